From an optimization exercise on the open Yosys and OpenROAD flow, aimed at small area; shortcuts taken in it are not production practice.
Function was checked by simulation only, so behaviour that the tests miss may differ from the original.
The runs stand in the order in which they began. Some may have run side by side, so a run need not build on the results above it, and the first need not be the original design.
Not every run is shown, and edits may drop behaviour that the tests do not exercise. No driver is modelled on the clock port, so clocking that relies on it looks cheaper here than on a real chip.

==> design.v <==
`timescale 1ns/1ps
package hic_pkg;
    typedef logic [31:0] word_t;
    typedef logic [3:0]  sel_t;
    typedef logic [31:0] adr_t;
    typedef logic [15:0] fifo_level_t;
    typedef enum logic {
        IDLE,
        PUSH
    } frame_state_t;
    localparam adr_t ADR_ID          = 32'h0000_0000;
    localparam adr_t ADR_VERSION     = 32'h0000_0004;
    localparam adr_t ADR_CTRL        = 32'h0000_0008;
    localparam adr_t ADR_IRQ_EN      = 32'h0000_000C;
    localparam adr_t ADR_STATUS      = 32'h0000_0010;
    localparam adr_t ADR_TIME_NOW    = 32'h0000_0014;
    localparam adr_t ADR_ADC_CMD     = 32'h0000_0020;
    localparam adr_t ADR_FIFO_STATUS = 32'h0000_0024;
    localparam adr_t ADR_FIFO_DATA   = 32'h0000_0028;
    localparam adr_t ADR_SNAP_COUNT  = 32'h0000_002C;
    localparam adr_t ADR_RAW_BASE    = 32'h0000_0040;
    localparam word_t CHIP_ID      = 32'h4849_4348;
    localparam word_t CHIP_VERSION = 32'h0000_0001;
    localparam word_t RAW_BASE = 32'h0000_1000;
    localparam int IRQ_EN_BITS = 3;
    typedef struct packed {
        logic  fire;
        logic  we;
        adr_t  adr;
        sel_t  sel;
        word_t dat;
    } wb_cmd_t;
    typedef struct packed {
        logic time_wr;
        logic count_wr;
        logic snapshot;
        logic ovr_clear;
        logic fifo_pop;
    } wr_strobe_t;
endpackage
`timescale 1ns/1ps
`default_nettype none
module hic_wb_front (
    input  wire                                 wb_clk_i,
    input  wire                                 wb_rst_i,
    input  wire                                 wbs_cyc_i,
    input  wire                                 wbs_stb_i,
    input  wire                                 wbs_we_i,
    input  hic_pkg::sel_t                       wbs_sel_i,
    input  hic_pkg::adr_t                       wbs_adr_i,
    input  hic_pkg::word_t                      wbs_dat_i,
    output logic                                wbs_ack_o,
    output hic_pkg::wb_cmd_t                    cmd_o,
    output hic_pkg::wr_strobe_t                 strobe_o,
    output logic                                ctrl_enable_o,
    output logic                                ctrl_start_o,
    output logic [hic_pkg::IRQ_EN_BITS-1:0]     irq_en_o
);
    logic fire;
    logic wr_fire;
    logic start_req;
    logic start_pending_q;
    assign fire    = wbs_cyc_i & wbs_stb_i & ~wbs_ack_o;
    assign wr_fire = fire & cmd_o.we;
    always_ff @(posedge wb_clk_i) begin
        if (wb_rst_i) begin
            wbs_ack_o <= 1'b0;
        end else begin
            wbs_ack_o <= fire;
        end
    end
    assign cmd_o.fire = fire;
    assign cmd_o.we   = wbs_we_i;
    assign cmd_o.adr  = {wbs_adr_i[31:2], 2'b00};
    assign cmd_o.sel  = wbs_sel_i;
    assign cmd_o.dat  = wbs_dat_i;
    assign strobe_o.snapshot = wr_fire && (cmd_o.adr == hic_pkg::ADR_ADC_CMD)
                               && cmd_o.sel[0] && cmd_o.dat[0];
    assign strobe_o.ovr_clear = wr_fire && (cmd_o.adr == hic_pkg::ADR_FIFO_STATUS)
                                && cmd_o.sel[2] && cmd_o.dat[16];
    assign strobe_o.time_wr  = wr_fire && (cmd_o.adr == hic_pkg::ADR_TIME_NOW);
    assign strobe_o.count_wr = wr_fire && (cmd_o.adr == hic_pkg::ADR_SNAP_COUNT);
    assign strobe_o.fifo_pop = fire && !cmd_o.we && (cmd_o.adr == hic_pkg::ADR_FIFO_DATA);
    assign start_req = wr_fire && (cmd_o.adr == hic_pkg::ADR_CTRL)
                       && cmd_o.sel[0] && cmd_o.dat[1];
    always_ff @(posedge wb_clk_i) begin
        if (wb_rst_i) begin
            ctrl_enable_o   <= 1'b0;
            irq_en_o        <= '0;
            start_pending_q <= 1'b0;
            ctrl_start_o    <= 1'b0;
        end else begin
            start_pending_q <= start_req;
            ctrl_start_o    <= start_pending_q;
            if (wr_fire && (cmd_o.adr == hic_pkg::ADR_CTRL) && cmd_o.sel[0]) begin
                ctrl_enable_o <= cmd_o.dat[0];
            end
            if (wr_fire && (cmd_o.adr == hic_pkg::ADR_IRQ_EN) && cmd_o.sel[0]) begin
                irq_en_o <= cmd_o.dat[hic_pkg::IRQ_EN_BITS-1:0];
            end
        end
    end
endmodule
`default_nettype wire
`timescale 1ns/1ps
`default_nettype none
module hic_snapshot_seq #(
    parameter int NUM_CH = 8
) (
    input  wire                          wb_clk_i,
    input  wire                          wb_rst_i,
    input  wire                          snapshot_i,
    input  wire                          count_wr_i,
    input  hic_pkg::sel_t                count_sel_i,
    input  hic_pkg::word_t               count_dat_i,
    output hic_pkg::word_t               snap_count_o,
    output hic_pkg::word_t [NUM_CH-1:0]  raw_o,
    output logic                         push_o,
    output hic_pkg::word_t               push_data_o,
    output logic                         frame_drop_o
);
    localparam int IDX_W = $clog2(NUM_CH + 1);
    hic_pkg::frame_state_t state_q;
    logic [IDX_W-1:0]      idx_q;
    hic_pkg::word_t        frame_base_q;
    hic_pkg::word_t        next_count;
    logic                  frame_start;
    assign next_count  = snap_count_o + 32'h1;
    assign frame_start = snapshot_i && (state_q == hic_pkg::IDLE);
    always_ff @(posedge wb_clk_i) begin
        if (wb_rst_i) begin
            snap_count_o <= '0;
            raw_o        <= '0;
        end else if (snapshot_i) begin
            snap_count_o <= next_count;
            for (int c = 0; c < NUM_CH; c++) begin
                raw_o[c] <= hic_pkg::RAW_BASE + next_count + hic_pkg::word_t'(c);
            end
        end else if (count_wr_i) begin
            for (int b = 0; b < 4; b++) begin
                if (count_sel_i[b]) begin
                    snap_count_o[8*b +: 8] <= count_dat_i[8*b +: 8];
                end
            end
        end
    end
    always_ff @(posedge wb_clk_i) begin
        if (wb_rst_i) begin
            state_q <= hic_pkg::IDLE;
            idx_q   <= '0;
        end else begin
            case (state_q)
                hic_pkg::IDLE: begin
                    if (snapshot_i) begin
                        state_q <= hic_pkg::PUSH;
                        idx_q   <= '0;
                    end
                end
                hic_pkg::PUSH: begin
                    if (idx_q == IDX_W'(NUM_CH)) begin
                        state_q <= hic_pkg::IDLE;
                    end else begin
                        idx_q <= idx_q + 1'b1;
                    end
                end
                default: state_q <= hic_pkg::IDLE;
            endcase
        end
    end
    always_ff @(posedge wb_clk_i) begin
        if (wb_rst_i) begin
            frame_base_q <= '0;
        end else if (frame_start) begin
            frame_base_q <= hic_pkg::RAW_BASE + next_count;
        end
    end
    assign push_o      = (state_q == hic_pkg::PUSH);
    assign push_data_o = (idx_q == '0) ? '0
                         : frame_base_q + hic_pkg::word_t'(idx_q) - 32'h1;
    assign frame_drop_o = snapshot_i && (state_q == hic_pkg::PUSH);
endmodule
`default_nettype wire
`timescale 1ns/1ps
`default_nettype none
module hic_sample_fifo #(
    parameter int FIFO_DEPTH = 16
) (
    input  wire                  wb_clk_i,
    input  wire                  wb_rst_i,
    input  wire                  push_i,
    input  hic_pkg::word_t       push_data_i,
    input  wire                  pop_i,
    input  wire                  ovr_clear_i,
    input  wire                  frame_drop_i,
    output hic_pkg::word_t       head_o,
    output hic_pkg::fifo_level_t level_o,
    output logic                 overrun_o
);
    localparam int AW = $clog2(FIFO_DEPTH);
    localparam hic_pkg::fifo_level_t FULL_LEVEL = hic_pkg::fifo_level_t'(FIFO_DEPTH);
    hic_pkg::word_t mem [FIFO_DEPTH];
    logic [AW-1:0]  wr_ptr_q;
    logic [AW-1:0]  rd_ptr_q;
    logic           full;
    logic           do_push;
    logic           do_pop;
    assign full    = (level_o == FULL_LEVEL);
    assign do_push = push_i && !full;
    assign do_pop  = pop_i && (level_o != '0);
    always_ff @(posedge wb_clk_i) begin
        if (do_push) begin
            mem[wr_ptr_q] <= push_data_i;
        end
    end
    assign head_o = (level_o == '0) ? '0 : mem[rd_ptr_q];
    always_ff @(posedge wb_clk_i) begin
        if (wb_rst_i) begin
            wr_ptr_q  <= '0;
            rd_ptr_q  <= '0;
            level_o   <= '0;
            overrun_o <= 1'b0;
        end else begin
            if (do_push) begin
                wr_ptr_q <= wr_ptr_q + 1'b1;
            end
            if (do_pop) begin
                rd_ptr_q <= rd_ptr_q + 1'b1;
            end
            if (do_push && !do_pop) begin
                level_o <= level_o + 1'b1;
            end else if (do_pop && !do_push) begin
                level_o <= level_o - 1'b1;
            end
            if ((push_i && full) || frame_drop_i) begin
                overrun_o <= 1'b1;
            end else if (ovr_clear_i) begin
                overrun_o <= 1'b0;
            end
        end
    end
endmodule
`default_nettype wire
`timescale 1ns/1ps
`default_nettype none
module hic_read_mux #(
    parameter int NUM_CH = 8
) (
    input  wire                              wb_clk_i,
    input  wire                              wb_rst_i,
    input  hic_pkg::wb_cmd_t                 cmd_i,
    input  wire [7:0]                        core_status_i,
    input  wire                              ctrl_enable_i,
    input  wire [hic_pkg::IRQ_EN_BITS-1:0]   irq_en_i,
    input  hic_pkg::word_t                   time_now_i,
    input  hic_pkg::word_t                   snap_count_i,
    input  hic_pkg::word_t [NUM_CH-1:0]      raw_i,
    input  hic_pkg::word_t                   fifo_head_i,
    input  hic_pkg::fifo_level_t             fifo_level_i,
    input  wire                              fifo_overrun_i,
    output hic_pkg::word_t                   wbs_dat_o
);
    hic_pkg::word_t rd_word;
    always_comb begin
        rd_word = '0;
        case (cmd_i.adr)
            hic_pkg::ADR_ID:          rd_word = hic_pkg::CHIP_ID;
            hic_pkg::ADR_VERSION:     rd_word = hic_pkg::CHIP_VERSION;
            hic_pkg::ADR_CTRL:        rd_word = hic_pkg::word_t'(ctrl_enable_i);
            hic_pkg::ADR_IRQ_EN:      rd_word = hic_pkg::word_t'(irq_en_i);
            hic_pkg::ADR_STATUS:      rd_word = hic_pkg::word_t'(core_status_i);
            hic_pkg::ADR_TIME_NOW:    rd_word = time_now_i;
            hic_pkg::ADR_ADC_CMD:     rd_word = '0;
            hic_pkg::ADR_FIFO_STATUS: rd_word = {15'h0, fifo_overrun_i, fifo_level_i};
            hic_pkg::ADR_FIFO_DATA:   rd_word = fifo_head_i;
            hic_pkg::ADR_SNAP_COUNT:  rd_word = snap_count_i;
            default: begin
                for (int c = 0; c < NUM_CH; c++) begin
                    if (cmd_i.adr == hic_pkg::ADR_RAW_BASE + hic_pkg::adr_t'(4 * c)) begin
                        rd_word = raw_i[c];
                    end
                end
            end
        endcase
    end
    always_ff @(posedge wb_clk_i) begin
        if (wb_rst_i) begin
            wbs_dat_o <= '0;
        end else if (cmd_i.fire) begin
            wbs_dat_o <= rd_word;
        end
    end
endmodule
`default_nettype wire
`timescale 1ns/1ps
`default_nettype none
module home_inventory_wb #(
    parameter int NUM_CH     = 8,
    parameter int FIFO_DEPTH = 16
) (
    input  wire                               wb_clk_i,
    input  wire                               wb_rst_i,
    input  wire                               wbs_cyc_i,
    input  wire                               wbs_stb_i,
    input  wire                               wbs_we_i,
    input  hic_pkg::sel_t                     wbs_sel_i,
    input  hic_pkg::adr_t                     wbs_adr_i,
    input  hic_pkg::word_t                    wbs_dat_i,
    output logic                              wbs_ack_o,
    output hic_pkg::word_t                    wbs_dat_o,
    input  wire [7:0]                         core_status_i,
    output logic                              ctrl_enable_o,
    output logic                              ctrl_start_o,
    output logic [hic_pkg::IRQ_EN_BITS-1:0]   irq_en_o
);
    hic_pkg::wb_cmd_t            cmd;
    hic_pkg::wr_strobe_t         strobe;
    hic_pkg::word_t              time_now_q;
    hic_pkg::word_t              snap_count;
    hic_pkg::word_t [NUM_CH-1:0] raw;
    logic                        push;
    hic_pkg::word_t              push_data;
    logic                        frame_drop;
    hic_pkg::word_t              fifo_head;
    hic_pkg::fifo_level_t        fifo_level;
    logic                        fifo_overrun;
    always_ff @(posedge wb_clk_i) begin
        if (wb_rst_i) begin
            time_now_q <= '0;
        end else if (strobe.time_wr) begin
            for (int b = 0; b < 4; b++) begin
                if (cmd.sel[b]) begin
                    time_now_q[8*b +: 8] <= cmd.dat[8*b +: 8];
                end
            end
        end else begin
            time_now_q <= time_now_q + 32'h1;
        end
    end
    hic_wb_front u_front (
        .wb_clk_i      (wb_clk_i),
        .wb_rst_i      (wb_rst_i),
        .wbs_cyc_i     (wbs_cyc_i),
        .wbs_stb_i     (wbs_stb_i),
        .wbs_we_i      (wbs_we_i),
        .wbs_sel_i     (wbs_sel_i),
        .wbs_adr_i     (wbs_adr_i),
        .wbs_dat_i     (wbs_dat_i),
        .wbs_ack_o     (wbs_ack_o),
        .cmd_o         (cmd),
        .strobe_o      (strobe),
        .ctrl_enable_o (ctrl_enable_o),
        .ctrl_start_o  (ctrl_start_o),
        .irq_en_o      (irq_en_o)
    );
    hic_snapshot_seq #(
        .NUM_CH (NUM_CH)
    ) u_snap (
        .wb_clk_i     (wb_clk_i),
        .wb_rst_i     (wb_rst_i),
        .snapshot_i   (strobe.snapshot),
        .count_wr_i   (strobe.count_wr),
        .count_sel_i  (cmd.sel),
        .count_dat_i  (cmd.dat),
        .snap_count_o (snap_count),
        .raw_o        (raw),
        .push_o       (push),
        .push_data_o  (push_data),
        .frame_drop_o (frame_drop)
    );
    hic_sample_fifo #(
        .FIFO_DEPTH (FIFO_DEPTH)
    ) u_fifo (
        .wb_clk_i     (wb_clk_i),
        .wb_rst_i     (wb_rst_i),
        .push_i       (push),
        .push_data_i  (push_data),
        .pop_i        (strobe.fifo_pop),
        .ovr_clear_i  (strobe.ovr_clear),
        .frame_drop_i (frame_drop),
        .head_o       (fifo_head),
        .level_o      (fifo_level),
        .overrun_o    (fifo_overrun)
    );
    hic_read_mux #(
        .NUM_CH (NUM_CH)
    ) u_rdmux (
        .wb_clk_i       (wb_clk_i),
        .wb_rst_i       (wb_rst_i),
        .cmd_i          (cmd),
        .core_status_i  (core_status_i),
        .ctrl_enable_i  (ctrl_enable_o),
        .irq_en_i       (irq_en_o),
        .time_now_i     (time_now_q),
        .snap_count_i   (snap_count),
        .raw_i          (raw),
        .fifo_head_i    (fifo_head),
        .fifo_level_i   (fifo_level),
        .fifo_overrun_i (fifo_overrun),
        .wbs_dat_o      (wbs_dat_o)
    );
endmodule
`default_nettype wire
==> run.sh <==
#!/bin/bash
# synth_recipe.tcl (not shown) runs the flow's synth.tcl, then flattens the netlist and writes it again
# the make line also repeats each setting of config.mk as NAME=value (left out here)
make -C /OpenROAD-flow-scripts/flow DESIGN_CONFIG=/design/flow/config.mk WORK_HOME=/design/flow/orfs CLKGATE_MAP_FILE= SYNTH_SCRIPT=/design/flow/synth_recipe.tcl finish
==> config.mk <==
export PLATFORM = sky130hd
export DESIGN_NAME = home_inventory_wb
export DESIGN_NICKNAME = home_inventory_wb
export VERILOG_FILES = /design/flow/design.v
export SDC_FILE = /design/flow/constraint.sdc
export NUM_CORES = 4
export LEC_CHECK = 0
export CAP_MARGIN = 20
export CORE_MARGIN = 2
export CORE_UTILIZATION = 40
export SLEW_MARGIN = 20
==> constraint.sdc <==
create_clock -name core_clock -period 6.0 [get_ports {wb_clk_i}]
set_input_delay 1.2000 -clock core_clock [delete_from_list [all_inputs] [get_ports {wb_clk_i}]]
set_output_delay 1.2000 -clock core_clock [all_outputs]
set_load 0.01 [all_outputs]
==> results.yml, run 1 <==
cts:
  post-cts-setup-buffer-count: 0
  cts_buffers: 98
  clk_latency_ns: 0.71
  root_buffer: "clkbuf_16"
  tritoncts: "done"
  htree_levels: 3
  clockBufferDepth: 3
  cts.sinks: 927
  postCtsResizedCells: 0
  path_clk_slew_ns: 0.06
  hold_buffers: 0
global_routing:
  grt_max_degree: 171
  grt_pass1_wl_um: 208000
  top_usage_layer: "met2"
  met3_usage: 0.0427
  gr-usage-met1: 0.326
  grt_pass1_vias: 31977
  use_met2: 0.399
  gr-usage-all-layers: 0.244
  antenna_found_initial: 5
  grt-ovfl-total: 0
route:
  avgRoutedWirePerCell_um: 24.6
  routed_via_density: 5.86
  routed_wl_um: 140000
  dr.first_iter.drc_count: 3498
  vias: 33469
  drc: 0
  drt_pass1_iterations: 6
  antenna_left: 0
synthesis:
  synth_edf_count: 512
  ys_seq_area_frac: 0.533
  synth.cell_area_um2: 44400
  ys_dominant_reg_cell: "edfxtp_1"
  yosysWarningCount: 5
  ys_top_cells_by_area: "edfxtp_1 35%, dfxtp_1 19%, mux4_2 8.1%"
  synth_top_area_share: 0.346
  synth_top_cell_by_area: "edfxtp_1"
  netlist_instances: 4098
  synth.avg_cell_area_um2: 10.8
  synth_fp_nets: 4250
  ys_seq_elements: 927
  async_flop_share: 0
  ys_types: 93
die:
  die_h_um: 337
  die_w_um: 337
  start_util: 0.403
  pin_count: 119
  row_count: 122
  core-area_um2: 110000
  die_area_um2: 114000
timing:
  finClkSkew_ns: 0.0622
  hold_ws_ns: 0.448
  setup_violations: 0
  period_minus_slack_ns: 5.56
  maxSlewHeadroom: 0.256
  period_share: 0.927
  final-hold-violation-count: 0
  worst_slew_pin_slew_ns: 1.11
  slew_violations: 0
  rsz0062_at_grt: "false"
  max_freq_ghz: 0.180
  fin_setup_tns_ns: 0
critical_path:
  endpoint_kind: "flop"
  worstSetupStartpointType: "flop"
  arrival_ns: 6.10
  path_class: "flop to flop"
  cp.required_ns: 6.54
  worstPathMaxFanout: 10
finish:
  area_growth_pct: 14.2
  nets: 4299
  drive_gt1_frac: 0.126
job:
  drv_cap: 0
hold_path:
  hold_class: "flop to flop"
place:
  place.port_buffers: 116
  place_congestion: 0.936
  dpl.hpwl_um: 93900
outcome:
  status: "complete, no violations"
per-layer routing:
metal  routed length, µm  share of wire
met1               58800           0.42
met5                  41        0.00029
met3               10200          0.073
met2               66300           0.47
met4                5100          0.036
final cells by class:
class	count	area, µm²
fillers	10165	59600
flip-flops and latches	927	23700
multi-input cells	2787	19500
clock buffers	135	2690
repair buffers	246	2220
well taps	1488	1860
clock inverters	42	497
inverters	87	327
diodes	1	2.50
path summary, 6_finish.rpt:
path	startpoint	to	slack (ns)	cells after the start
setup / recovery	u_snap.snap_count_o[1]	u_snap.raw_o[222]	0.44	13
hold / removal	u_front.start_pending_q	u_front.ctrl_start_o	0.45	1
setup reg to reg	u_snap.snap_count_o[1]	u_snap.raw_o[222]	0.44	13
hold reg to reg	u_front.start_pending_q	u_front.ctrl_start_o	0.45	1
critical path: stages, from the launching register on:
cell      delay (ns)
dfxtp_1         0.52
ha_1            0.57
and3_1          0.32
nand4_4         0.25
xnor2_4         0.43
ha_1            0.30
o221ai_4        0.17
or4_1           0.61
o21bai_1        0.28
nand4b_1        0.19
or4b_1          0.80
nor4b_4         0.50
nand4_1         0.15
a311oi_1        0.31
layout by cell type (no fill, tap or decap), types with 22 or more instances in the layout:
| master | synthesis | layout |
|---|---|---|
| nand4_1 | 35 | 35 |
| nor4_1 | 58 | 55 |
| and2_1 | 25 | 25 |
| clkdlybuf4s50_1 | 0 | 114 |
| a21oi_1 | 324 | 324 |
| buf_4 | 6 | 122 |
| nand3_1 | 108 | 108 |
| o21ai_0 | 147 | 147 |
| mux4_2 | 160 | 160 |
| a221oi_1 | 27 | 27 |
| nand2_1 | 396 | 396 |
| clkbuf_1 | 242 | 27 |
| mux2i_1 | 33 | 33 |
| ha_1 | 69 | 69 |
| nor3_1 | 81 | 74 |
| and3_1 | 39 | 38 |
| or3_1 | 32 | 32 |
| nor2_1 | 485 | 466 |
| inv_1 | 85 | 85 |
| a211oi_1 | 155 | 155 |
| xor2_1 | 59 | 59 |
| xnor2_1 | 163 | 162 |
| edfxtp_1 | 512 | 512 |
| nor3b_1 | 23 | 22 |
| a22oi_1 | 55 | 55 |
| clkbuf_16 | 0 | 98 |
| dfxtp_1 | 415 | 411 |
| a311oi_1 | 41 | 41 |
synth_stat cells, types with 8 or more instances:
master and number:
o21bai_1 8, clkbuf_1 242, or2_2 12, or3_1 32, xor2_1 59, mux4_2 160, a21o_1 13, buf_2 20
nor4_2 10, a31oi_1 18, nand3_1 108, and4_1 11, a221oi_1 27, edfxtp_1 512, nor2_1 485, ha_1 69
a21oi_1 324, o21ai_0 147, dfxtp_1 415, inv_1 85, nor3b_1 23, xnor2_1 163, o22ai_1 15, a211oi_1 155
a311oi_1 41, a222oi_1 9, nand4_1 35, nor3_1 81, nor2b_1 16, and2_1 25, nand2_1 396, o21a_1 10
nor4_1 58, buf_1 29, nand2b_1 20, mux2i_1 33, and3_1 39, a22oi_1 55, mux2_2 9
cell families after synthesis:
kind of cell,Yosys count,synth area share
AO/OA/AOI/OAI,893,0.128
flip-flops,927,0.533
adder cells (fa/ha/maj),71,0.0203
XOR/XNOR,225,0.0451
multiplexers,202,0.0908
AND/OR/NAND/NOR,1396,0.149
buffers and inverters,384,0.0335
registers in the layout, summed over array words and instances (netlist names), 3 cells and up, named ones only:
| register | count |
|---|---|
| u_fifo.mem | 512 |
| u_rdmux.wbs_dat_o | 32 |
| u_fifo.level_o | 16 |
| u_fifo.wr_ptr_q | 4 |
| u_front.irq_en_o | 3 |
| time_now_q | 32 |
| u_snap.snap_count_o | 32 |
| u_fifo.rd_ptr_q | 4 |
| u_snap.idx_q | 4 |
| u_snap.raw_o | 246 |
| u_snap.frame_base_q | 32 |
stage by stage:
step / worst slack [ns] / util / std cells / cell area, µm²
5_1_grt: 0.174 / 0.460 / 5712 / 50700
3_3_place_gp: 0.102 / 0.431 / 5534 / 47500
2_1_floorplan: 0.165 / - / 4098 / 44400
6_report: 0.438 / 0.460 / 5713 / 50700
3_5_place_dp: 0.0944 / 0.431 / 5534 / 47500
4_1_cts: 0.540 / 0.460 / 5711 / 50700
Power of run 1 is not shown: the default activity estimate is doubtful for this run.
==> inputs of run 2 (changes only) <==
==> design.v (replaced) <==
`timescale 1ns/1ps
package hic_pkg;
    typedef logic [31:0] word_t;
    typedef logic [3:0]  sel_t;
    typedef logic [31:0] adr_t;
    typedef logic [15:0] fifo_level_t;
    typedef enum logic {
        IDLE,
        PUSH
    } frame_state_t;
    localparam adr_t ADR_ID          = 32'h0000_0000;
    localparam adr_t ADR_VERSION     = 32'h0000_0004;
    localparam adr_t ADR_CTRL        = 32'h0000_0008;
    localparam adr_t ADR_IRQ_EN      = 32'h0000_000C;
    localparam adr_t ADR_STATUS      = 32'h0000_0010;
    localparam adr_t ADR_TIME_NOW    = 32'h0000_0014;
    localparam adr_t ADR_ADC_CMD     = 32'h0000_0020;
    localparam adr_t ADR_FIFO_STATUS = 32'h0000_0024;
    localparam adr_t ADR_FIFO_DATA   = 32'h0000_0028;
    localparam adr_t ADR_SNAP_COUNT  = 32'h0000_002C;
    localparam adr_t ADR_RAW_BASE    = 32'h0000_0040;
    localparam word_t CHIP_ID      = 32'h4849_4348;
    localparam word_t CHIP_VERSION = 32'h0000_0001;
    localparam word_t RAW_BASE = 32'h0000_1000;
    localparam int IRQ_EN_BITS = 3;
    typedef struct packed {
        logic  fire;
        logic  we;
        adr_t  adr;
        sel_t  sel;
        word_t dat;
    } wb_cmd_t;
    typedef struct packed {
        logic time_wr;
        logic count_wr;
        logic snapshot;
        logic ovr_clear;
        logic fifo_pop;
    } wr_strobe_t;
endpackage
`timescale 1ns/1ps
`default_nettype none
module home_inventory_wb (
    input  wire        wb_clk_i,
    input  wire        wb_rst_i,
    input  wire        wbs_cyc_i,
    input  wire        wbs_stb_i,
    input  wire        wbs_we_i,
    input  wire [3:0]  wbs_sel_i,
    input  wire [31:0] wbs_adr_i,
    input  wire [31:0] wbs_dat_i,
    output logic       wbs_ack_o,
    output logic [31:0] wbs_dat_o,
    input  wire [7:0]  core_status_i,
    output logic       ctrl_enable_o,
    output logic       ctrl_start_o,
    output logic [2:0] irq_en_o
);
    wire fire = wbs_cyc_i & wbs_stb_i & ~wbs_ack_o;
    wire wr   = fire & wbs_we_i;
    wire rd   = fire & ~wbs_we_i;
    wire       hi0 = (wbs_adr_i[31:7] == 25'd0);
    wire [4:0] wa  = wbs_adr_i[6:2];
    wire a_id    = hi0 & (wa == 5'h00);
    wire a_ver   = hi0 & (wa == 5'h01);
    wire a_ctrl  = hi0 & (wa == 5'h02);
    wire a_irq   = hi0 & (wa == 5'h03);
    wire a_stat  = hi0 & (wa == 5'h04);
    wire a_time  = hi0 & (wa == 5'h05);
    wire a_cmd   = hi0 & (wa == 5'h08);
    wire a_fstat = hi0 & (wa == 5'h09);
    wire a_fdata = hi0 & (wa == 5'h0A);
    wire a_snap  = hi0 & (wa == 5'h0B);
    wire a_raw   = hi0 & (wa[4:3] == 2'b10);
    wire snapshot  = wr & a_cmd & wbs_sel_i[0] & wbs_dat_i[0];
    wire ovr_clear = wr & a_fstat & wbs_sel_i[2] & wbs_dat_i[16];
    wire time_wr   = wr & a_time;
    wire count_wr  = wr & a_snap;
    wire pop_req   = rd & a_fdata;
    wire ctrl_wr   = wr & a_ctrl & wbs_sel_i[0];
    wire irq_wr    = wr & a_irq & wbs_sel_i[0];
    logic start_pending_q;
    always_ff @(posedge wb_clk_i) begin
        if (wb_rst_i) begin
            wbs_ack_o       <= 1'b0;
            ctrl_enable_o   <= 1'b0;
            irq_en_o        <= 3'd0;
            start_pending_q <= 1'b0;
            ctrl_start_o    <= 1'b0;
        end else begin
            wbs_ack_o       <= fire;
            start_pending_q <= ctrl_wr & wbs_dat_i[1];
            ctrl_start_o    <= start_pending_q;
            if (ctrl_wr) ctrl_enable_o <= wbs_dat_i[0];
            if (irq_wr)  irq_en_o      <= wbs_dat_i[2:0];
        end
    end
    logic [31:0] time_q;
    always_ff @(posedge wb_clk_i) begin
        if (wb_rst_i) begin
            time_q <= 32'd0;
        end else if (time_wr) begin
            for (int b = 0; b < 4; b++)
                if (wbs_sel_i[b]) time_q[8*b +: 8] <= wbs_dat_i[8*b +: 8];
        end else begin
            time_q <= time_q + 32'd1;
        end
    end
    logic [31:0] snap_q;
    logic [31:0] raw_q;       
    logic        raw_vld_q;   
    logic [31:0] frm_q;       
    logic [3:0]  seq_q;       
    wire [31:0] next_count = snap_q + 32'd1;
    wire        seq_idle   = seq_q[3] & seq_q[0];
    wire        frame_start = snapshot & seq_idle;
    wire        push        = ~seq_idle;
    wire        frame_drop  = snapshot & ~seq_idle;
    always_ff @(posedge wb_clk_i) begin
        if (wb_rst_i) begin
            snap_q <= 32'd0;
        end else if (snapshot) begin
            snap_q <= next_count;
        end else if (count_wr) begin
            for (int b = 0; b < 4; b++)
                if (wbs_sel_i[b]) snap_q[8*b +: 8] <= wbs_dat_i[8*b +: 8];
        end
    end
    always_ff @(posedge wb_clk_i) begin
        if (wb_rst_i) raw_vld_q <= 1'b0;
        else if (snapshot) raw_vld_q <= 1'b1;
    end
    always_ff @(posedge wb_clk_i) begin
        if (snapshot) raw_q <= next_count;
    end
    always_ff @(posedge wb_clk_i) begin
        if (frame_start) frm_q <= next_count;
    end
    always_ff @(posedge wb_clk_i) begin
        if (wb_rst_i) begin
            seq_q <= 4'b1001;
        end else if (seq_idle) begin
            if (snapshot) seq_q <= 4'b1000;
        end else if (seq_q[3]) begin
            seq_q <= 4'b0000;
        end else if (seq_q[2:0] == 3'd7) begin
            seq_q <= 4'b1001;
        end else begin
            seq_q <= seq_q + 4'd1;
        end
    end
    wire [31:0] push_data = seq_q[3] ? 32'd0 : frm_q + 32'h0000_1000 + {29'd0, seq_q[2:0]};
    logic [31:0] mem [16];
    logic [4:0]  lvl_q;
    logic        ovr_q;
    wire full    = lvl_q[4];
    wire empty   = (lvl_q == 5'd0);
    wire do_push = push & ~full;
    wire do_pop  = pop_req & ~empty;
    always_ff @(posedge wb_clk_i) begin
        if (do_push) begin
            mem[0] <= push_data;
            for (int i = 1; i < 16; i++) mem[i] <= mem[i-1];
        end
    end
    always_ff @(posedge wb_clk_i) begin
        if (wb_rst_i) begin
            lvl_q <= 5'd0;
            ovr_q <= 1'b0;
        end else begin
            if (do_push && !do_pop) lvl_q <= lvl_q + 5'd1;
            else if (do_pop && !do_push) lvl_q <= lvl_q - 5'd1;
            if ((push && full) || frame_drop) ovr_q <= 1'b1;
            else if (ovr_clear) ovr_q <= 1'b0;
        end
    end
    logic [31:0] head;
    always_comb begin
        head = 32'd0;
        for (int i = 0; i < 16; i++)
            head = head | ({32{lvl_q == 5'(i + 1)}} & mem[i]);
    end
    wire [31:0] raw_word = raw_q + 32'h0000_1000 + {29'd0, wa[2:0]};
    always_ff @(posedge wb_clk_i) begin
        wbs_dat_o <= ({32{a_id}}    & 32'h4849_4348)
                   | ({32{a_ver}}   & 32'h0000_0001)
                   | ({32{a_ctrl}}  & {31'd0, ctrl_enable_o})
                   | ({32{a_irq}}   & {29'd0, irq_en_o})
                   | ({32{a_stat}}  & {24'd0, core_status_i})
                   | ({32{a_time}}  & time_q)
                   | ({32{a_fstat}} & {15'd0, ovr_q, 11'd0, lvl_q})
                   | ({32{a_fdata}} & head)
                   | ({32{a_snap}}  & snap_q)
                   | ({32{a_raw & raw_vld_q}} & raw_word);
    end
endmodule
`default_nettype wire
==> results.yml, run 2 <==
die:
  pin_count: 119
  row_count: 97
  die_w_um: 269
  die_area_um2: 72200
  start_util: 0.402
  core-area_um2: 69700
  die_h_um: 269
cts:
  hold_buffers: 0
  root_buffer: "clkbuf_16"
  cts.sinks: 690
  postCtsResizedCells: 0
  htree_levels: 3
  post-cts-setup-buffer-count: 0
  clk_latency_ns: 0.62
  clockBufferDepth: 3
  path_clk_slew_ns: 0.06
  cts_buffers: 70
  tritoncts: "done"
finish:
  design_area_um2: 32800
  area_growth_pct: 17.0
  drive_gt1_frac: 0.0898
  final_cell_mix: "576 x edfxtp_1, 162 x a22oi_1, 115 x clkdlybuf4s50_1, 112 x dfxtp_1, 107 x nand2_1"
  mostFrequentLayoutCell: "edfxtp_1"
  diodes: 0
  largest_reg_flops: 512
  nets: 2246
  largest_register: "mem"
synthesis:
  synth_edf_count: 576
  synth_top_area_share: 0.617
  ys_seq_area_frac: 0.698
  ys_seq_elements: 690
  ys_types: 70
  synth_fp_nets: 2122
  synth.most_common_cell: "edfxtp_1"
  ys_dominant_reg_cell: "edfxtp_1"
  ys_top_cells_by_area: "edfxtp_1 62%, dfxtp_1 8.1%, a22oi_1 4.3%"
  synth.avg_cell_area_um2: 13.9
  yosysWarningCount: 2
  synth.cell_area_um2: 28000
  synth_top_cell_by_area: "edfxtp_1"
  netlist_instances: 2022
  ys_top_cells_by_count: "576 x edfxtp_1, 162 x a22oi_1, 114 x dfxtp_1, 107 x nand2_1, 107 x nor2_1"
  async_flop_share: 0
timing:
  period_share: 0.693
  maxSlewHeadroom: 0.293
  period_minus_slack_ns: 4.16
  setup_slack_ns: 1.84
  finClkSkew_ns: 0.0278
  rsz0062_at_grt: "false"
  max_freq_ghz: 0.241
  slew_violations: 0
  hold_ws_ns: 0.435
  final-hold-violation-count: 0
  fin_setup_tns_ns: 0
  setup_violations: 0
  worst_slew_pin_slew_ns: 1.06
hold_path:
  min_from: "mem[11][14]"
  min_path_cells: 0
  hold_class: "flop to flop"
  holdPathEnd: "mem[12][14]"
critical_path:
  crit_path_max_incr_delay_ns: 0.54
  worstPathMaxFanout: 9
  r2r_setup_slack_ns: 2.66
  path_class: "primary input to flop"
  path_cells: "clkdlybuf4s50_1 > nor3b_1 > nand4_4 > nor2_1 > nand2_1 > or4_1 > ha_1 > or4_1 > a21oi_1 > xnor2_1 > nor2_1"
  cp_num_buf_inv: 1
  cp.required_ns: 6.48
  crit_family: "simple AND/OR/NAND/NOR gates"
  slowest_stage: "or4_1"
  regToRegStartpoint: "lvl_q[4]"
  cp.depth: 11
  worstSetupStartpointType: "primary input"
  endpoint_kind: "flop"
  arrival_ns: 4.63
  r2r_end: "wbs_dat_o[13]"
  worstRegToRegCells: 7
route:
  avgRoutedWirePerCell_um: 23.8
  dr.first_iter.drc_count: 2291
  routed_wl_um: 74800
  drt_pass1_iterations: 6
  antenna_left: 0
  vias: 18570
  drc: 0
  routed_via_density: 5.91
place:
  dpl.hpwl_um: 46500
  place_congestion: 0.885
  place.port_buffers: 116
  dpl_cell_area_um2: 30500
  dpl_worst_slack_ns: 1.29
global_routing:
  grt_max_degree: 200
  grt_pass1_wl_um: 111000
  grt_pass1_vias: 18044
  gr-usage-all-layers: 0.205
  grt-ovfl-total: 0
  antenna_found_initial: 1
job:
  drv_cap: 0
outcome:
  status: "complete, no violations"
run 2: worst max path at each step:
stage                      start        to  slack, ns
CTS                 wbs_adr_i[4]  lvl_q[3]       1.91
global route        wbs_adr_i[4]  lvl_q[3]       1.63
floorplan               seq_q[0]  lvl_q[2]      -4.57
detailed placement  wbs_adr_i[4]  lvl_q[3]       1.29
finish              wbs_adr_i[4]  lvl_q[3]       1.84
global placement    wbs_adr_i[4]  lvl_q[3]       1.33
run 2: stage by stage:
step,utilization,instances
after CTS,0.471,3144
after global routing,0.471,3144
final,0.471,3144
after floorplan,-,2022
after detailed placement,0.437,3014
after global placement,0.437,3014
run 2: kinds of logic (layout without fill, tap and decap cells):
logic type / count (synthesis) / after routing / share of synthesized area
xor+xnor: 90 / 90 / 0.0281
buf+inv: 140 / 322 / 0.0204
fa+ha+maj: 19 / 19 / 0.00901
flops: 690 / 690 / 0.698
simple gates: 571 / 571 / 0.111
mux: 17 / 17 / 0.00643
compound gates: 495 / 495 / 0.127
run 2: final cells by class:
class	count	area, µm²
well taps	940	1180
clock inverters	41	425
clock buffers	89	1910
inverters	26	100
flip-flops and latches	690	19600
fillers	6099	36900
multi-input cells	1192	8060
repair buffers	166	1560
run 2: layer usage:
metal,vias up,part of all wire,track usage
met4,2,0.030,0.0757
met2,885,0.48,0.338
met1,9208,0.41,0.273
met5,-,0.00013,0
met3,143,0.082,0.0355
li1,8332,-,-
Power of run 2 is not shown: the default activity estimate is doubtful for this run.
==> inputs of run 3 (changes only) <==
==> flow/run.sh (new file) <==
#!/bin/bash
# Standard ORFS layout with three layout-only knobs: ports buffered with buf_1,
# no CTS dummy loads, larger CTS sink clusters.
set -euo pipefail
cd "$(dirname "$0")/.."
bash standard.sh \
  BUFFER_PORTS_ARGS="-buffer_cell sky130_fd_sc_hd__buf_1" \
  CTS_ARGS="-sink_clustering_enable -repair_clock_nets -dont_use_dummy_load -sink_clustering_size 30 -sink_clustering_max_diameter 100" \
  finish > standard.log 2>&1
==> standard.sh (new file) <==
#!/bin/bash
# synth_recipe.tcl (not shown) runs the flow's synth.tcl, then flattens the netlist and writes it again
# the make line also repeats each setting of config.mk as NAME=value (left out here)
make -C /OpenROAD-flow-scripts/flow DESIGN_CONFIG=/design/flow/config.mk WORK_HOME=/design/flow/orfs CLKGATE_MAP_FILE= SYNTH_SCRIPT=/design/flow/synth_recipe.tcl "${@:-finish}"
removed: run.sh
==> results.yml, run 3 <==
outcome:
  status: "complete, no violations"
synthesis:
  synth_comb_area_leader: "compound AO/OA/AOI/OAI gates"
  synth_xor_area_frac: 0.0281
  netlist_instances: 2022
  ys_top_cells_by_area: "edfxtp_1 62%, dfxtp_1 8.1%, a22oi_1 4.3%"
  synth.mux.area_fraction: 0.00643
  synth_top_area_share: 0.617
  synth_fp_nets: 2122
  yosysWarningCount: 2
  synthAdderAreaFrac: 0.00902
  synth.avg_cell_area_um2: 13.9
  synth.most_common_cell: "edfxtp_1"
  synth_edf_count: 576
  ys_seq_area_frac: 0.698
  synth_top_cell_by_area: "edfxtp_1"
  ys_top_cells_by_count: "576 x edfxtp_1, 162 x a22oi_1, 114 x dfxtp_1, 107 x nand2_1, 107 x nor2_1"
  ys_dominant_reg_cell: "edfxtp_1"
  synth_simple_gate_area_frac: 0.111
  ys_seq_elements: 690
  async_flop_share: 0
  ys_types: 70
  synth-compound-area-share: 0.127
  synth.cell_area_um2: 28000
place:
  dpl.hpwl_um: 47000
  place_congestion: 0.893
  place.port_buffers: 116
  dp.cells: 3011
route:
  routed_via_density: 5.99
  avgRoutedWirePerCell_um: 24.1
  vias: 18198
  drc: 0
  dr.first_iter.drc_count: 2222
  antenna_left: 0
  routed_wl_um: 73100
  drt_pass1_iterations: 6
cts:
  postCtsResizedCells: 0
  tritoncts: "done"
  post-cts-setup-buffer-count: 0
  clockBufferDepth: 3
  cts_buffers: 26
  path_clk_slew_ns: 0.11
  hold_buffers: 0
  clk_latency_ns: 0.60
  cts.sinks: 690
  root_buffer: "clkbuf_16"
  htree_levels: 1
critical_path:
  critPathCapture: "lvl_q[3]"
  r2r_setup_slack_ns: 2.68
  r2r_end: "wbs_dat_o[24]"
  endpoint_kind: "flop"
  worstRegToRegCells: 8
  path_class: "primary input to flop"
  regToRegStartpoint: "lvl_q[3]"
  cp.required_ns: 6.48
  worstPathMaxFanout: 9
  setup.worst_path.start: "wbs_adr_i[5]"
  worstSetupStartpointType: "primary input"
  arrival_ns: 4.12
global_routing:
  grt-ovfl-total: 0
  grt_pass1_wl_um: 109000
  grt_pass1_vias: 17586
  gr-usage-all-layers: 0.199
  grt_max_degree: 184
  antenna_found_initial: 0
timing:
  period_minus_slack_ns: 3.63
  final-hold-violation-count: 0
  setup_violations: 0
  finClkSkew_ns: 0.0120
  max_freq_ghz: 0.275
  worst_slew_pin_slew_ns: 1.10
  period_share: 0.605
  rsz0062_at_grt: "false"
  hold_ws_ns: 0.457
  slew_violations: 0
  maxSlewHeadroom: 0.268
  fin_setup_tns_ns: 0
job:
  drv_cap: 0
die:
  die_h_um: 269
  start_util: 0.402
  row_count: 97
  pin_count: 119
  die_area_um2: 72200
  die_w_um: 269
  core-area_um2: 69700
finish:
  largest_register: "mem"
  nets: 2200
  final_cell_mix: "576 x edfxtp_1, 162 x a22oi_1, 115 x buf_1, 112 x dfxtp_1, 107 x nand2_1"
  final_cells: 3038
  diodes: 0
  area_growth_pct: 8.60
  drive_gt1_frac: 0.0586
  largest_reg_flops: 512
  mostFrequentLayoutCell: "edfxtp_1"
hold_path:
  hold_class: "flop to flop"
==> run 3: cell counts after synthesis <==
No cell type changed its count.
==> run 3: how the worst min path moves through the flow <==
| stage | from | endpoint | cells after the start |
|---|---|---|---|
| final | mem[14][26] | mem[15][26] | 0 |
| after global routing | mem[0][12] | mem[1][12] | 0 |
| after CTS | mem[1][15] | mem[2][15] | 0 |
| after detailed placement | mem[8][25] | mem[9][25] | 0 |
| after global placement | mem[0][0] | mem[1][0] | 0 |
| after floorplan | start_pending_q | ctrl_start_o | 1 |
==> run 3: stage by stage <==
stage,util,area [µm²],setup WS (ns)
floorplan,-,28100,-4.57
global placement,0.427,29800,1.76
detailed placement,0.427,29800,1.73
CTS,0.437,30400,2.38
global route,0.437,30400,2.14
finish,0.437,30400,2.37
==> run 3: per-layer routing <==
| metal | vias up | GRT usage | routed length, µm |
|---|---|---|---|
| li1 | 8174 | - | - |
| met1 | 9096 | 0.268 | 30200 |
| met2 | 820 | 0.336 | 35400 |
| met3 | 108 | 0.0237 | 5300 |
| met4 | 0 | 0.0632 | 2250 |
| met5 | - | 0 | 0 |
==> run 3: final cells by class <==
type                    instances  area [µm²]
flip-flops and latches        690       19600
repair buffers                164         867
clock buffers                  26         651
fillers                      6336       39200
well taps                     940        1180
multi-input cells            1192        8070
inverters                      26         100
==> run 3: logic make-up (layout without fill, tap and decap cells) <==
| family | count (synthesis) | in the layout |
|---|---|---|
| muxes | 17 | 17 |
| DFF | 690 | 690 |
| AOI/OAI and AO/OA | 495 | 495 |
| buffers and inverters | 140 | 216 |
| xor gates and xnor gates | 90 | 90 |
| adders and majority gates | 19 | 19 |
| and+or+nand+nor | 571 | 571 |
==> run 3: worst max-delay path, stage by stage <==
cell     delay, ns
buf_1         0.14
nor3b_1       0.34
nand4_4       0.25
nor2_1        0.34
nand2_1       0.23
or4_1         0.52
ha_1          0.31
or4_1         0.41
a21oi_1       0.18
xnor2_1       0.13
nor2_1        0.05
Power of run 3 is not shown: the default activity estimate is doubtful for this run.
==> inputs of run 4 (changes only) <==
==> run.sh (new file) <==
#!/bin/bash
# synth_recipe.tcl (not shown) runs the flow's synth.tcl, then flattens the netlist and writes it again
# the make line also repeats each setting of config.mk as NAME=value (left out here)
make -C /OpenROAD-flow-scripts/flow DESIGN_CONFIG=/design/flow/config.mk WORK_HOME=/design/flow/orfs CLKGATE_MAP_FILE= SYNTH_SCRIPT=/design/flow/synth_recipe.tcl finish
--- a/config.mk
+++ b/config.mk
@@ -6,6 +6,6 @@
 export NUM_CORES = 4
 export LEC_CHECK = 0
-export CAP_MARGIN = 20
+export CAP_MARGIN = 0
 export CORE_MARGIN = 2
-export CORE_UTILIZATION = 40
-export SLEW_MARGIN = 20
+export CORE_UTILIZATION = 60
+export SLEW_MARGIN = 0
removed: flow/run.sh
removed: standard.sh
==> results.yml, run 4 <==
cts:
  root_buffer: "clkbuf_16"
  clk_latency_ns: 0.61
  cts.sinks: 690
  htree_levels: 3
  postCtsResizedCells: 0
  cts_buffers: 70
  tritoncts: "done"
  post-cts-setup-buffer-count: 0
  path_clk_slew_ns: 0.06
  hold_buffers: 0
  clockBufferDepth: 3
global_routing:
  grt-ovfl-total: 0
  grt_max_degree: 217
  antenna_found_initial: 0
  gr-usage-all-layers: 0.300
  grt_pass1_vias: 17853
  grt_pass1_wl_um: 108000
place:
  dpl.hpwl_um: 45500
  dpl_worst_slack_ns: 1.43
  place_congestion: 0.923
  place.port_buffers: 116
timing:
  max_freq_ghz: 0.251
  worst_slew_pin_slew_ns: 1.24
  slew_violations: 0
  finClkSkew_ns: 0.0215
  rsz0062_at_grt: "false"
  setup_slack_ns: 2.02
  maxSlewHeadroom: 0.168
  period_minus_slack_ns: 3.98
  final-hold-violation-count: 0
  setup_violations: 0
  period_share: 0.664
synthesis:
  ys_types: 70
  ys_seq_area_frac: 0.698
  async_flop_share: 0
  ys_top_cells_by_area: "edfxtp_1 62%, dfxtp_1 8.1%, a22oi_1 4.3%"
  synth_top_cell_by_area: "edfxtp_1"
  netlist_instances: 2022
  synth_fp_nets: 2122
  yosysWarningCount: 2
  ys_seq_elements: 690
  synth.avg_cell_area_um2: 13.9
  ys_top_cells_by_count: "576 x edfxtp_1, 162 x a22oi_1, 114 x dfxtp_1, 107 x nand2_1, 107 x nor2_1"
  synth_edf_count: 576
  synth.cell_area_um2: 28000
  ys_dominant_reg_cell: "edfxtp_1"
  synth_top_area_share: 0.617
  synth.most_common_cell: "edfxtp_1"
hold_path:
  min_path_cells: 0
  hold_class: "flop to flop"
  holdPathEnd: "mem[14][12]"
  min_from: "mem[13][12]"
critical_path:
  path_class: "primary input to flop"
  endpoint_kind: "flop"
  r2r_setup_slack_ns: 2.54
  arrival_ns: 4.46
  regToRegStartpoint: "lvl_q[1]"
  worstPathMaxFanout: 9
  r2r_end: "wbs_dat_o[13]"
  worstRegToRegCells: 8
  worstSetupStartpointType: "primary input"
  cp.required_ns: 6.48
finish:
  drive_gt1_frac: 0.0877
  area_growth_pct: 15.0
  largest_reg_flops: 512
  diodes: 0
  nets: 2245
  fillers: 3145
  largest_register: "mem"
  mostFrequentLayoutCell: "edfxtp_1"
  final_cell_mix: "576 x edfxtp_1, 162 x a22oi_1, 115 x clkdlybuf4s50_1, 112 x dfxtp_1, 107 x nand2_1"
  fin_util: 0.695
route:
  routed_wl_um: 72300
  drc: 0
  avgRoutedWirePerCell_um: 25.8
  routed_via_density: 6.64
  dr.first_iter.drc_count: 2594
  drt_pass1_iterations: 6
  vias: 18650
  antenna_left: 0
die:
  die_h_um: 220
  row_count: 79
  start_util: 0.605
  die_w_um: 220
  core-area_um2: 46400
  pin_count: 119
  die_area_um2: 48500
outcome:
  status: "complete, no violations"
job:
  drv_cap: 0
-- run 4: cell count changes in the layout (fill, tap and decap cells not counted), moves of 2 or more --
cell / before / now
buf_1: 115 / 0
buf_12: 4 / 1
buf_4: 43 / 48
bufinv_16: 0 / 3
clkbuf_1: 0 / 24
clkbuf_16: 26 / 72
clkbuf_8: 0 / 2
clkdlybuf4s50_1: 0 / 115
clkinv_1: 0 / 7
clkinv_2: 0 / 11
clkinv_8: 0 / 2
inv_16: 0 / 2
inv_6: 0 / 2
-- run 4: critical path, stage by stage --
cell and delay [ns]:
clkdlybuf4s50_1 0.49, nor3b_1 0.37, nand4_4 0.23, nor2_1 0.34
nand2_1 0.21, or4_1 0.52, ha_1 0.31, or4_1 0.42
a21oi_1 0.18, xnor2_1 0.13, nor2_1 0.05
-- run 4: cells by family (layout without fill, tap and decap cells) --
group                    after synthesis  count (layout)  share of synthesized area
XOR/XNOR                              90              90                     0.0281
buffers and inverters                140             318                     0.0204
multiplexers                          17              17                    0.00643
AND/OR/NAND/NOR                      571             571                      0.111
flip-flops                           690             690                      0.698
adder cells (fa/ha/maj)               19              19                    0.00901
AO/OA/AOI/OAI                        495             495                      0.127
-- run 4: worst max path at each step --
stage / slack (ns) / from / endpoint
floorplan: -4.57 / seq_q[0] / lvl_q[2]
global placement: 1.41 / wbs_adr_i[4] / lvl_q[3]
detailed placement: 1.43 / wbs_adr_i[4] / lvl_q[3]
CTS: 2.07 / wbs_adr_i[4] / lvl_q[3]
global route: 1.88 / wbs_adr_i[4] / lvl_q[3]
finish: 2.02 / wbs_adr_i[4] / lvl_q[3]
-- run 4: layer usage --
layer  part of all wire  wire length [µm]  global-route usage
met5                  0                 0                   0
met1               0.42             30500               0.434
met2               0.46             33300               0.467
met3              0.088              6370              0.0576
met4              0.029              2120              0.0886
-- run 4: layout make-up --
type                       instances  area (µm²)  area share
sequential                       690       19600       0.607
clock buffer                      98        1920      0.0595
multi-input combinational       1192        8060       0.250
clock inverter                    29         279     0.00865
tap                              607         759      0.0236
inverter                          26         100     0.00310
timing repair buffer             165        1540      0.0477
-- run 4: per-stage QoR --
| stage | cell area (µm²) | setup TNS [ns] | hold slack, ns | std cells |
|---|---|---|---|---|
| 2_1_floorplan | 28100 | -1772.97 | 0.414 | 2022 |
| 3_3_place_gp | 30000 | 0 | 0.428 | 2680 |
| 3_5_place_dp | 30000 | 0 | 0.431 | 2680 |
| 5_1_grt | 32200 | 0 | 0.446 | 2807 |
| 6_report | 32200 | 0 | 0.432 | 2807 |
| 4_1_cts | 32200 | 0 | 0.442 | 2807 |
Power of run 4 is not shown: the default activity estimate is doubtful for this run.
==> inputs of run 5 (changes only) <==
--- a/design.v
+++ b/design.v
@@ -96,14 +96,19 @@
         end
     end
+    wire [31:0] dat_z = wbs_dat_i & {32{~wb_rst_i}};
     logic [31:0] time_q;
-    always_ff @(posedge wb_clk_i) begin
-        if (wb_rst_i) begin
-            time_q <= 32'd0;
-        end else if (time_wr) begin
-            for (int b = 0; b < 4; b++)
-                if (wbs_sel_i[b]) time_q[8*b +: 8] <= wbs_dat_i[8*b +: 8];
-        end else begin
-            time_q <= time_q + 32'd1;
-        end
+    wire  [3:0]  time_ld  = ({4{time_wr}} & wbs_sel_i) | {4{wb_rst_i}};
+    logic [32:0] time_cy;
+    logic [31:0] time_inc;
+    always_comb begin
+        time_cy[0] = ~time_wr;
+        for (int i = 0; i < 32; i++) begin
+            time_inc[i]   = time_q[i] ^ time_cy[i];
+            time_cy[i+1]  = time_q[i] & time_cy[i];
+        end
+    end
+    always_ff @(posedge wb_clk_i) begin
+        for (int b = 0; b < 4; b++)
+            time_q[8*b +: 8] <= time_ld[b] ? dat_z[8*b +: 8] : time_inc[8*b +: 8];
     end
     logic [31:0] snap_q;
@@ -112,18 +117,21 @@
     logic [31:0] frm_q;       
     logic [3:0]  seq_q;       
-    wire [31:0] next_count = snap_q + 32'd1;
+    logic [32:0] snap_cy;
+    logic [31:0] snap_inc;
+    always_comb begin
+        snap_cy[0] = snapshot;
+        for (int i = 0; i < 32; i++) begin
+            snap_inc[i]  = snap_q[i] ^ snap_cy[i];
+            snap_cy[i+1] = snap_q[i] & snap_cy[i];
+        end
+    end
     wire        seq_idle   = seq_q[3] & seq_q[0];
     wire        frame_start = snapshot & seq_idle;
     wire        push        = ~seq_idle;
     wire        frame_drop  = snapshot & ~seq_idle;
-    always_ff @(posedge wb_clk_i) begin
-        if (wb_rst_i) begin
-            snap_q <= 32'd0;
-        end else if (snapshot) begin
-            snap_q <= next_count;
-        end else if (count_wr) begin
-            for (int b = 0; b < 4; b++)
-                if (wbs_sel_i[b]) snap_q[8*b +: 8] <= wbs_dat_i[8*b +: 8];
-        end
+    wire [3:0] snap_ld = ({4{count_wr}} & wbs_sel_i) | {4{wb_rst_i}};
+    always_ff @(posedge wb_clk_i) begin
+        for (int b = 0; b < 4; b++)
+            snap_q[8*b +: 8] <= snap_ld[b] ? dat_z[8*b +: 8] : snap_inc[8*b +: 8];
     end
     always_ff @(posedge wb_clk_i) begin
@@ -132,8 +140,8 @@
     end
     always_ff @(posedge wb_clk_i) begin
-        if (snapshot) raw_q <= next_count;
-    end
-    always_ff @(posedge wb_clk_i) begin
-        if (frame_start) frm_q <= next_count;
+        if (snapshot) raw_q <= snap_inc;
+    end
+    always_ff @(posedge wb_clk_i) begin
+        if (frame_start) frm_q <= snap_inc;
     end
     always_ff @(posedge wb_clk_i) begin
@@ -150,5 +158,7 @@
         end
     end
-    wire [31:0] push_data = seq_q[3] ? 32'd0 : frm_q + 32'h0000_1000 + {29'd0, seq_q[2:0]};
+    wire [31:0] frm_word;
+    hic_plus_base u_frm_add (.v_i(frm_q), .off_i(seq_q[2:0]), .s_o(frm_word));
+    wire [31:0] push_data = seq_q[3] ? 32'd0 : frm_word;
     logic [31:0] mem [16];
     logic [4:0]  lvl_q;
@@ -181,5 +191,6 @@
             head = head | ({32{lvl_q == 5'(i + 1)}} & mem[i]);
     end
-    wire [31:0] raw_word = raw_q + 32'h0000_1000 + {29'd0, wa[2:0]};
+    wire [31:0] raw_word;
+    hic_plus_base u_raw_add (.v_i(raw_q), .off_i(wa[2:0]), .s_o(raw_word));
     always_ff @(posedge wb_clk_i) begin
         wbs_dat_o <= ({32{a_id}}    & 32'h4849_4348)
@@ -195,3 +206,25 @@
     end
 endmodule
+module hic_plus_base (
+    input  wire [31:0] v_i,
+    input  wire [2:0]  off_i,
+    output logic [31:0] s_o
+);
+    logic [32:0] cy;
+    always_comb begin
+        cy[0] = 1'b0;
+        for (int i = 0; i < 32; i++) begin
+            if (i < 3) begin
+                s_o[i]  = v_i[i] ^ off_i[i] ^ cy[i];
+                cy[i+1] = (v_i[i] & off_i[i]) | (cy[i] & (v_i[i] ^ off_i[i]));
+            end else if (i == 12) begin
+                s_o[i]  = ~(v_i[i] ^ cy[i]);
+                cy[i+1] = v_i[i] | cy[i];
+            end else begin
+                s_o[i]  = v_i[i] ^ cy[i];
+                cy[i+1] = v_i[i] & cy[i];
+            end
+        end
+    end
+endmodule
 `default_nettype wire
==> flow/run.sh (new file) <==
#!/bin/bash
# Standard ORFS layout (standard.sh) with layout-only knobs: every port still gets a
# buffer, but a buf_1; clock tree without dummy loads and with larger sink clusters.
set -euo pipefail
cd "$(dirname "$0")/.."
bash standard.sh \
  BUFFER_PORTS_ARGS="-buffer_cell sky130_fd_sc_hd__buf_1" \
  CTS_ARGS="-sink_clustering_enable -repair_clock_nets -dont_use_dummy_load -sink_clustering_size 24 -sink_clustering_max_diameter 80" \
  finish > standard.log 2>&1
==> standard.sh (new file) <==
#!/bin/bash
# synth_recipe.tcl (not shown) runs the flow's synth.tcl, then flattens the netlist and writes it again
# the make line also repeats each setting of config.mk as NAME=value (left out here)
make -C /OpenROAD-flow-scripts/flow DESIGN_CONFIG=/design/flow/config.mk WORK_HOME=/design/flow/orfs CLKGATE_MAP_FILE= SYNTH_SCRIPT=/design/flow/synth_recipe.tcl "${@:-finish}"
--- a/config.mk
+++ b/config.mk
@@ -6,6 +6,6 @@
 export NUM_CORES = 4
 export LEC_CHECK = 0
-export CAP_MARGIN = 0
+export CAP_MARGIN = 20
 export CORE_MARGIN = 2
-export CORE_UTILIZATION = 60
-export SLEW_MARGIN = 0
+export CORE_UTILIZATION = 40
+export SLEW_MARGIN = 20
removed: run.sh
==> results.yml, run 5 <==
finish:
  final_cell_mix: "576 x edfxtp_1, 150 x a22oi_1, 117 x ha_4, 111 x dfxtp_1, 110 x buf_1"
  largest_reg_flops: 512
  mostFrequentLayoutCell: "edfxtp_1"
  multiInputGateArea_um2: 9620
  area_growth_pct: 16.2
  fin_util: 0.471
  largest_register: "mem"
  fillers: 5893
  regArea_um2: 19600
  nets: 2127
  drive_gt1_frac: 0.182
cts:
  tritoncts: "done"
  path_clk_slew_ns: 0.10
  htree_levels: 2
  clockBufferDepth: 3
  root_buffer: "clkbuf_16"
  cts_buffers: 36
  clk_latency_ns: 0.60
  cts.sinks: 690
timing:
  maxSlewHeadroom: 0.231
  period_share: 1.14
  max_freq_ghz: 0.147
  finClkSkew_ns: 0.0622
  period_minus_slack_ns: 6.82
  rsz0062_at_grt: "true"
  setup_slack_ns: -0.819
  setup_violations: 25
  slew_violations: 0
  final-hold-violation-count: 0
  worst_slew_pin_slew_ns: 1.15
die:
  die_h_um: 268
  core-area_um2: 68800
  row_count: 96
  start_util: 0.405
  die_area_um2: 71800
  die_w_um: 268
  pin_count: 119
critical_path:
  cp.required_ns: 6.43
  slowest_stage: "nor4_4"
  regToRegStartpoint: "raw_q[0]"
  path_class: "primary input to flop"
  crit_path_max_incr_delay_ns: 0.29
  arrival_ns: 7.24
  worstPathMaxFanout: 2
  cpMostUsedCell: "ha_4"
  worstSetupStartpointType: "primary input"
  endpoint_kind: "flop"
  setup.worst_path.start: "wbs_adr_i[14]"
route:
  antenna_left: 0
  avgRoutedWirePerCell_um: 25.9
  drt_pass1_iterations: 6
  routed_wl_um: 73700
  vias: 16583
  dr.first_iter.drc_count: 2137
  routed_via_density: 5.83
  drc: 0
synthesis:
  synth_fp_nets: 2002
  synth_edf_count: 576
  ys_dominant_reg_cell: "edfxtp_1"
  yosysWarningCount: 3
  ys_seq_elements: 690
  ys_top_cells_by_count: "576 x edfxtp_1, 154 x a22oi_1, 129 x ha_1, 114 x dfxtp_1, 92 x nor2_1"
  synth.cell_area_um2: 27900
  synth.most_common_cell: "edfxtp_1"
  async_flop_share: 0
  synth_top_cell_by_area: "edfxtp_1"
  synth.avg_cell_area_um2: 15.6
  ys_top_cells_by_area: "edfxtp_1 62%, dfxtp_1 8.2%, ha_1 5.8%"
  ys_seq_area_frac: 0.702
  netlist_instances: 1788
  ys_types: 67
  synth_top_area_share: 0.620
global_routing:
  grt_pass1_wl_um: 108000
  grt-ovfl-total: 0
  antenna_found_initial: 4
  grt_max_degree: 199
  gr-usage-all-layers: 0.204
  grt_pass1_vias: 16502
place:
  dpl_worst_slack_ns: -1.51
  dpl.hpwl_um: 48100
  place_congestion: 0.849
  place.port_buffers: 116
job:
  drv_cap: 0
outcome:
  status: "finished with violations"
  check.faults: "setup timing"
hold_path:
  hold_class: "flop to flop"
  min_from: "mem[1][24]"
==> run 5: worst max-delay path: cells and delay by family <==
kind / cells / cell delay [ns]
xor gates and xnor gates: 1 / 0.13
buffers and inverters: 1 / 0.10
muxes: 1 / 0.12
and+or+nand+nor: 5 / 0.92
adders and majority gates: 31 / 4.70
==> run 5: final timing paths <==
| check | slack [ns] | cells after the start | end |
|---|---|---|---|
| max reg2reg | -0.20 | 38 | wbs_dat_o[31] |
| max | -0.82 | 39 | time_q[31] |
| min reg2reg | 0.41 | 0 | mem[2][24] |
| min | 0.41 | 0 | mem[2][24] |
==> run 5: cell families (layout without fill, tap and decap cells) <==
| group | after synthesis | in the layout | synth area share |
|---|---|---|---|
| AO/OA/AOI/OAI | 328 | 328 | 0.0909 |
| buffers and inverters | 123 | 246 | 0.0174 |
| multiplexers | 129 | 129 | 0.0485 |
| flip-flops | 690 | 690 | 0.702 |
| adder cells (fa/ha/maj) | 133 | 133 | 0.0608 |
| XOR/XNOR | 7 | 7 | 0.00220 |
| AND/OR/NAND/NOR | 378 | 378 | 0.0780 |
| other | 0 | 2 | 0 |
==> run 5: repair_timing <==
| item | in CTS | in global routing |
|---|---|---|
| cloned | 0 | 0 |
| pin swaps | 45 | 11 |
| resized for setup | 85 | 10 |
| setup buffers | 1 | 1 |
| endpoints found under the setup margin | 36 | 31 |
| hold buffers | 0 | 0 |
==> run 5: final cells by class <==
type	count	area share
Inverter	24	0.00286
Multi-Input combinational cell	975	0.297
Sequential cell	690	0.605
Timing Repair Buffer	186	0.0318
Clock buffer	36	0.0278
Tap cell	931	0.0360
Antenna cell	2	0.000154
==> run 5: per-layer routing <==
metal / up-vias / global-route usage / part of all wire
met5: - / 0 / 0.00041
met4: 4 / 0.0541 / 0.023
met1: 8436 / 0.282 / 0.42
met3: 106 / 0.0448 / 0.083
li1: 7311 / - / -
met2: 726 / 0.327 / 0.47
==> run 5: metrics by stage <==
step / instances / area (µm²) / hold slack, ns / TNS, ns
6_report: 2844 / 32400 / 0.409 / -8.77
5_1_grt: 2842 / 32400 / 0.447 / -11.56
4_1_cts: 2841 / 32300 / 0.420 / -10.40
3_5_place_dp: 2804 / 31000 / 0.430 / -38.78
3_3_place_gp: 2804 / 31000 / 0.422 / -36.99
2_1_floorplan: 1788 / 29100 / 0.414 / -1878.70
Power of run 5 is not shown: the default activity estimate is doubtful for this run.
==> inputs of run 6 (changes only) <==
--- a/design.v
+++ b/design.v
@@ -99,13 +99,6 @@
     logic [31:0] time_q;
     wire  [3:0]  time_ld  = ({4{time_wr}} & wbs_sel_i) | {4{wb_rst_i}};
-    logic [32:0] time_cy;
     logic [31:0] time_inc;
-    always_comb begin
-        time_cy[0] = ~time_wr;
-        for (int i = 0; i < 32; i++) begin
-            time_inc[i]   = time_q[i] ^ time_cy[i];
-            time_cy[i+1]  = time_q[i] & time_cy[i];
-        end
-    end
+    hic_inc32 u_time_inc (.q_i(time_q), .cin_i(~time_wr), .s_o(time_inc));
     always_ff @(posedge wb_clk_i) begin
         for (int b = 0; b < 4; b++)
@@ -117,13 +110,6 @@
     logic [31:0] frm_q;       
     logic [3:0]  seq_q;       
-    logic [32:0] snap_cy;
     logic [31:0] snap_inc;
-    always_comb begin
-        snap_cy[0] = snapshot;
-        for (int i = 0; i < 32; i++) begin
-            snap_inc[i]  = snap_q[i] ^ snap_cy[i];
-            snap_cy[i+1] = snap_q[i] & snap_cy[i];
-        end
-    end
+    hic_inc32 u_snap_inc (.q_i(snap_q), .cin_i(snapshot), .s_o(snap_inc));
     wire        seq_idle   = seq_q[3] & seq_q[0];
     wire        frame_start = snapshot & seq_idle;
@@ -158,6 +144,5 @@
         end
     end
-    wire [31:0] frm_word;
-    hic_plus_base u_frm_add (.v_i(frm_q), .off_i(seq_q[2:0]), .s_o(frm_word));
+    wire [31:0] frm_word = frm_q + 32'h0000_1000 + {29'd0, seq_q[2:0]};
     wire [31:0] push_data = seq_q[3] ? 32'd0 : frm_word;
     logic [31:0] mem [16];
@@ -191,6 +176,5 @@
             head = head | ({32{lvl_q == 5'(i + 1)}} & mem[i]);
     end
-    wire [31:0] raw_word;
-    hic_plus_base u_raw_add (.v_i(raw_q), .off_i(wa[2:0]), .s_o(raw_word));
+    wire [31:0] raw_word = raw_q + 32'h0000_1000 + {29'd0, wa[2:0]};
     always_ff @(posedge wb_clk_i) begin
         wbs_dat_o <= ({32{a_id}}    & 32'h4849_4348)
@@ -206,24 +190,21 @@
     end
 endmodule
-module hic_plus_base (
-    input  wire [31:0] v_i,
-    input  wire [2:0]  off_i,
+module hic_inc32 (
+    input  wire [31:0] q_i,
+    input  wire        cin_i,
     output logic [31:0] s_o
 );
-    logic [32:0] cy;
+    logic [31:0] pre;     
+    logic [3:0]  ones;    
+    logic [3:0]  lane;    
     always_comb begin
-        cy[0] = 1'b0;
-        for (int i = 0; i < 32; i++) begin
-            if (i < 3) begin
-                s_o[i]  = v_i[i] ^ off_i[i] ^ cy[i];
-                cy[i+1] = (v_i[i] & off_i[i]) | (cy[i] & (v_i[i] ^ off_i[i]));
-            end else if (i == 12) begin
-                s_o[i]  = ~(v_i[i] ^ cy[i]);
-                cy[i+1] = v_i[i] | cy[i];
-            end else begin
-                s_o[i]  = v_i[i] ^ cy[i];
-                cy[i+1] = v_i[i] & cy[i];
-            end
-        end
+        for (int b = 0; b < 4; b++) begin
+            pre[8*b] = 1'b1;
+            for (int i = 1; i < 8; i++) pre[8*b+i] = pre[8*b+i-1] & q_i[8*b+i-1];
+            ones[b] = pre[8*b+7] & q_i[8*b+7];
+        end
+        lane[0] = 1'b1;
+        for (int b = 1; b < 4; b++) lane[b] = lane[b-1] & ones[b-1];
+        for (int i = 0; i < 32; i++) s_o[i] = q_i[i] ^ (cin_i & lane[i/8] & pre[i]);
     end
 endmodule
==> results.yml, run 6 <==
outcome:
  status: "complete, no violations"
global_routing:
  grt_pass1_wl_um: 104000
  grt_max_degree: 189
  grt-ovfl-total: 0
  gr-usage-all-layers: 0.193
  antenna_found_initial: 0
  grt_pass1_vias: 16976
synthesis:
  synth.most_common_cell: "edfxtp_1"
  ys_dominant_reg_cell: "edfxtp_1"
  netlist_instances: 1889
  synth_fp_nets: 1995
  synth.avg_cell_area_um2: 14.5
  synth_edf_count: 576
  synth_top_area_share: 0.630
  async_flop_share: 0
  ys_top_cells_by_area: "edfxtp_1 63%, dfxtp_1 8.3%, a22oi_1 3.0%"
  synth_top_cell_by_area: "edfxtp_1"
  synth.cell_area_um2: 27500
  yosysWarningCount: 3
  ys_top_cells_by_count: "576 x edfxtp_1, 132 x nor2_1, 114 x dfxtp_1, 108 x a22oi_1, 93 x clkbuf_1"
  ys_seq_area_frac: 0.713
  ys_seq_elements: 690
  ys_types: 62
route:
  routed_wl_um: 70000
  dr.first_iter.drc_count: 2065
  vias: 17307
  routed_via_density: 6.05
  antenna_left: 0
  drc: 0
  drt_pass1_iterations: 8
  avgRoutedWirePerCell_um: 24.5
finish:
  largest_register: "mem"
  mostFrequentLayoutCell: "edfxtp_1"
  drive_gt1_frac: 0.0561
  largest_reg_flops: 512
  area_growth_pct: 9.34
  final_cell_mix: "576 x edfxtp_1, 131 x nor2_1, 115 x buf_1, 113 x dfxtp_1, 108 x a22oi_1"
  nets: 2086
  final_cells: 2860
  diodes: 0
critical_path:
  cp_num_buf_inv: 1
  arrival_ns: 4.43
  crit_family: "simple AND/OR/NAND/NOR gates"
  worstSetupStartpointType: "primary input"
  endpoint_kind: "flop"
  slowest_stage: "nand3_1"
  worstPathMaxFanout: 24
  path_cells: "buf_1 > nor3_1 > nand3_1 > nor3_1 > nand3_1 > o211ai_1"
  crit_path_max_incr_delay_ns: 0.95
  path_class: "primary input to flop"
  cp.required_ns: 6.43
hold_path:
  hold_class: "flop to flop"
cts:
  postCtsResizedCells: 0
  cts_buffers: 36
  root_buffer: "clkbuf_16"
  tritoncts: "done"
  clk_latency_ns: 0.58
  clockBufferDepth: 3
  path_clk_slew_ns: 0.09
  post-cts-setup-buffer-count: 0
  hold_buffers: 0
  cts.sinks: 690
  htree_levels: 2
place:
  place_congestion: 0.908
  dpl.hpwl_um: 43500
  place.port_buffers: 116
  dp.cells: 2824
timing:
  max_freq_ghz: 0.250
  period_share: 0.666
  maxSlewHeadroom: 0.281
  worst_slew_pin_slew_ns: 1.08
  slew_violations: 0
  period_minus_slack_ns: 4.00
  final-hold-violation-count: 0
  setup_violations: 0
  rsz0062_at_grt: "false"
  finClkSkew_ns: 0.0421
die:
  die_area_um2: 70700
  row_count: 96
  start_util: 0.402
  pin_count: 119
  die_h_um: 266
  core-area_um2: 68200
  die_w_um: 266
job:
  drv_cap: 0
==> run 6: worst paths after layout <==
check / from / endpoint / depth (start not counted) / slack, ns
worst max-delay path: wbs_adr_i[19] / wbs_dat_o[23] / 6 / 2.00
worst min-delay path: mem[14][10] / mem[15][10] / 0 / 0.43
worst max register to register: lvl_q[0] / wbs_dat_o[13] / 9 / 2.50
worst min register to register: mem[14][10] / mem[15][10] / 0 / 0.43
==> run 6: final cells by class <==
cell class,count,area [µm²]
Timing Repair Buffer,157,773
Tap cell,882,1100
Fill cell,6139,38200
Clock buffer,36,901
Multi-Input combinational cell,1057,7520
Inverter,38,143
Sequential cell,690,19600
==> run 6: logic make-up after synthesis <==
family,after synthesis,share of synthesized area
AND/OR/NAND/NOR,496,0.0966
buffers and inverters,142,0.0198
AO/OA/AOI/OAI,410,0.117
XOR/XNOR,105,0.0338
adder cells (fa/ha/maj),25,0.0119
flip-flops,690,0.713
multiplexers,21,0.00779
==> run 6: through the flow <==
stage | TNS (ns) | setup WS, ns | area, µm² | util | hold slack [ns]
after floorplan | -1777.69 | -4.58 | 27500 | - | 0.414
after global placement | 0 | 1.62 | 29100 | 0.427 | 0.421
after detailed placement | 0 | 1.60 | 29100 | 0.427 | 0.434
after CTS | 0 | 2.14 | 30000 | 0.440 | 0.429
after global routing | 0 | 1.67 | 30000 | 0.440 | 0.442
final | 0 | 2.00 | 30000 | 0.440 | 0.432
==> run 6: layer usage <==
metal,GRT usage,routed length (µm)
met5,0,0
met2,0.307,32300
met1,0.272,29500
met4,0.0580,2060
met3,0.0347,6080
==> run 6: worst register-to-register path, cell delays in order, from the launching register on <==
cell	delay [ns]
dfxtp_1	0.60
inv_1	0.17
ha_1	0.33
and4b_2	0.46
buf_4	0.34
a22o_1	0.24
a221oi_1	0.25
nand4_1	0.37
a222oi_1	0.39
o21ai_0	0.18
Power of run 6 is not shown: the default activity estimate is doubtful for this run.
==> inputs of run 7 (changes only) <==
--- a/flow/run.sh
+++ b/flow/run.sh
@@ -6,4 +6,4 @@
 bash standard.sh \
   BUFFER_PORTS_ARGS="-buffer_cell sky130_fd_sc_hd__buf_1" \
-  CTS_ARGS="-sink_clustering_enable -repair_clock_nets -dont_use_dummy_load -sink_clustering_size 24 -sink_clustering_max_diameter 80" \
+  CTS_ARGS="-sink_clustering_enable -repair_clock_nets -dont_use_dummy_load -sink_clustering_size 26 -sink_clustering_max_diameter 90" \
   finish > standard.log 2>&1
==> results.yml, run 7 <==
finish:
  drive_gt1_frac: 0.0532
  nets: 2080
  mostFrequentLayoutCell: "edfxtp_1"
  final_cell_mix: "576 x edfxtp_1, 131 x nor2_1, 115 x buf_1, 113 x dfxtp_1, 108 x a22oi_1"
  largest_register: "mem"
  largest_reg_flops: 512
  diodes: 0
  area_growth_pct: 8.79
route:
  wirelength_met1_um: 29600
  routed.top_layer: "met4"
  wl_met2_um: 32200
  met3_length_um: 5960
  antenna_left: 0
  routed_wl_um: 69600
  drc: 0
  vias: 17217
  drt_pass1_iterations: 9
  routed_via_density: 6.03
  dr.first_iter.drc_count: 2022
  avgRoutedWirePerCell_um: 24.4
die:
  pin_count: 119
  die_w_um: 266
  die_area_um2: 70700
  start_util: 0.402
  row_count: 96
  core-area_um2: 68200
  die_h_um: 266
critical_path:
  setup.worst_path.start: "wbs_adr_i[19]"
  worstSetupStartpointType: "primary input"
  slowest_stage: "nand3_1"
  path_cells: "buf_1 > nor3_1 > nand3_1 > nor3_1 > nand3_1 > o211ai_1"
  worstPathMaxFanout: 24
  regToRegStartpoint: "lvl_q[0]"
  cp.required_ns: 6.50
  arrival_ns: 4.40
  endpoint_kind: "flop"
  path_class: "primary input to flop"
  crit_path_max_incr_delay_ns: 0.94
timing:
  setup_violations: 0
  slew_violations: 0
  max_freq_ghz: 0.256
  period_minus_slack_ns: 3.90
  worst_slew_pin_slew_ns: 1.07
  final-hold-violation-count: 0
  finClkSkew_ns: 0.0179
  hold_ws_ns: 0.446
  maxSlewHeadroom: 0.282
  rsz0062_at_grt: "false"
  period_share: 0.650
cts:
  postCtsResizedCells: 0
  post-cts-setup-buffer-count: 0
  root_buffer: "clkbuf_16"
  htree_levels: 1
  tritoncts: "done"
  hold_buffers: 0
  clk_latency_ns: 0.62
  cts_buffers: 30
  clockBufferDepth: 3
  cts.sinks: 690
  path_clk_slew_ns: 0.10
synthesis:
  ys_seq_elements: 690
  synth.avg_cell_area_um2: 14.5
  yosysWarningCount: 3
  async_flop_share: 0
  synth_top_cell_by_area: "edfxtp_1"
  ys_seq_area_frac: 0.713
  synth_fp_nets: 1995
  synth.most_common_cell: "edfxtp_1"
  synth.cell_area_um2: 27500
  ys_dominant_reg_cell: "edfxtp_1"
  netlist_instances: 1889
  ys_top_cells_by_count: "576 x edfxtp_1, 132 x nor2_1, 114 x dfxtp_1, 108 x a22oi_1, 93 x clkbuf_1"
  ys_top_cells_by_area: "edfxtp_1 63%, dfxtp_1 8.3%, a22oi_1 3.0%"
  ys_types: 62
  synth_top_area_share: 0.630
  synth_edf_count: 576
job:
  drv_cap: 0
global_routing:
  grt_pass1_wl_um: 104000
  grt_max_degree: 189
  gr-usage-all-layers: 0.192
  grt_pass1_vias: 16912
  grt-ovfl-total: 0
  antenna_found_initial: 0
place:
  place.port_buffers: 116
  place_congestion: 0.908
  dpl.hpwl_um: 43500
hold_path:
  hold_class: "flop to flop"
  min_from: "start_pending_q"
outcome:
  status: "complete, no violations"
run 7: cell types whose count changed in the layout (fill, tap and decap cells not counted):
cell | before | now
clkbuf_16 | 36 | 30
run 7: kinds of logic (layout without fill, tap and decap cells):
kind of cell               after synthesis  after routing  share of synthesized area
AOI/OAI and AO/OA                      410            410                      0.117
xor gates and xnor gates               105            105                     0.0338
adders and majority gates               25             25                     0.0119
buffers and inverters                  142            225                     0.0198
DFF                                    690            690                      0.713
muxes                                   21             21                    0.00779
and+or+nand+nor                        496            496                     0.0966
run 7: final cells by class:
class	instances	area, µm²
Tap cell	882	1100
Fill cell	6136	38400
Timing Repair Buffer	157	773
Inverter	38	143
Sequential cell	690	19600
Clock buffer	30	751
Multi-Input combinational cell	1057	7520
run 7: through the flow:
stage          TNS [ns]  std cells  utilization  area (µm²)  setup WS (ns)
6_report              0       2854        0.438       29900           2.10
5_1_grt               0       2854        0.438       29900           1.72
4_1_cts               0       2854        0.438       29900           2.22
3_5_place_dp          0       2824        0.427       29100           1.60
3_3_place_gp          0       2824        0.427       29100           1.62
2_1_floorplan  -1777.69       1889            -       27500          -4.58
run 7: metal layers:
metal,global-route usage,vias to the layer above
li1,-,7706
met1,0.270,8632
met2,0.307,771
met3,0.0333,108
met4,0.0544,0
met5,0,-
run 7: critical path: cells and delay by family:
| kind | cells | cell delay [ns] |
|---|---|---|
| buffers and inverters | 1 | 0.07 |
| AND/OR/NAND/NOR | 4 | 2.51 |
| AO/OA/AOI/OAI | 1 | 0.59 |
run 7: worst paths after layout:
check                        to  cells after the start  slack (ns)
hold reg to reg    ctrl_start_o                      1        0.45
hold / removal     ctrl_start_o                      1        0.45
setup reg to reg  wbs_dat_o[13]                      9        2.49
setup / recovery  wbs_dat_o[11]                      6        2.10
Power of run 7 is not shown: the default activity estimate is doubtful for this run.
==> inputs of run 8 (changes only) <==
--- a/design.v
+++ b/design.v
@@ -96,12 +96,14 @@
         end
     end
-    wire [31:0] dat_z = wbs_dat_i & {32{~wb_rst_i}};
     logic [31:0] time_q;
-    wire  [3:0]  time_ld  = ({4{time_wr}} & wbs_sel_i) | {4{wb_rst_i}};
-    logic [31:0] time_inc;
-    hic_inc32 u_time_inc (.q_i(time_q), .cin_i(~time_wr), .s_o(time_inc));
     always_ff @(posedge wb_clk_i) begin
-        for (int b = 0; b < 4; b++)
-            time_q[8*b +: 8] <= time_ld[b] ? dat_z[8*b +: 8] : time_inc[8*b +: 8];
+        if (wb_rst_i) begin
+            time_q <= 32'd0;
+        end else if (time_wr) begin
+            for (int b = 0; b < 4; b++)
+                if (wbs_sel_i[b]) time_q[8*b +: 8] <= wbs_dat_i[8*b +: 8];
+        end else begin
+            time_q <= time_q + 32'd1;
+        end
     end
     logic [31:0] snap_q;
@@ -110,14 +112,18 @@
     logic [31:0] frm_q;       
     logic [3:0]  seq_q;       
-    logic [31:0] snap_inc;
-    hic_inc32 u_snap_inc (.q_i(snap_q), .cin_i(snapshot), .s_o(snap_inc));
+    wire [31:0] next_count = snap_q + 32'd1;
     wire        seq_idle   = seq_q[3] & seq_q[0];
     wire        frame_start = snapshot & seq_idle;
     wire        push        = ~seq_idle;
     wire        frame_drop  = snapshot & ~seq_idle;
-    wire [3:0] snap_ld = ({4{count_wr}} & wbs_sel_i) | {4{wb_rst_i}};
     always_ff @(posedge wb_clk_i) begin
-        for (int b = 0; b < 4; b++)
-            snap_q[8*b +: 8] <= snap_ld[b] ? dat_z[8*b +: 8] : snap_inc[8*b +: 8];
+        if (wb_rst_i) begin
+            snap_q <= 32'd0;
+        end else if (snapshot) begin
+            snap_q <= next_count;
+        end else if (count_wr) begin
+            for (int b = 0; b < 4; b++)
+                if (wbs_sel_i[b]) snap_q[8*b +: 8] <= wbs_dat_i[8*b +: 8];
+        end
     end
     always_ff @(posedge wb_clk_i) begin
@@ -126,8 +132,8 @@
     end
     always_ff @(posedge wb_clk_i) begin
-        if (snapshot) raw_q <= snap_inc;
+        if (snapshot) raw_q <= next_count;
     end
     always_ff @(posedge wb_clk_i) begin
-        if (frame_start) frm_q <= snap_inc;
+        if (frame_start) frm_q <= next_count;
     end
     always_ff @(posedge wb_clk_i) begin
@@ -144,6 +150,5 @@
         end
     end
-    wire [31:0] frm_word = frm_q + 32'h0000_1000 + {29'd0, seq_q[2:0]};
-    wire [31:0] push_data = seq_q[3] ? 32'd0 : frm_word;
+    wire [31:0] push_data = seq_q[3] ? 32'd0 : frm_q + 32'h0000_1000 + {29'd0, seq_q[2:0]};
     logic [31:0] mem [16];
     logic [4:0]  lvl_q;
@@ -153,8 +158,11 @@
     wire do_push = push & ~full;
     wire do_pop  = pop_req & ~empty;
-    always_ff @(posedge wb_clk_i) begin
-        if (do_push) begin
-            mem[0] <= push_data;
-            for (int i = 1; i < 16; i++) mem[i] <= mem[i-1];
+    wire [4:0] wr_slot = do_pop ? lvl_q - 5'd1 : lvl_q;
+    for (genvar i = 0; i < 16; i++) begin : g_ent
+        wire [31:0] above = (i == 15) ? 32'd0 : mem[(i == 15) ? i : i + 1];
+        always_ff @(posedge wb_clk_i) begin
+            if (wb_rst_i) mem[i] <= 32'd0;
+            else mem[i] <= (do_pop ? above : mem[i])
+                         | ({32{do_push && wr_slot == 5'(i)}} & push_data);
         end
     end
@@ -170,10 +178,5 @@
         end
     end
-    logic [31:0] head;
-    always_comb begin
-        head = 32'd0;
-        for (int i = 0; i < 16; i++)
-            head = head | ({32{lvl_q == 5'(i + 1)}} & mem[i]);
-    end
+    wire [31:0] head = mem[0];
     wire [31:0] raw_word = raw_q + 32'h0000_1000 + {29'd0, wa[2:0]};
     always_ff @(posedge wb_clk_i) begin
@@ -190,22 +193,3 @@
     end
 endmodule
-module hic_inc32 (
-    input  wire [31:0] q_i,
-    input  wire        cin_i,
-    output logic [31:0] s_o
-);
-    logic [31:0] pre;     
-    logic [3:0]  ones;    
-    logic [3:0]  lane;    
-    always_comb begin
-        for (int b = 0; b < 4; b++) begin
-            pre[8*b] = 1'b1;
-            for (int i = 1; i < 8; i++) pre[8*b+i] = pre[8*b+i-1] & q_i[8*b+i-1];
-            ones[b] = pre[8*b+7] & q_i[8*b+7];
-        end
-        lane[0] = 1'b1;
-        for (int b = 1; b < 4; b++) lane[b] = lane[b-1] & ones[b-1];
-        for (int i = 0; i < 32; i++) s_o[i] = q_i[i] ^ (cin_i & lane[i/8] & pre[i]);
-    end
-endmodule
 `default_nettype wire
==> flow/run.sh (replaced) <==
#!/bin/bash
# Standard ORFS layout (standard.sh, standard synthesis unchanged) with layout-only knobs:
#  - after floorplan, the combinational logic is re-mapped for area (flow/restructure.tcl),
#    using only cells the platform allows;
#  - every port still gets a buffer, but a buf_1;
#  - clock tree without dummy loads and with larger sink clusters.
# The make output goes to standard.log; ORFS keeps each step's log under orfs/logs.
set -euo pipefail
cd "$(dirname "$0")/.."
export FLOW_FLOW_DIR="$(pwd)/flow"
bash standard.sh \
  POST_FLOORPLAN_TCL="$(pwd)/flow/restructure.tcl" \
  BUFFER_PORTS_ARGS="-buffer_cell sky130_fd_sc_hd__buf_1" \
  CTS_ARGS="-sink_clustering_enable -repair_clock_nets -dont_use_dummy_load -sink_clustering_size 26 -sink_clustering_max_diameter 90" \
  finish > standard.log 2>&1
==> flow/lib_filter.py (new file) <==
#!/usr/bin/env python3
"""Copy a liberty file without the cells named in DONT_USE_CELLS (glob patterns), so that
restructure maps only to cells the platform allows. usage: lib_filter.py IN OUT"""
import fnmatch
import os
import re
import sys

src, dst = sys.argv[1], sys.argv[2]
pats = os.environ.get("DONT_USE_CELLS", "").split()
text = open(src).read()
out = []
pos = 0
for m in re.finditer(r'^\s*cell\s*\(\s*"?([A-Za-z0-9_]+)"?\s*\)\s*\{', text, re.M):
    if m.start() < pos:
        continue
    name = m.group(1)
    # end of this cell group: matching brace
    depth = 0
    i = m.end() - 1
    while True:
        c = text[i]
        if c == "{":
            depth += 1
        elif c == "}":
            depth -= 1
            if depth == 0:
                break
        i += 1
    if any(fnmatch.fnmatch(name, p) for p in pats):
        out.append(text[pos:m.start()])
        pos = i + 1
out.append(text[pos:])
open(dst, "w").write("".join(out))
==> flow/restructure.tcl (new file) <==
# Sourced after floorplan (POST_FLOORPLAN_TCL): re-map the synthesized
# combinational logic for area with OpenROAD's restructure. Registers are untouched.
# restructure reads its own liberty file, so it gets one without the don't-use cells.
set lib $::env(OBJECTS_DIR)/restructure_lib.lib
exec python3 $::env(FLOW_FLOW_DIR)/lib_filter.py [lindex $::env(LIB_FILES) 0] $lib
file mkdir $::env(OBJECTS_DIR)/rs
report_design_area
restructure -target area -liberty_file $lib \
  -tielo_port $::env(TIELO_CELL_AND_PORT) -tiehi_port $::env(TIEHI_CELL_AND_PORT) \
  -work_dir $::env(OBJECTS_DIR)/rs -abc_logfile $::env(LOG_DIR)/2_1_restructure_abc.log
report_design_area
==> results.yml, run 8 <==
timing:
  period_minus_slack_ns: 5.63
  slew_violations: 0
  maxSlewHeadroom: 0.215
  final-hold-violation-count: 0
  fin_setup_tns_ns: 0
  setup_violations: 0
  worst_slew_pin_slew_ns: 1.18
  period_share: 0.939
  finClkSkew_ns: 0.0629
  hold_ws_ns: 0.465
  max_freq_ghz: 0.178
  rsz0062_at_grt: "false"
cts:
  clk_latency_ns: 0.59
  clockBufferDepth: 3
  root_buffer: "clkbuf_16"
  cts.sinks: 690
  path_clk_slew_ns: 0.10
  hold_buffers: 0
  htree_levels: 2
  cts_buffers: 36
  tritoncts: "done"
job:
  drv_cap: 0
synthesis:
  synth_edf_count: 64
  ys_top_cells_by_count: "626 x dfxtp_1, 444 x mux2i_1, 429 x o22ai_1, 264 x nand2_1, 174 x clkbuf_1"
  synth_top_cell_by_area: "dfxtp_1"
  synth_fp_nets: 3168
  ys_seq_area_frac: 0.479
  ys_types: 87
  yosysWarningCount: 2
  synth.most_common_cell: "dfxtp_1"
  ys_top_cells_by_area: "dfxtp_1 41%, mux2i_1 15%, o22ai_1 8.9%"
  ys_seq_elements: 690
  netlist_instances: 3072
  synth.avg_cell_area_um2: 9.83
  synth_top_area_share: 0.415
  synth.cell_area_um2: 30200
  async_flop_share: 0
  ys_dominant_reg_cell: "dfxtp_1"
finish:
  mostFrequentLayoutCell: "o22ai_1"
  area_growth_pct: -2.59
  largest_reg_flops: 512
  largest_register: "mem"
  final_cell_mix: "846 x o22ai_1, 626 x dfxtp_1, 257 x nor2_1, 184 x clkinv_1, 146 x buf_4"
  nets: 2971
  fin_util: 0.395
  regArea_um2: 14500
  fillers: 7524
  multiInputGateArea_um2: 10400
  drive_gt1_frac: 0.0855
hold_path:
  min_from: "start_pending_q"
  min_path_cells: 1
  holdPathEnd: "ctrl_start_o"
  hold_class: "flop to flop"
route:
  drt_pass1_iterations: 9
  dr.first_iter.drc_count: 3597
  antenna_left: 0
  routed_wl_um: 84100
  avgRoutedWirePerCell_um: 21.8
  routed_via_density: 6.16
  vias: 23748
  drc: 0
die:
  die_w_um: 279
  pin_count: 119
  start_util: 0.405
  die_area_um2: 77700
  row_count: 100
  core-area_um2: 74600
  die_h_um: 279
critical_path:
  r2r_setup_slack_ns: 0.63
  slowest_stage: "or4_1"
  worstPathMaxFanout: 3
  crit_family: "simple AND/OR/NAND/NOR gates"
  arrival_ns: 6.09
  cp.required_ns: 6.46
  cp_num_buf_inv: 4
  worstRegToRegCells: 36
  path_class: "primary input to flop"
  crit_path_max_incr_delay_ns: 0.50
  r2r_end: "snap_q[30]"
  regToRegStartpoint: "snap_q[1]"
  cpMostUsedCell: "nor2_1"
  endpoint_kind: "flop"
  worstSetupStartpointType: "primary input"
global_routing:
  grt_pass1_wl_um: 128000
  grt_max_degree: 246
  gr-usage-all-layers: 0.207
  grt-ovfl-total: 0
  antenna_found_initial: 0
  grt_pass1_vias: 21416
outcome:
  status: "complete, no violations"
place:
  place_congestion: 0.840
  place.port_buffers: 116
  dpl.hpwl_um: 51800
## run 8: changes by cell type in the layout (fill, tap and decap cells not counted), sizes merged, moves of 115 or more
cell,previous run,this run
dfxtp,114,626
nor2,132,269
buf,156,271
clkinv,0,185
o22ai,0,846
edfxtp,576,64
## run 8: per-layer routing
layer	vias up	share of wire	global-route usage
met5	-	0	0
met4	0	0.022	0.0527
li1	11114	-	-
met3	101	0.078	0.0304
met2	972	0.45	0.319
met1	11561	0.45	0.301
## run 8: stage by stage
stage / cells / area [µm²] / worst slack (ns)
2_1_floorplan: 3072 / 30200 / 1.49
3_3_place_gp: 3811 / 28300 / -0.375
3_5_place_dp: 3819 / 28400 / -0.413
4_1_cts: 3856 / 29300 / 0.0145
5_1_grt: 3857 / 29400 / 0.0157
6_report: 3858 / 29400 / 0.368
## run 8: layout make-up
cell class | instances | share of cell area
sequential | 690 | 0.491
multi-input combinational | 1693 | 0.353
timing repair buffer | 272 | 0.0585
tap | 969 | 0.0412
clock buffer | 36 | 0.0306
inverter | 197 | 0.0254
antenna | 1 | 0.0000851
## run 8: how the worst max path moves through the flow
stage               slack (ns)           from           to  cells after the start
floorplan                 1.49   wbs_adr_i[8]     frm_q[0]                      7
global placement         -0.37  wbs_adr_i[12]   time_q[29]                     31
detailed placement       -0.41  wbs_adr_i[12]   time_q[28]                     33
CTS                       0.01       frm_q[0]  mem[14][30]                     56
global route              0.02      snap_q[1]   snap_q[31]                     36
finish                    0.37  wbs_adr_i[12]   time_q[29]                     31
## run 8: cells by family (layout without fill, tap and decap cells)
group | count (synthesis) | in the layout | synth area share
AOI/OAI and AO/OA | 812 | 1222 | 0.175
and+or+nand+nor | 709 | 470 | 0.122
DFF | 690 | 690 | 0.479
muxes | 452 | 0 | 0.150
buffers and inverters | 310 | 505 | 0.0435
xor gates and xnor gates | 83 | 1 | 0.0241
adders and majority gates | 16 | 0 | 0.00704
other | 0 | 1 | 0
## run 8: what timing repair did
item	4_1_cts	5_1_grt
setup endpoints to repair	16	84
setup buffers	1	1
pin swaps	3	5
gates resized for setup	8	43
Power of run 8 is not shown: the default activity estimate is doubtful for this run.
==> inputs of run 9 (changes only) <==
--- a/design.v
+++ b/design.v
@@ -96,14 +96,12 @@
         end
     end
+    wire [31:0] dat_z = wbs_dat_i & {32{~wb_rst_i}};
     logic [31:0] time_q;
-    always_ff @(posedge wb_clk_i) begin
-        if (wb_rst_i) begin
-            time_q <= 32'd0;
-        end else if (time_wr) begin
-            for (int b = 0; b < 4; b++)
-                if (wbs_sel_i[b]) time_q[8*b +: 8] <= wbs_dat_i[8*b +: 8];
-        end else begin
-            time_q <= time_q + 32'd1;
-        end
+    wire  [3:0]  time_ld  = ({4{time_wr}} & wbs_sel_i) | {4{wb_rst_i}};
+    logic [31:0] time_inc;
+    hic_inc32 u_time_inc (.q_i(time_q), .cin_i(~time_wr), .s_o(time_inc));
+    always_ff @(posedge wb_clk_i) begin
+        for (int b = 0; b < 4; b++)
+            time_q[8*b +: 8] <= time_ld[b] ? dat_z[8*b +: 8] : time_inc[8*b +: 8];
     end
     logic [31:0] snap_q;
@@ -112,18 +110,14 @@
     logic [31:0] frm_q;       
     logic [3:0]  seq_q;       
-    wire [31:0] next_count = snap_q + 32'd1;
+    logic [31:0] snap_inc;
+    hic_inc32 u_snap_inc (.q_i(snap_q), .cin_i(snapshot), .s_o(snap_inc));
     wire        seq_idle   = seq_q[3] & seq_q[0];
     wire        frame_start = snapshot & seq_idle;
     wire        push        = ~seq_idle;
     wire        frame_drop  = snapshot & ~seq_idle;
-    always_ff @(posedge wb_clk_i) begin
-        if (wb_rst_i) begin
-            snap_q <= 32'd0;
-        end else if (snapshot) begin
-            snap_q <= next_count;
-        end else if (count_wr) begin
-            for (int b = 0; b < 4; b++)
-                if (wbs_sel_i[b]) snap_q[8*b +: 8] <= wbs_dat_i[8*b +: 8];
-        end
+    wire [3:0] snap_ld = ({4{count_wr}} & wbs_sel_i) | {4{wb_rst_i}};
+    always_ff @(posedge wb_clk_i) begin
+        for (int b = 0; b < 4; b++)
+            snap_q[8*b +: 8] <= snap_ld[b] ? dat_z[8*b +: 8] : snap_inc[8*b +: 8];
     end
     always_ff @(posedge wb_clk_i) begin
@@ -132,8 +126,8 @@
     end
     always_ff @(posedge wb_clk_i) begin
-        if (snapshot) raw_q <= next_count;
-    end
-    always_ff @(posedge wb_clk_i) begin
-        if (frame_start) frm_q <= next_count;
+        if (snapshot) raw_q <= snap_inc;
+    end
+    always_ff @(posedge wb_clk_i) begin
+        if (frame_start) frm_q <= snap_inc;
     end
     always_ff @(posedge wb_clk_i) begin
@@ -150,5 +144,6 @@
         end
     end
-    wire [31:0] push_data = seq_q[3] ? 32'd0 : frm_q + 32'h0000_1000 + {29'd0, seq_q[2:0]};
+    wire [31:0] frm_word = frm_q + 32'h0000_1000 + {29'd0, seq_q[2:0]};
+    wire [31:0] push_data = seq_q[3] ? 32'd0 : frm_word;
     logic [31:0] mem [16];
     logic [4:0]  lvl_q;
@@ -193,3 +188,22 @@
     end
 endmodule
+module hic_inc32 (
+    input  wire [31:0] q_i,
+    input  wire        cin_i,
+    output logic [31:0] s_o
+);
+    logic [31:0] pre;     
+    logic [3:0]  ones;    
+    logic [3:0]  lane;    
+    always_comb begin
+        for (int b = 0; b < 4; b++) begin
+            pre[8*b] = 1'b1;
+            for (int i = 1; i < 8; i++) pre[8*b+i] = pre[8*b+i-1] & q_i[8*b+i-1];
+            ones[b] = pre[8*b+7] & q_i[8*b+7];
+        end
+        lane[0] = 1'b1;
+        for (int b = 1; b < 4; b++) lane[b] = lane[b-1] & ones[b-1];
+        for (int i = 0; i < 32; i++) s_o[i] = q_i[i] ^ (cin_i & lane[i/8] & pre[i]);
+    end
+endmodule
 `default_nettype wire
==> results.yml, run 9 <==
place:
  dpl.hpwl_um: 50600
  place.port_buffers: 116
  place_congestion: 0.908
synthesis:
  yosysWarningCount: 3
  ys_seq_area_frac: 0.486
  ys_types: 66
  synth_top_cell_by_area: "dfxtp_1"
  netlist_instances: 3081
  synth_top_area_share: 0.421
  ys_top_cells_by_area: "dfxtp_1 42%, mux2i_1 13%, o22ai_1 8.1%"
  async_flop_share: 0
  ys_dominant_reg_cell: "dfxtp_1"
  synth.avg_cell_area_um2: 9.65
  synth_edf_count: 64
  ys_top_cells_by_count: "626 x dfxtp_1, 398 x mux2i_1, 384 x o22ai_1, 333 x nand2_1, 188 x clkbuf_1"
  synth_fp_nets: 3183
  ys_seq_elements: 690
  synth.cell_area_um2: 29700
  synth.most_common_cell: "dfxtp_1"
die:
  core-area_um2: 73300
  die_area_um2: 76500
  die_w_um: 277
  row_count: 99
  start_util: 0.406
  die_h_um: 277
  pin_count: 119
hold_path:
  hold_class: "flop to flop"
  holdPathEnd: "ctrl_start_o"
  min_path_cells: 1
  min_from: "start_pending_q"
critical_path:
  worstSetupStartpointType: "primary input"
  path_cells: "buf_1 > or4_1 > or3_1 > nand4b_1 > or2_0 > nor3_2 > clkinv_1 > nor4_2 > buf_4 > inv_8 > nor2_1 > a21oi_1 > nor4_1 > buf_4 > clkinv_1 > nor2_1 > clkinv_1 > buf_12 > o21ai_0"
  regToRegStartpoint: "seq_q[1]"
  path_class: "primary input to flop"
  r2r_end: "mem[1][30]"
  slowest_stage: "nor2_1"
  worstPathMaxFanout: 19
  crit_path_max_incr_delay_ns: 0.62
  arrival_ns: 6.00
  worstRegToRegCells: 19
  cp.required_ns: 6.55
  cpMostUsedCell: "clkinv_1"
  r2r_setup_slack_ns: 1.17
  endpoint_kind: "flop"
cts:
  cts.sinks: 690
  htree_levels: 1
  path_clk_slew_ns: 0.10
  postCtsResizedCells: 0
  post-cts-setup-buffer-count: 0
  root_buffer: "clkbuf_16"
  clk_latency_ns: 0.63
  clockBufferDepth: 3
  hold_buffers: 0
  cts_buffers: 31
  tritoncts: "done"
finish:
  largest_register: "mem"
  area_growth_pct: -2.16
  final_cell_mix: "626 x dfxtp_1, 421 x o21ai_0, 392 x o221ai_1, 225 x nor2_1, 191 x clkinv_1"
  mostFrequentLayoutCell: "dfxtp_1"
  drive_gt1_frac: 0.0462
  fillers: 7170
  nets: 2809
  largest_reg_flops: 512
global_routing:
  grt-ovfl-total: 0
  gr-usage-all-layers: 0.196
  grt_max_degree: 172
  grt_pass1_wl_um: 121000
  grt_pass1_vias: 20866
  antenna_found_initial: 5
route:
  routed_via_density: 6.20
  antenna_left: 0
  routed_wl_um: 79100
  drt_pass1_iterations: 7
  drc: 0
  avgRoutedWirePerCell_um: 21.5
  dr.first_iter.drc_count: 3073
  vias: 22846
job:
  drv_cap: 0
timing:
  slew_violations: 0
  period_share: 0.908
  rsz0062_at_grt: "false"
  finClkSkew_ns: 0.0409
  setup_violations: 0
  max_freq_ghz: 0.183
  final-hold-violation-count: 0
  period_minus_slack_ns: 5.45
  fin_setup_tns_ns: 0
  worst_slew_pin_slew_ns: 1.13
  maxSlewHeadroom: 0.245
outcome:
  status: "complete, no violations"
run 9: how the worst max path moves through the flow:
stage | slack, ns | to | from
4_1_cts | 0.69 | mem[3][31] | wbs_adr_i[23]
6_report | 0.55 | mem[3][31] | wbs_adr_i[23]
3_5_place_dp | 0.06 | mem[3][31] | wbs_adr_i[23]
3_3_place_gp | 0.09 | mem[3][31] | wbs_adr_i[23]
2_1_floorplan | 1.30 | frm_q[0] | wbs_adr_i[28]
5_1_grt | 0.14 | mem[3][1] | wbs_adr_i[19]
run 9: logic make-up after synthesis:
| kind of cell | synth area share |
|---|---|
| xor gates and xnor gates | 0.0286 |
| DFF | 0.486 |
| buffers and inverters | 0.0444 |
| and+or+nand+nor | 0.137 |
| adders and majority gates | 0.00968 |
| muxes | 0.138 |
| AOI/OAI and AO/OA | 0.156 |
run 9: layer usage:
metal  up-vias  GRT usage  wire [µm]
met5         -          0         36
met4         6     0.0453       1520
li1      10675          -          -
met2       819      0.319      36200
met1     11243      0.272      34800
met3       103     0.0302       6560
run 9: metrics by stage:
stage,hold slack [ns],util,instances,area [µm²],setup WS [ns]
5_1_grt,0.475,0.397,3685,29100,0.144
2_1_floorplan,0.414,-,3081,29700,1.30
3_5_place_dp,0.429,0.385,3648,28200,0.0627
4_1_cts,0.452,0.396,3679,29000,0.689
3_3_place_gp,0.440,0.385,3647,28200,0.0935
6_report,0.445,0.397,3686,29100,0.550
run 9: layout make-up:
| type | instances | area, µm² | share of cell area |
|---|---|---|---|
| Antenna cell | 1 | 2.50 | 0.0000860 |
| Tap cell | 959 | 1200 | 0.0412 |
| Sequential cell | 690 | 14500 | 0.497 |
| Multi-Input combinational cell | 1616 | 10800 | 0.370 |
| Timing Repair Buffer | 196 | 1160 | 0.0400 |
| Clock buffer | 31 | 776 | 0.0267 |
| Inverter | 193 | 739 | 0.0254 |
run 9: critical path: cells and delay by family:
| kind | cells | cell delay, ns |
|---|---|---|
| AOI/OAI and AO/OA | 2 | 0.30 |
| and+or+nand+nor | 9 | 3.07 |
| buffers and inverters | 8 | 1.41 |
Power of run 9 is not shown: the default activity estimate is doubtful for this run.
==> inputs of run 10 (changes only) <==
--- a/flow/run.sh
+++ b/flow/run.sh
@@ -12,4 +12,4 @@
   POST_FLOORPLAN_TCL="$(pwd)/flow/restructure.tcl" \
   BUFFER_PORTS_ARGS="-buffer_cell sky130_fd_sc_hd__buf_1" \
-  CTS_ARGS="-sink_clustering_enable -repair_clock_nets -dont_use_dummy_load -sink_clustering_size 26 -sink_clustering_max_diameter 90" \
+  CTS_ARGS="-sink_clustering_enable -repair_clock_nets -dont_use_dummy_load -buf_list sky130_fd_sc_hd__clkbuf_8 -sink_clustering_size 16 -sink_clustering_max_diameter 65" \
   finish > standard.log 2>&1
--- a/config.mk
+++ b/config.mk
@@ -9,3 +9,4 @@
 export CORE_MARGIN = 2
 export CORE_UTILIZATION = 40
+export PLACE_DENSITY = 0.85
 export SLEW_MARGIN = 20
==> results.yml, run 10 <==
outcome:
  status: "complete, no violations"
synthesis:
  ys_types: 66
  synth_fp_nets: 3183
  synth.avg_cell_area_um2: 9.65
  ys_seq_area_frac: 0.486
  ys_seq_elements: 690
  ys_top_cells_by_area: "dfxtp_1 42%, mux2i_1 13%, o22ai_1 8.1%"
  async_flop_share: 0
  synth.most_common_cell: "dfxtp_1"
  synth_top_cell_by_area: "dfxtp_1"
  yosysWarningCount: 3
  synth_edf_count: 64
  ys_dominant_reg_cell: "dfxtp_1"
  synth_top_area_share: 0.421
  netlist_instances: 3081
  ys_top_cells_by_count: "626 x dfxtp_1, 398 x mux2i_1, 384 x o22ai_1, 333 x nand2_1, 188 x clkbuf_1"
  synth.cell_area_um2: 29700
timing:
  finClkSkew_ns: 0.0644
  fin_setup_tns_ns: 0
  slew_violations: 0
  worst_slew_pin_slew_ns: 1.21
  max_freq_ghz: 0.185
  period_minus_slack_ns: 5.41
  period_share: 0.902
  final-hold-violation-count: 0
  setup_violations: 0
  rsz0062_at_grt: "false"
  maxSlewHeadroom: 0.191
global_routing:
  grt_pass1_wl_um: 114000
  gr-usage-all-layers: 0.180
  grt_pass1_vias: 20804
  grt-ovfl-total: 0
  antenna_found_initial: 11
  grt_max_degree: 256
critical_path:
  r2r_end: "mem[8][14]"
  path_class: "primary input to flop"
  worstRegToRegCells: 16
  arrival_ns: 5.95
  setup.worst_path.start: "wbs_adr_i[19]"
  r2r_setup_slack_ns: 1.09
  cp.required_ns: 6.54
  critPathCapture: "mem[3][27]"
  worstPathMaxFanout: 25
  endpoint_kind: "flop"
  regToRegStartpoint: "lvl_q[1]"
  worstSetupStartpointType: "primary input"
place:
  dpl.hpwl_um: 46300
  place_congestion: 0.934
  place.port_buffers: 116
cts:
  cts_buffers: 49
  clockBufferDepth: 3
  clk_latency_ns: 0.68
  hold_buffers: 0
  path_clk_slew_ns: 0.11
  tritoncts: "done"
  root_buffer: "clkbuf_8"
  cts.sinks: 690
  htree_levels: 2
finish:
  regArea_um2: 14500
  largest_reg_flops: 512
  final_cell_mix: "626 x dfxtp_1, 421 x o21ai_0, 391 x o221ai_1, 225 x nor2_1, 190 x clkinv_1"
  drive_gt1_frac: 0.0497
  fillers: 7009
  multiInputGateArea_um2: 10800
  nets: 2817
  area_growth_pct: -2.89
  mostFrequentLayoutCell: "dfxtp_1"
  largest_register: "mem"
route:
  dr.first_iter.drc_count: 3442
  routed_via_density: 6.31
  drc: 0
  antenna_left: 0
  vias: 23317
  avgRoutedWirePerCell_um: 20.0
  routed_wl_um: 73800
  drt_pass1_iterations: 12
hold_path:
  hold_class: "flop to flop"
job:
  drv_cap: 0
die:
  die_w_um: 277
  start_util: 0.406
  core-area_um2: 73300
  die_h_um: 277
  row_count: 99
  pin_count: 119
  die_area_um2: 76500
-- run 10: cell counts after synthesis --
Identical to the previous run, type by type.
-- run 10: cells by family after synthesis --
group | Yosys count | share of synthesized area
multiplexers | 409 | 0.138
buffers and inverters | 327 | 0.0444
AO/OA/AOI/OAI | 719 | 0.156
XOR/XNOR | 97 | 0.0286
flip-flops | 690 | 0.486
adder cells (fa/ha/maj) | 22 | 0.00968
AND/OR/NAND/NOR | 817 | 0.137
-- run 10: worst max-delay path, stage by stage --
cell and delay, ns:
buf_1 0.06, or4_1 0.52, or3_1 0.41, nand4b_1 0.24, or2_0 0.36, nor3_2 0.18, clkinv_1 0.16, nor4_2 0.24
buf_4 0.34, inv_8 0.04, nor2_1 0.23, a21oi_1 0.13, nor4_1 0.27, buf_4 0.20, clkinv_1 0.10, nor2_1 0.23
clkinvlp_4 0.63, o21ai_0 0.38
-- run 10: area by class of cell --
cell class / count / share of cell area
antenna: 4 / 0.000347
multi-input combinational: 1616 / 0.373
sequential: 690 / 0.501
timing repair buffer: 186 / 0.0357
clock buffer: 49 / 0.0234
tap: 959 / 0.0416
inverter: 193 / 0.0257
-- run 10: worst min path at each step --
stage | start | to | slack, ns | depth (start not counted)
after floorplan | start_pending_q | ctrl_start_o | 0.41 | 1
after global placement | start_pending_q | ctrl_start_o | 0.42 | 1
after detailed placement | start_pending_q | ctrl_start_o | 0.45 | 1
after CTS | start_pending_q | ctrl_start_o | 0.46 | 1
after global routing | mem[15][12] | mem[15][12] | 0.49 | 2
final | start_pending_q | ctrl_start_o | 0.46 | 1
-- run 10: what timing repair did --
action                                  4_1_cts  5_1_grt
resized for setup                             0        1
setup buffers                                 0        0
endpoints found under the setup margin        0        2
-- run 10: through the flow --
| stage | hold slack (ns) | std cells | setup WS (ns) | area [µm²] | util |
|---|---|---|---|---|---|
| floorplan | 0.414 | 3081 | 1.30 | 29700 | - |
| global placement | 0.420 | 3638 | -0.0417 | 28100 | 0.383 |
| detailed placement | 0.448 | 3638 | -0.226 | 28100 | 0.383 |
| CTS | 0.463 | 3687 | 0.452 | 28800 | 0.392 |
| global route | 0.487 | 3694 | 0.312 | 28900 | 0.394 |
| finish | 0.462 | 3697 | 0.587 | 28900 | 0.394 |
-- run 10: layer usage --
| layer | share of wire | track usage |
|---|---|---|
| met1 | 0.41 | 0.243 |
| met3 | 0.11 | 0.0414 |
| met2 | 0.45 | 0.285 |
| met5 | 0.0015 | 0 |
| met4 | 0.029 | 0.0592 |
Power of run 10 is not shown: the default activity estimate is doubtful for this run.
==> inputs of run 11 (changes only) <==
--- a/config.mk
+++ b/config.mk
@@ -9,4 +9,4 @@
 export CORE_MARGIN = 2
 export CORE_UTILIZATION = 40
-export PLACE_DENSITY = 0.85
+export PLACE_DENSITY = 0.75
 export SLEW_MARGIN = 20
==> results.yml, run 11 <==
hold_path:
  hold_class: "flop to flop"
  min_from: "start_pending_q"
  holdPathEnd: "ctrl_start_o"
  min_path_cells: 1
die:
  die_w_um: 277
  row_count: 99
  start_util: 0.406
  core-area_um2: 73300
  die_h_um: 277
  pin_count: 119
  die_area_um2: 76500
finish:
  fin_util: 0.394
  regArea_um2: 14500
  area_growth_pct: -2.90
  nets: 2824
  largest_reg_flops: 512
  drive_gt1_frac: 0.0511
  mostFrequentLayoutCell: "dfxtp_1"
  final_cells: 3701
  fillers: 7165
  largest_register: "mem"
  final_cell_mix: "626 x dfxtp_1, 421 x o21ai_0, 393 x o221ai_1, 225 x nor2_1, 191 x clkinv_1"
  multiInputGateArea_um2: 10800
synthesis:
  synth_edf_count: 64
  synth_top_cell_by_area: "dfxtp_1"
  ys_dominant_reg_cell: "dfxtp_1"
  synth_top_area_share: 0.421
  synth_fp_nets: 3183
  synth.most_common_cell: "dfxtp_1"
  ys_seq_elements: 690
  async_flop_share: 0
  ys_seq_area_frac: 0.486
  ys_types: 66
  netlist_instances: 3081
  yosysWarningCount: 3
  synth.avg_cell_area_um2: 9.65
  synth.cell_area_um2: 29700
  ys_top_cells_by_area: "dfxtp_1 42%, mux2i_1 13%, o22ai_1 8.1%"
  ys_top_cells_by_count: "626 x dfxtp_1, 398 x mux2i_1, 384 x o22ai_1, 333 x nand2_1, 188 x clkbuf_1"
timing:
  final-hold-violation-count: 0
  rsz0062_at_grt: "false"
  fin_setup_tns_ns: 0
  maxSlewHeadroom: 0.243
  max_freq_ghz: 0.185
  setup_violations: 0
  period_minus_slack_ns: 5.41
  slew_violations: 0
  hold_ws_ns: 0.461
  finClkSkew_ns: 0.0449
  period_share: 0.901
  worst_slew_pin_slew_ns: 1.14
place:
  place.port_buffers: 116
  place_congestion: 0.902
  dpl.hpwl_um: 46600
  dp.cells: 3645
route:
  dr.first_iter.drc_count: 3355
  drt_pass1_iterations: 10
  routed_via_density: 6.17
  avgRoutedWirePerCell_um: 20.3
  routed_wl_um: 75100
  antenna_left: 0
  drc: 0
  vias: 22846
job:
  drv_cap: 0
critical_path:
  path_class: "primary input to flop"
  slowest_stage: "nor4_1"
  regToRegStartpoint: "lvl_q[0]"
  r2r_end: "mem[10][20]"
  arrival_ns: 5.98
  path_cells: "buf_1 > or4_1 > or3_1 > nand4b_1 > or2_0 > nor3_2 > clkinv_1 > nor4_2 > buf_4 > inv_8 > nor2_1 > a21oi_1 > nor4_1 > clkinv_1 > nor2_1 > clkinv_1 > buf_4 > o21ai_0"
  worstSetupStartpointType: "primary input"
  worstRegToRegCells: 15
  crit_path_max_incr_delay_ns: 0.64
  endpoint_kind: "flop"
  cp.required_ns: 6.58
  r2r_setup_slack_ns: 1.09
  cpMostUsedCell: "clkinv_1"
  worstPathMaxFanout: 25
cts:
  cts_buffers: 49
  tritoncts: "done"
  htree_levels: 2
  clockBufferDepth: 3
  cts.sinks: 690
  clk_latency_ns: 0.68
  post-cts-setup-buffer-count: 0
  root_buffer: "clkbuf_8"
  postCtsResizedCells: 0
  path_clk_slew_ns: 0.11
  hold_buffers: 0
global_routing:
  grt-ovfl-total: 0
  grt_pass1_wl_um: 116000
  gr-usage-all-layers: 0.186
  antenna_found_initial: 11
  grt_pass1_vias: 20501
  grt_max_degree: 178
outcome:
  status: "complete, no violations"
==> run 11: cell counts after synthesis <==
No cell type changed its count.
==> run 11: critical path: cells and delay by family <==
family	cells	cell delay (ns)
AND/OR/NAND/NOR	9	3.27
buffers and inverters	7	1.16
AO/OA/AOI/OAI	2	0.35
==> run 11: worst max-delay path by stage <==
stage / startpoint / end / slack, ns
finish: wbs_adr_i[23] / mem[3][19] / 0.59
global route: wbs_adr_i[23] / mem[3][21] / 0.35
CTS: wbs_adr_i[23] / mem[3][19] / 0.73
detailed placement: wbs_adr_i[23] / mem[3][19] / 0.06
global placement: wbs_adr_i[19] / mem[3][8] / 0.17
floorplan: wbs_adr_i[28] / frm_q[0] / 1.30
==> run 11: cell type report <==
cell class / instances / share of cell area
flip-flops and latches: 690 / 0.501
multi-input cells: 1616 / 0.372
well taps: 959 / 0.0416
repair buffers: 193 / 0.0364
inverters: 193 / 0.0256
clock buffers: 49 / 0.0234
diodes: 1 / 0.0000867
==> run 11: cell families (layout without fill, tap and decap cells) <==
kind of cell	count (synthesis)	after routing	share of synthesized area
buffers and inverters	327	435	0.0444
XOR/XNOR	97	5	0.0286
flip-flops	690	690	0.486
multiplexers	409	0	0.138
AND/OR/NAND/NOR	817	401	0.137
adder cells (fa/ha/maj)	22	0	0.00968
AO/OA/AOI/OAI	719	1210	0.156
other	0	1	0
==> run 11: routing by layer <==
layer | routed length (µm) | vias up | GRT usage | part of all wire
li1 | - | 10706 | - | -
met1 | 32200 | 10955 | 0.257 | 0.43
met2 | 32800 | 1013 | 0.284 | 0.44
met3 | 7460 | 152 | 0.0429 | 0.099
met4 | 2450 | 20 | 0.0648 | 0.033
met5 | 124 | - | 0 | 0.0017
==> run 11: metrics by stage <==
step,area (µm²),setup slack [ns]
6_report,28900,0.592
5_1_grt,28900,0.348
4_1_cts,28800,0.732
3_5_place_dp,28100,0.0631
3_3_place_gp,28100,0.172
2_1_floorplan,29700,1.30
Power of run 11 is not shown: the default activity estimate is doubtful for this run.

## what the ideal ports hide
The flow's constraints put no driver on any port. The routed layouts listed below were extracted and timed again, unchanged, in two steps. Step 1: set_driving_cell puts a clkbuf_16 on wb_clk_i and a buf_2 on each other input, an assumption about the parent block. Step 2 times the ports against the registers' clock, not the clock port: input delays grow and output delays shrink by t, the midpoint of the rising clock arrivals with the driver on. Slacks: no drivers / after step 1 / after step 2; pairs: no drivers / after step 1.
run	t (ns)	slack for setup (ns)	hold WS [ns]	worst setup path after step 2	worst data-port slew with drivers (ns)
run 1	0.745	0.438 / 0.438 / 0.120	0.448 / 0.448 / 0.448	input to register	0.15
run 2	0.671	1.844 / 1.884 / 1.212	0.435 / 0.435 / 0.435	input to register	0.05
run 3	0.656	2.368 / 2.395 / 1.739	0.457 / 0.457 / 0.457	input to register	0.05
run 4	0.664	2.016 / 2.045 / 1.381	0.432 / 0.432 / 0.432	input to register	0.04
run 5	0.636	-0.819 / -0.787 / -1.423	0.409 / 0.409 / 0.409	input to register	0.05
run 6	0.617	2.002 / 2.040 / 1.423	0.432 / 0.432 / 0.432	input to register	0.05
run 7	0.666	2.100 / 2.138 / 1.472	0.446 / 0.446 / 0.446	input to register	0.05
run 8	0.623	0.368 / 0.408 / -0.216	0.465 / 0.465 / 0.465	input to register	0.08
run 9	0.673	0.550 / 0.592 / -0.081	0.445 / 0.445 / 0.445	input to register	0.13
run 10	0.704	0.587 / 0.617 / -0.087	0.462 / 0.462 / 0.462	input to register	0.15
run 11	0.702	0.592 / 0.616 / -0.085	0.461 / 0.461 / 0.461	input to register	0.15
With both steps, setup timing fails in run 8, run 9, run 10 and run 11, where it was met with ideal ports. For run 11, which loses most, drivers alone change the setup slack by +0.024 ns; drivers and shift together by -0.677 ns.
